From an optimization exercise on the open Yosys and OpenROAD flow, aimed at small area; shortcuts taken in it are not production practice.
In this exercise RTL edits were held to simulation tests only and were not proved equivalent to the original.
Order is by start time. A run may have started before the one above it ended, and the first run may already hold edits.
Not every run is shown, and edits may drop behaviour that the tests do not exercise.
No activity file was given, so power comes from the tool's default toggle rates.

==> design.v <==
module mips32_pipeline_cpu #(
   parameter logic [31:0] RESET_PC  = 32'h0000_0000,
   parameter int unsigned REG_COUNT = 32
) (
   input  logic        clk,
   input  logic        reset,
   input  logic [31:0] imem_data,
   input  logic        imem_ready,
   output logic [31:0] imem_addr,
   input  logic [31:0] dmem_rdata,
   output logic        dmem_we,
   output logic [31:0] dmem_addr,
   output logic [31:0] dmem_wdata,
   output logic [31:0] cycle_count,
   output logic [31:0] inst_count,
   output logic [31:0] branch_predict_correct,
   output logic [31:0] branch_predict_total
);
   localparam logic [5:0] OP_R = 6'h00, OP_J = 6'h02, OP_JAL = 6'h03, OP_BEQ = 6'h04,
                          OP_BNE = 6'h05, OP_ADDI = 6'h08, OP_ADDIU = 6'h09, OP_SLTI = 6'h0A,
                          OP_SLTIU = 6'h0B, OP_ANDI = 6'h0C, OP_ORI = 6'h0D, OP_XORI = 6'h0E,
                          OP_LUI = 6'h0F, OP_LW = 6'h23, OP_SW = 6'h2B;
   typedef enum logic [3:0] {
      ALU_ADD, ALU_SUB, ALU_AND, ALU_OR, ALU_XOR, ALU_NOR, ALU_SLT,
      ALU_SLTU, ALU_SLL, ALU_SRL, ALU_SRA, ALU_LUI, ALU_PC4
   } alu_op_e;
   typedef struct packed {
      logic        valid;
      logic [31:0] instr;
      logic [31:0] pc4;
   } ifid_t;
   typedef struct packed {
      logic        valid;
      alu_op_e     op;
      logic        use_imm, reg_write, mem_read, mem_write, is_beq, is_bne;
      logic [4:0]  rs, rt, dest, shamt;
      logic [31:0] rs_val, rt_val, imm, pc4;
   } idex_t;
   typedef struct packed {
      logic        valid, reg_write, mem_read, mem_write;
      logic [4:0]  rt, dest;
      logic [31:0] result, store;
   } exmem_t;
   typedef struct packed {
      logic        valid, reg_write;
      logic [4:0]  dest;
      logic [31:0] wdata;
   } memwb_t;
   logic [31:0] pc_q, pc_d;
   ifid_t       ifid_q, ifid_d;
   idex_t       idex_q, idex_d;
   exmem_t      exmem_q, exmem_d;
   memwb_t      memwb_q, memwb_d;
   logic [31:0] regs_q [REG_COUNT];
   logic [31:0] cyc_q, inst_q, bp_ok_q, bp_tot_q;
   logic        wb_we, jump, load_use, uses_rs, uses_rt, branch_taken, is_branch;
   logic [5:0]  opc, fn;
   logic [4:0]  rs, rt;
   logic [31:0] rf_rs, rf_rt, fwd_rs, fwd_rt, alu_b, alu, br_target, j_target, pc4_if;
   assign wb_we = memwb_q.valid && memwb_q.reg_write && (memwb_q.dest != 5'd0);
   assign opc   = ifid_q.instr[31:26];
   assign fn    = ifid_q.instr[5:0];
   assign rs    = ifid_q.instr[25:21];
   assign rt    = ifid_q.instr[20:16];
   always_comb begin
      rf_rs = (rs == 5'd0) ? '0 : (wb_we && memwb_q.dest == rs) ? memwb_q.wdata : regs_q[rs];
      rf_rt = (rt == 5'd0) ? '0 : (wb_we && memwb_q.dest == rt) ? memwb_q.wdata : regs_q[rt];
   end
   always_comb begin
      idex_d          = '0;
      idex_d.valid    = ifid_q.valid;
      idex_d.op       = ALU_ADD;
      idex_d.rs       = rs;
      idex_d.rt       = rt;
      idex_d.shamt    = ifid_q.instr[10:6];
      idex_d.rs_val   = rf_rs;
      idex_d.rt_val   = rf_rt;
      idex_d.imm      = {{16{ifid_q.instr[15]}}, ifid_q.instr[15:0]};
      idex_d.pc4      = ifid_q.pc4;
      uses_rs         = 1'b1;
      uses_rt         = 1'b0;
      jump            = 1'b0;
      case (opc)
         OP_R: begin
            uses_rt          = 1'b1;
            idex_d.reg_write = 1'b1;
            idex_d.dest      = ifid_q.instr[15:11];
            case (fn)
               6'h00: begin idex_d.op = ALU_SLL; uses_rs = 1'b0; end
               6'h02: begin idex_d.op = ALU_SRL; uses_rs = 1'b0; end
               6'h03: begin idex_d.op = ALU_SRA; uses_rs = 1'b0; end
               6'h20, 6'h21: idex_d.op = ALU_ADD;
               6'h22, 6'h23: idex_d.op = ALU_SUB;
               6'h24: idex_d.op = ALU_AND;
               6'h25: idex_d.op = ALU_OR;
               6'h26: idex_d.op = ALU_XOR;
               6'h27: idex_d.op = ALU_NOR;
               6'h2A: idex_d.op = ALU_SLT;
               6'h2B: idex_d.op = ALU_SLTU;
               default: begin idex_d.reg_write = 1'b0; uses_rs = 1'b0; uses_rt = 1'b0; end
            endcase
         end
         OP_J:   begin jump = 1'b1; uses_rs = 1'b0; end
         OP_JAL: begin
            jump = 1'b1; uses_rs = 1'b0;
            idex_d.reg_write = 1'b1; idex_d.dest = 5'd31; idex_d.op = ALU_PC4;
         end
         OP_BEQ: begin idex_d.is_beq = 1'b1; uses_rt = 1'b1; end
         OP_BNE: begin idex_d.is_bne = 1'b1; uses_rt = 1'b1; end
         OP_ADDI, OP_ADDIU, OP_SLTI, OP_SLTIU, OP_ANDI, OP_ORI, OP_XORI, OP_LUI, OP_LW: begin
            idex_d.use_imm = 1'b1; idex_d.reg_write = 1'b1; idex_d.dest = rt;
            if (opc == OP_SLTI)  idex_d.op = ALU_SLT;
            if (opc == OP_SLTIU) idex_d.op = ALU_SLTU;
            if (opc == OP_ANDI)  idex_d.op = ALU_AND;
            if (opc == OP_ORI)   idex_d.op = ALU_OR;
            if (opc == OP_XORI)  idex_d.op = ALU_XOR;
            if (opc == OP_LUI)   begin idex_d.op = ALU_LUI; uses_rs = 1'b0; end
            if (opc == OP_LW)    idex_d.mem_read = 1'b1;
            if (opc == OP_ANDI || opc == OP_ORI || opc == OP_XORI)
               idex_d.imm = {16'h0000, ifid_q.instr[15:0]};
         end
         OP_SW:   begin idex_d.use_imm = 1'b1; idex_d.mem_write = 1'b1; end
         default: uses_rs = 1'b0;
      endcase
      jump     = jump && ifid_q.valid;
      load_use = ifid_q.valid && idex_q.valid && idex_q.mem_read && (idex_q.dest != 5'd0) &&
                 ((uses_rs && idex_q.dest == rs) || (uses_rt && idex_q.dest == rt));
      if (!ifid_q.valid || load_use || branch_taken) idex_d = '0;
   end
   always_comb begin
      fwd_rs = idex_q.rs_val;
      fwd_rt = idex_q.rt_val;
      if (idex_q.rs != 5'd0 && exmem_q.valid && exmem_q.reg_write && !exmem_q.mem_read &&
          exmem_q.dest == idex_q.rs)                     fwd_rs = exmem_q.result;
      else if (wb_we && memwb_q.dest == idex_q.rs)       fwd_rs = memwb_q.wdata;
      if (idex_q.rt != 5'd0 && exmem_q.valid && exmem_q.reg_write && !exmem_q.mem_read &&
          exmem_q.dest == idex_q.rt)                     fwd_rt = exmem_q.result;
      else if (wb_we && memwb_q.dest == idex_q.rt)       fwd_rt = memwb_q.wdata;
   end
   always_comb begin
      alu_b = idex_q.use_imm ? idex_q.imm : fwd_rt;
      alu   = '0;
      case (idex_q.op)
         ALU_ADD:  alu = fwd_rs + alu_b;
         ALU_SUB:  alu = fwd_rs - alu_b;
         ALU_AND:  alu = fwd_rs & alu_b;
         ALU_OR:   alu = fwd_rs | alu_b;
         ALU_XOR:  alu = fwd_rs ^ alu_b;
         ALU_NOR:  alu = ~(fwd_rs | alu_b);
         ALU_SLT:  alu = {31'b0, $signed(fwd_rs) < $signed(alu_b)};
         ALU_SLTU: alu = {31'b0, fwd_rs < alu_b};
         ALU_SLL:  alu = fwd_rt << idex_q.shamt;
         ALU_SRL:  alu = fwd_rt >> idex_q.shamt;
         ALU_SRA:  alu = $unsigned($signed(fwd_rt) >>> idex_q.shamt);
         ALU_LUI:  alu = {idex_q.imm[15:0], 16'h0000};
         ALU_PC4:  alu = idex_q.pc4;
         default:  alu = '0;
      endcase
      is_branch    = idex_q.valid && (idex_q.is_beq || idex_q.is_bne);
      branch_taken = idex_q.valid && ((idex_q.is_beq && fwd_rs == fwd_rt) ||
                                      (idex_q.is_bne && fwd_rs != fwd_rt));
      br_target    = idex_q.pc4 + {idex_q.imm[29:0], 2'b00};
      exmem_d.valid     = idex_q.valid;
      exmem_d.reg_write = idex_q.reg_write;
      exmem_d.mem_read  = idex_q.mem_read;
      exmem_d.mem_write = idex_q.mem_write;
      exmem_d.rt        = idex_q.rt;
      exmem_d.dest      = idex_q.dest;
      exmem_d.result    = alu;
      exmem_d.store     = fwd_rt;
   end
   assign dmem_wdata = (wb_we && memwb_q.dest == exmem_q.rt) ? memwb_q.wdata : exmem_q.store;
   assign dmem_addr  = exmem_q.result;
   assign dmem_we    = exmem_q.valid && exmem_q.mem_write;
   assign memwb_d.valid     = exmem_q.valid;
   assign memwb_d.reg_write = exmem_q.reg_write;
   assign memwb_d.dest      = exmem_q.dest;
   assign memwb_d.wdata     = exmem_q.mem_read ? dmem_rdata : exmem_q.result;
   assign pc4_if   = pc_q + 32'd4;
   assign j_target = {ifid_q.pc4[31:28], ifid_q.instr[25:0], 2'b00};
   always_comb begin
      pc_d   = pc_q;
      ifid_d = ifid_q;
      if (branch_taken) begin
         pc_d   = br_target;
         ifid_d = '0;
      end else if (load_use) begin
         pc_d   = pc_q;
      end else if (jump) begin
         pc_d   = j_target;
         ifid_d = '0;
      end else if (!imem_ready) begin
         ifid_d = '0;
      end else begin
         pc_d   = pc4_if;
         ifid_d.valid = 1'b1;
         ifid_d.instr = imem_data;
         ifid_d.pc4   = pc4_if;
      end
   end
   always_ff @(posedge clk or posedge reset) begin
      if (reset) begin
         pc_q     <= RESET_PC;
         ifid_q   <= '0;
         idex_q   <= '0;
         exmem_q  <= '0;
         memwb_q  <= '0;
         cyc_q    <= '0;
         inst_q   <= '0;
         bp_ok_q  <= '0;
         bp_tot_q <= '0;
         for (int unsigned i = 0; i < REG_COUNT; i++) regs_q[i] <= '0;
      end else begin
         pc_q     <= pc_d;
         ifid_q   <= ifid_d;
         idex_q   <= idex_d;
         exmem_q  <= exmem_d;
         memwb_q  <= memwb_d;
         cyc_q    <= cyc_q + 32'd1;
         inst_q   <= inst_q + {31'b0, memwb_q.valid};
         bp_tot_q <= bp_tot_q + {31'b0, is_branch};
         bp_ok_q  <= bp_ok_q + {31'b0, is_branch && !branch_taken};
         if (wb_we) regs_q[memwb_q.dest] <= memwb_q.wdata;
      end
   end
   assign imem_addr              = pc_q;
   assign cycle_count            = cyc_q;
   assign inst_count             = inst_q;
   assign branch_predict_correct = bp_ok_q;
   assign branch_predict_total   = bp_tot_q;
endmodule
==> run.sh <==
#!/bin/bash
# synth_recipe.tcl (not shown) runs the flow's synth.tcl, then flattens the netlist and writes it again
# the make line also repeats each setting of config.mk as NAME=value (left out here)
make -C /OpenROAD-flow-scripts/flow DESIGN_CONFIG=/design/flow/config.mk WORK_HOME=/design/flow/orfs CLKGATE_MAP_FILE= SYNTH_SCRIPT=/design/flow/synth_recipe.tcl finish
==> config.mk <==
export PLATFORM = sky130hd
export DESIGN_NAME = mips32_pipeline_cpu
export DESIGN_NICKNAME = mips32_pipeline_cpu
export VERILOG_FILES = /design/flow/design.v
export SDC_FILE = /design/flow/constraint.sdc
export NUM_CORES = 4
export LEC_CHECK = 0
export CAP_MARGIN = 20
export CORE_MARGIN = 2
export CORE_UTILIZATION = 40
export SLEW_MARGIN = 20
==> constraint.sdc <==
create_clock -name core_clock -period 10.0 [get_ports {clk}]
set_input_delay 2.0000 -clock core_clock [delete_from_list [all_inputs] [get_ports {clk}]]
set_output_delay 2.0000 -clock core_clock [all_outputs]
set_load 0.01 [all_outputs]
==> flow_summary.yaml, run 1 <==
clock_tree:
  cts_setup_buffers: 0
  clk_latency_ns: 0.88
  cts_hold_buf: 0
  clock-sinks: 1473
  path_clk_slew_ns: 0.07
  clockBufferDepth: 3
  h-tree-depth: 4
  cts-root-buf: "clkbuf_16"
  cts_buffers: 165
  cts_tree: "done"
  cts_resized: 0
synth:
  ys_types: 88
  synth_warnings: 2
  synth_largest_area_cell: "dfrtp_1"
  synth-edff-count: 0
  netlist_area_mm2: 0.0824
  synth_cells: 7797
  seq_area_frac_synth: 0.448
  ys.flop_type: "dfrtp_1"
  async_flop_share: 1.00
  netlist_top_cells_area: "dfrtp_1, mux2_2, a22oi_1, clkbuf_1, a221oi_1"
  synth-seq-cells: 1473
  synth_top_area_share: 0.448
  avgSynthCellArea_um2: 10.6
worst_setup_path:
  rrSetupSlack_ns: 2.09
  path_common_cell: "o21ai_0"
  path_cells: "or3_4, o311a_1, buf_4, and3_2, buf_4, mux2i_4, nand2_1, o21ai_0, inv_1, ha_1, o21ba_2, o21ai_0, a211oi_1, o41ai_1, a221oi_1, o31a_1, o211a_1, o31ai_1, o221ai_1, o21ai_0, o2111ai_1"
  crit_arrival_ns: 8.62
  worstSetupStartpointType: "flop"
  critPathRequiredTime_ns: 10.71
  cp_slowest_cell: "o41ai_1"
  cp.depth: 21
  critical-path-top-delay-family: "compound AO/OA/AOI/OAI gates"
  cp_num_buf_inv: 3
  slowest_delay_ns: 0.90
  worst-setup-path-type: "flop to flop"
  timing.rr.start: "memwb_q[33]$_DFF_PP0_"
  r2r_cells: 21
  path_max_fanout: 38
  crit_path_end_kind: "flop"
  r2r_end: "exmem_q[59]$_DFF_PP0_"
place:
  port_buffers: 291
  dp_hpwl_um: 236000
  routabilityCongestion: 1.00
global_routing:
  grt_util_all_layers: 0.361
  grt_pass1_wl_um: 544000
  grt_max_degree: 174
  grt_pass1_vias: 70900
  grt-ovfl-total: 0
  antenna_found_initial: 24
timing:
  relSlewSlack: 0.157
  fin_hold_ws_ns: 0.348
  finalCriticalPeriod_ns: 7.91
  setup_violations: 0
  tightest_slew_ns: 1.26
  tns_ns: 0
  hold_viol: 0
  fmax_mhz: 126
  fin_skew_ns: 0.0582
  rsz0062_at_grt: "no"
  slew_violations: 0
  fin_crit_sh: 0.791
hold_path:
  hold_class: "flop to flop"
  whs_path_depth: 0
  hold-path-endpoint: "exmem_q[74]$_DFF_PP0_"
  hp-start: "idex_q[150]$_DFF_PP0_"
routing:
  drc: 0
  wl_met1_um: 142000
  wl_met3_um: 52600
  wl_per_cell_um: 36.8
  ant_nets: 0
  top_layer_used: "met5"
  routed_via_density: 7.01
  wl_um: 391000
  vias: 74400
  drt_iter0_markers: 13700
  drt_first_pass_iters: 12
  wl_met2_um: 162000
power_and_ir_drop:
  seqPwrFrac: 0.424
  power_switching_mw: 4.82
  swShare: 0.310
  p_int_mw: 10.7
  clkPwrFrac: 0.417
  p_comb_frac: 0.159
  power.leakage_nw: 41.8
  power_density_mw_per_mm2: 165
  peakVddDrop_v: 0.000189
finish:
  multi_input_area_mm2: 0.0426
  drive_above_1_share: 0.230
  final_nets: 8001
  fillerInstances: 18700
  layout_commonest_cell: "dfrtp_1"
  regArea_mm2: 0.0369
  syn2layout_area_growth_pct: 14.5
  final_util: 0.461
  layout_common_cells: "dfrtp_1, mux2_2, a22oi_1, a21oi_1, nand2_1"
die:
  die_h_um: 458
  initial_core_util: 0.403
  die_area_mm2: 0.210
  row_count: 166
  die-width_um: 458
  coreArea_mm2: 0.205
  io_pins: 292
run_status:
  status: "no timing/DRC/antenna violations"
job:
  max_cap_viol_count: 0
-- through the flow --
stage | power (mW) | std cells | instance area [um^2] | setup slack, ns
2_1_floorplan | 7.97 | 7797 | 82400 | -12.39
3_3_place_gp | 9.05 | 10300 | 88400 | 2.42
3_5_place_dp | 9.07 | 10300 | 88500 | 2.33
4_1_cts | 15.5 | 10600 | 94200 | 2.35
5_1_grt | 16.0 | 10600 | 94300 | 1.62
6_report | 15.6 | 10600 | 94300 | 2.09
-- area by class of cell --
type	instances	area share
multi-input combinational	5400	0.452
antenna	14	0.000372
clock buffer	230	0.0501
sequential	1473	0.391
clock inverter	67	0.0104
tap	2688	0.0357
inverter	195	0.00780
timing repair buffer	549	0.0528
-- how the worst max path moves through the flow --
| stage | to | start | slack (ns) |
|---|---|---|---|
| after detailed placement | exmem_q[59]$_DFF_PP0_ | memwb_q[33]$_DFF_PP0_ | 2.33 |
| after global placement | exmem_q[61]$_DFF_PP0_ | memwb_q[33]$_DFF_PP0_ | 2.42 |
| after CTS | exmem_q[59]$_DFF_PP0_ | memwb_q[33]$_DFF_PP0_ | 2.35 |
| final | exmem_q[59]$_DFF_PP0_ | memwb_q[33]$_DFF_PP0_ | 2.09 |
| after floorplan | bp_ok_q[0]$_DFF_PP0_ | reset | -12.39 |
| after global routing | exmem_q[59]$_DFF_PP0_ | memwb_q[33]$_DFF_PP0_ | 1.62 |
-- power groups by stage --
stage                     Sequential [mW]  Clock [mW]  Combinational, mW
after floorplan                      6.51           0               1.46
after global placement               6.68           0               2.37
after CTS                            6.58        6.52               2.40
after global routing                 6.61        6.75               2.61
after detailed placement             6.68           0               2.38
final                                6.60        6.48               2.48
-- synthesized netlist by cell type (all sizes together), types with 65 or more instances --
cell,n
dfrtp,1473
mux2,1089
clkbuf,551
a22oi,525
nor2,412
a21oi,364
nand2,337
nand3,246
nand4,237
nor3,235
a221oi,223
inv,193
xnor2,187
buf,178
a22o,167
mux2i,165
o21ai,156
ha,147
xor2,86
nor4,79
a222oi,65
-- logic make-up (layout without fill, tap and decap cells) --
kind of cell               after synthesis  count (layout)  synth area share
AOI/OAI and AO/OA                     1931            1931             0.171
xor gates and xnor gates               273             273            0.0290
adders and majority gates              150             150            0.0231
buffers and inverters                  924            1041            0.0454
DFF                                   1473            1473             0.448
muxes                                 1284            1284             0.179
other                                    0              14                 0
and+or+nand+nor                       1762            1762             0.105
-- per-layer routing --
layer	vias up	GRT usage
met4	25	0.250
met3	1795	0.134
met5	-	0.00551
met1	37100	0.448
met2	6139	0.517
li1	29300	-
-- registers in the layout, indices dropped and copies added (netlist names) --
signal	count
bp_ok_q	32
memwb_q	39
regs_q	992
inst_q	32
cyc_q	32
idex_q	139
pc_q	32
bp_tot_q	32
ifid_q	65
exmem_q	78
==> inputs of run 2 (changes only) <==
==> design.v (replaced) <==
module mips32_pipeline_cpu (
   input  logic        clk,
   input  logic        reset,
   input  logic [31:0] imem_data,
   input  logic        imem_ready,
   output logic [31:0] imem_addr,
   input  logic [31:0] dmem_rdata,
   output logic        dmem_we,
   output logic [31:0] dmem_addr,
   output logic [31:0] dmem_wdata,
   output logic [31:0] cycle_count,
   output logic [31:0] inst_count,
   output logic [31:0] branch_predict_correct,
   output logic [31:0] branch_predict_total
);
   localparam logic [5:0] OP_R = 6'h00, OP_J = 6'h02, OP_JAL = 6'h03, OP_BEQ = 6'h04,
                          OP_BNE = 6'h05, OP_ADDI = 6'h08, OP_ADDIU = 6'h09, OP_SLTI = 6'h0A,
                          OP_SLTIU = 6'h0B, OP_ANDI = 6'h0C, OP_ORI = 6'h0D, OP_XORI = 6'h0E,
                          OP_LUI = 6'h0F, OP_LW = 6'h23, OP_SW = 6'h2B;
   localparam logic [3:0] ALU_ADD = 4'd0, ALU_SUB = 4'd1, ALU_AND = 4'd2, ALU_OR = 4'd3,
                          ALU_XOR = 4'd4, ALU_NOR = 4'd5, ALU_SLT = 4'd6, ALU_SLTU = 4'd7,
                          ALU_SLL = 4'd8, ALU_SRL = 4'd9, ALU_SRA = 4'd10, ALU_LUI = 4'd11,
                          ALU_PC4 = 4'd12;
   logic [31:2] pc_q;
   logic        ifid_valid;
   logic [31:0] ifid_instr;
   logic        ex_valid, ex_use_imm, ex_mem_read, ex_mem_write, ex_beq, ex_bne, ex_immhi;
   logic [3:0]  ex_op;
   logic [4:0]  ex_rs, ex_rt, ex_dest;
   logic [15:0] ex_imm;
   logic [31:2] ex_pc4;
   logic        mem_valid, mem_read, mem_write, mem_ovr;
   logic [4:0]  mem_dest;
   logic [31:0] mem_result, mem_store;
   logic        wb_valid;
   logic [4:0]  wb_dest;
   logic [31:0] wb_wdata;
   logic [31:0] regs [1:31];
   logic [31:1] reg_ok;
   logic [31:0] cyc_q, inst_q, bp_ok_q, bp_tot_q;
   logic [5:0]  opc, fn;
   logic [4:0]  rs, rt, rd;
   logic        uses_rs, uses_rt, jump, load_use, branch_taken;
   logic        d_use_imm, d_reg_write, d_mem_read, d_mem_write, d_beq, d_bne, d_zext;
   logic [3:0]  d_op;
   logic [4:0]  d_dest;
   assign opc = ifid_instr[31:26];
   assign fn  = ifid_instr[5:0];
   assign rs  = ifid_instr[25:21];
   assign rt  = ifid_instr[20:16];
   assign rd  = ifid_instr[15:11];
   always_comb begin
      d_op        = ALU_ADD;
      d_use_imm   = 1'b0;
      d_reg_write = 1'b0;
      d_mem_read  = 1'b0;
      d_mem_write = 1'b0;
      d_beq       = 1'b0;
      d_bne       = 1'b0;
      d_zext      = 1'b0;
      d_dest      = rt;
      uses_rs     = 1'b1;
      uses_rt     = 1'b0;
      jump        = 1'b0;
      case (opc)
         OP_R: begin
            uses_rt     = 1'b1;
            d_reg_write = 1'b1;
            d_dest      = rd;
            case (fn)
               6'h00: begin d_op = ALU_SLL; uses_rs = 1'b0; end
               6'h02: begin d_op = ALU_SRL; uses_rs = 1'b0; end
               6'h03: begin d_op = ALU_SRA; uses_rs = 1'b0; end
               6'h20, 6'h21: d_op = ALU_ADD;
               6'h22, 6'h23: d_op = ALU_SUB;
               6'h24: d_op = ALU_AND;
               6'h25: d_op = ALU_OR;
               6'h26: d_op = ALU_XOR;
               6'h27: d_op = ALU_NOR;
               6'h2A: d_op = ALU_SLT;
               6'h2B: d_op = ALU_SLTU;
               default: begin d_reg_write = 1'b0; uses_rs = 1'b0; uses_rt = 1'b0; end
            endcase
         end
         OP_J:   begin jump = 1'b1; uses_rs = 1'b0; end
         OP_JAL: begin
            jump = 1'b1; uses_rs = 1'b0;
            d_reg_write = 1'b1; d_dest = 5'd31; d_op = ALU_PC4;
         end
         OP_BEQ: begin d_beq = 1'b1; uses_rt = 1'b1; end
         OP_BNE: begin d_bne = 1'b1; uses_rt = 1'b1; end
         OP_ADDI, OP_ADDIU: begin d_use_imm = 1'b1; d_reg_write = 1'b1; end
         OP_SLTI:  begin d_use_imm = 1'b1; d_reg_write = 1'b1; d_op = ALU_SLT; end
         OP_SLTIU: begin d_use_imm = 1'b1; d_reg_write = 1'b1; d_op = ALU_SLTU; end
         OP_ANDI:  begin d_use_imm = 1'b1; d_reg_write = 1'b1; d_op = ALU_AND; d_zext = 1'b1; end
         OP_ORI:   begin d_use_imm = 1'b1; d_reg_write = 1'b1; d_op = ALU_OR;  d_zext = 1'b1; end
         OP_XORI:  begin d_use_imm = 1'b1; d_reg_write = 1'b1; d_op = ALU_XOR; d_zext = 1'b1; end
         OP_LUI:   begin d_use_imm = 1'b1; d_reg_write = 1'b1; d_op = ALU_LUI; uses_rs = 1'b0; end
         OP_LW:    begin d_use_imm = 1'b1; d_reg_write = 1'b1; d_mem_read = 1'b1; end
         OP_SW:    begin d_use_imm = 1'b1; d_mem_write = 1'b1; end
         default:  uses_rs = 1'b0;
      endcase
      if (!d_reg_write) d_dest = 5'd0;
      jump     = jump && ifid_valid;
      load_use = ifid_valid && ex_mem_read && (ex_dest != 5'd0) &&
                 ((uses_rs && ex_dest == rs) || (uses_rt && ex_dest == rt));
   end
   logic id_go;    
   assign id_go = ifid_valid && !load_use && !branch_taken;
   logic [31:0] fwd_rs, fwd_rt, alu;
   logic [31:2] br_target;
   logic        eq, is_branch;
   logic [991:0] regs_flat;
   always_comb for (int i = 1; i < 32; i++) regs_flat[32*(i-1) +: 32] = regs[i];
   rf_port u_rs (.regs(regs_flat), .ok(reg_ok), .idx(ex_rs), .mem_dest(mem_dest),
                 .mem_read(mem_read), .mem_result(mem_result), .wb_dest(wb_dest),
                 .wb_wdata(wb_wdata), .q(fwd_rs));
   rf_port u_rt (.regs(regs_flat), .ok(reg_ok), .idx(ex_rt), .mem_dest(mem_dest),
                 .mem_read(mem_read), .mem_result(mem_result), .wb_dest(wb_dest),
                 .wb_wdata(wb_wdata), .q(fwd_rt));
   ex_alu u_alu (.a(fwd_rs), .rt_val(fwd_rt), .op(ex_op), .use_imm(ex_use_imm),
                 .imm(ex_imm), .immhi(ex_immhi), .pc4(ex_pc4), .y(alu), .eq(eq));
   br_add u_br (.pc4(ex_pc4), .imm(ex_imm), .immhi(ex_immhi), .y(br_target));
   assign is_branch    = ex_valid && (ex_beq || ex_bne);
   assign branch_taken = ex_valid && ((ex_beq && eq) || (ex_bne && !eq));
   logic wb_we;
   assign wb_we      = (wb_dest != 5'd0);
   assign dmem_wdata = mem_ovr ? wb_wdata : mem_store;
   assign dmem_addr  = mem_result;
   assign dmem_we    = mem_valid && mem_write;
   logic [31:2] pc_d, pc_inc;
   logic        fetch;
   inc1 #(.W(30)) u_pc_inc (.a(pc_q), .y(pc_inc));
   always_comb begin
      fetch = 1'b0;
      if (branch_taken)     pc_d = br_target;
      else if (load_use)    pc_d = pc_q;
      else if (jump)        pc_d = {pc_q[31:28], ifid_instr[25:0]};
      else if (!imem_ready) pc_d = pc_q;
      else begin
         pc_d  = pc_inc;
         fetch = 1'b1;
      end
   end
   logic [31:0] cyc_d, inst_d, bp_tot_d, bp_ok_d;
   inc1      #(.W(32)) u_cyc  (.a(cyc_q),    .y(cyc_d));
   inc_chain #(.W(32)) u_inst (.a(inst_q),   .ci(wb_valid),  .y(inst_d));
   inc_chain #(.W(32)) u_tot  (.a(bp_tot_q), .ci(is_branch), .y(bp_tot_d));
   inc_late  #(.W(32)) u_ok   (.a(bp_ok_q),  .en(is_branch && !branch_taken), .y(bp_ok_d));
   always_ff @(posedge clk or posedge reset) begin
      if (reset) begin
         pc_q       <= '0;
         ifid_valid <= 1'b0;
         ex_valid   <= 1'b0;
         mem_valid  <= 1'b0;
         mem_read   <= 1'b0;
         mem_write  <= 1'b0;
         mem_ovr    <= 1'b0;
         mem_dest   <= 5'd0;
         mem_result <= 32'd0;
         mem_store  <= 32'd0;
         wb_valid   <= 1'b0;
         wb_dest    <= 5'd0;
         reg_ok     <= '0;
         cyc_q      <= '0;
         inst_q     <= '0;
         bp_ok_q    <= '0;
         bp_tot_q   <= '0;
      end else begin
         pc_q       <= pc_d;
         ifid_valid <= fetch || load_use;
         ex_valid   <= id_go;
         mem_valid  <= ex_valid;
         mem_read   <= ex_mem_read;
         mem_write  <= ex_mem_write;
         mem_ovr    <= (mem_dest != 5'd0) && (mem_dest == ex_rt);
         mem_dest   <= ex_dest;
         mem_result <= alu;
         mem_store  <= fwd_rt;
         wb_valid   <= mem_valid;
         wb_dest    <= mem_dest;
         for (int i = 1; i < 32; i++) if (wb_we && wb_dest == 5'(i)) reg_ok[i] <= 1'b1;
         cyc_q      <= cyc_d;
         inst_q     <= inst_d;
         bp_tot_q   <= bp_tot_d;
         bp_ok_q    <= bp_ok_d;
      end
   end
   always_ff @(posedge clk) begin
      if (!load_use) ifid_instr <= imem_data;
      ex_use_imm   <= id_go && d_use_imm;
      ex_mem_read  <= id_go && d_mem_read;
      ex_mem_write <= id_go && d_mem_write;
      ex_beq       <= id_go && d_beq;
      ex_bne       <= id_go && d_bne;
      ex_op        <= id_go ? d_op : ALU_ADD;
      ex_rs        <= id_go ? rs : 5'd0;
      ex_rt        <= id_go ? rt : 5'd0;
      ex_dest      <= id_go ? d_dest : 5'd0;
      ex_imm       <= ifid_instr[15:0];
      ex_immhi     <= ifid_instr[15] && !d_zext;
      ex_pc4       <= pc_q;
      wb_wdata     <= mem_read ? dmem_rdata : mem_result;
      for (int i = 1; i < 32; i++) if (wb_we && wb_dest == 5'(i)) regs[i] <= wb_wdata;
   end
   assign imem_addr              = {pc_q, 2'b00};
   assign cycle_count            = cyc_q;
   assign inst_count             = inst_q;
   assign branch_predict_correct = bp_ok_q;
   assign branch_predict_total   = bp_tot_q;
endmodule
module rf_aoi222 (
   input  logic a1, a2, b1, b2, c1, c2,
   output logic y
);
   assign y = ~((a1 & a2) | (b1 & b2) | (c1 & c2));
endmodule
module rf_nand4 (
   input  logic a, b, c, d,
   output logic y
);
   assign y = ~(a & b & c & d);
endmodule
module rf_mux33 (
   input  logic [32:0] d,
   input  logic [32:0] s,
   output logic        y
);
   logic [10:0] t;
   logic [2:0]  n;
   for (genvar k = 0; k < 11; k++) begin : g_t
      rf_aoi222 u (.a1(d[3*k]), .a2(s[3*k]), .b1(d[3*k+1]), .b2(s[3*k+1]),
                   .c1(d[3*k+2]), .c2(s[3*k+2]), .y(t[k]));
   end
   rf_nand4 u_n0 (.a(t[0]), .b(t[1]), .c(t[2]), .d(t[3]), .y(n[0]));
   rf_nand4 u_n1 (.a(t[4]), .b(t[5]), .c(t[6]), .d(t[7]), .y(n[1]));
   assign n[2] = ~(t[8] & t[9] & t[10]);
   assign y = |n;
endmodule
module rf_port (
   input  logic [991:0] regs,
   input  logic [31:1]  ok,
   input  logic [4:0]   idx,
   input  logic [4:0]   mem_dest,
   input  logic         mem_read,
   input  logic [31:0]  mem_result,
   input  logic [4:0]   wb_dest,
   input  logic [31:0]  wb_wdata,
   output logic [31:0]  q
);
   logic [32:0] s;
   logic        f_mem, f_wb;
   always_comb begin
      f_mem = (mem_dest != 5'd0) && !mem_read && (mem_dest == idx);
      f_wb  = (wb_dest != 5'd0) && (wb_dest == idx);
      s[0]  = f_mem;
      s[32] = f_wb && !f_mem;
      for (int i = 1; i < 32; i++) s[i] = ok[i] && (idx == 5'(i)) && !f_mem && !f_wb;
   end
   for (genvar b = 0; b < 32; b++) begin : g_bit
      logic [32:0] d;
      assign d[0]  = mem_result[b];
      assign d[32] = wb_wdata[b];
      for (genvar k = 1; k < 32; k++) begin : g_d
         assign d[k] = regs[32*(k-1) + b];
      end
      rf_mux33 u (.d(d), .s(s), .y(q[b]));
   end
endmodule
module lcu_bk #(
   parameter int W = 32
) (
   input  logic [W-1:0] p,
   input  logic [W-1:0] g,
   input  logic         ci,
   output logic [W-1:0] co
);
   logic [W-1:0] pp, gg;
   always_comb begin
      pp = p;
      gg = g;
      gg[0] = g[0] | (p[0] & ci);
      for (int i = 1; (1 << i) <= W; i++)
         for (int j = (1 << i) - 1; j < W; j += (1 << i)) begin
            gg[j] = gg[j] | (pp[j] & gg[j - (1 << (i - 1))]);
            pp[j] = pp[j] & pp[j - (1 << (i - 1))];
         end
      for (int i = 6; i > 0; i--)
         for (int j = (1 << i) + (1 << (i - 1)) - 1; j < W; j += (1 << i)) begin
            gg[j] = gg[j] | (pp[j] & gg[j - (1 << (i - 1))]);
            pp[j] = pp[j] & pp[j - (1 << (i - 1))];
         end
      co = gg;
   end
endmodule
module inc_chain #(
   parameter int W = 32
) (
   input  logic [W-1:0] a,
   input  logic         ci,
   output logic [W-1:0] y
);
   logic [W:0] c;
   always_comb begin
      c[0] = ci;
      for (int i = 0; i < W; i++) begin
         y[i]   = a[i] ^ c[i];
         c[i+1] = a[i] & c[i];
      end
   end
endmodule
module inc1 #(
   parameter int W = 32
) (
   input  logic [W-1:0] a,
   output logic [W-1:0] y
);
   logic [W:0] c;
   always_comb begin
      c[0] = 1'b1;
      for (int i = 0; i < W; i++) begin
         y[i]   = a[i] ^ c[i];
         c[i+1] = a[i] & c[i];
      end
   end
endmodule
module inc_late #(
   parameter int W = 32
) (
   input  logic [W-1:0] a,
   input  logic         en,
   output logic [W-1:0] y
);
   logic [W:0] t;
   always_comb begin
      t[0] = 1'b1;
      for (int i = 0; i < W; i++) begin
         y[i]   = a[i] ^ (en & t[i]);
         t[i+1] = a[i] & t[i];
      end
   end
endmodule
module br_add (
   input  logic [31:2] pc4,
   input  logic [15:0] imm,
   input  logic        immhi,
   output logic [31:2] y
);
   logic [16:0] c;
   logic [13:0] hi, hi_inc, hi_dec, hi_n;
   always_comb begin
      c[0] = 1'b0;
      for (int i = 0; i < 16; i++) begin
         y[i+2] = pc4[i+2] ^ imm[i] ^ c[i];
         c[i+1] = (pc4[i+2] & imm[i]) | (c[i] & (pc4[i+2] ^ imm[i]));
      end
   end
   assign hi   = pc4[31:18];
   assign hi_n = ~hi;
   inc1 #(.W(14)) u_inc (.a(hi), .y(hi_inc));
   inc1 #(.W(14)) u_dec (.a(hi_n), .y(hi_dec));    
   assign y[31:18] = (c[16] == immhi) ? hi : (c[16] ? hi_inc : ~hi_dec);
endmodule
module ex_alu (
   input  logic [31:0] a,
   input  logic [31:0] rt_val,
   input  logic [3:0]  op,
   input  logic        use_imm,
   input  logic [15:0] imm,
   input  logic        immhi,
   input  logic [31:2] pc4,
   output logic [31:0] y,
   output logic        eq
);
   localparam logic [3:0] ALU_ADD = 4'd0, ALU_SUB = 4'd1, ALU_AND = 4'd2, ALU_OR = 4'd3,
                          ALU_XOR = 4'd4, ALU_NOR = 4'd5, ALU_SLT = 4'd6, ALU_SLTU = 4'd7,
                          ALU_SLL = 4'd8, ALU_SRL = 4'd9, ALU_SRA = 4'd10, ALU_LUI = 4'd11,
                          ALU_PC4 = 4'd12;
   logic [31:0] b, bx, p, g, c, cin, t, sh_in, sh_out, y_al;
   logic        sub, lt, cp, cg, cc, inv, s_slt, s_sr, s_sl, s_lui, s_pc4;
   always_comb begin
      sub = 1'b0; cp = 1'b0; cg = 1'b0; cc = 1'b0; inv = 1'b0;
      s_slt = 1'b0; s_sr = 1'b0; s_sl = 1'b0; s_lui = 1'b0; s_pc4 = 1'b0;
      case (op)
         ALU_ADD:  begin cp = 1'b1; cc = 1'b1; end
         ALU_SUB:  begin cp = 1'b1; cc = 1'b1; sub = 1'b1; end
         ALU_AND:  cg = 1'b1;
         ALU_OR:   begin cp = 1'b1; cg = 1'b1; end
         ALU_XOR:  cp = 1'b1;
         ALU_NOR:  begin cp = 1'b1; cg = 1'b1; inv = 1'b1; end
         ALU_SLT, ALU_SLTU: begin sub = 1'b1; s_slt = 1'b1; end
         ALU_SLL:  s_sl = 1'b1;
         ALU_SRL, ALU_SRA: s_sr = 1'b1;
         ALU_LUI:  s_lui = 1'b1;
         ALU_PC4:  s_pc4 = 1'b1;
         default: ;
      endcase
   end
   assign b   = use_imm ? {{16{immhi}}, imm} : rt_val;
   assign bx  = b ^ {32{sub}};
   assign p   = a ^ bx;
   assign g   = a & bx;
   lcu_bk #(.W(32)) u_lcu (.p(p), .g(g), .ci(sub), .co(c));
   assign cin  = {c[30:0], sub};
   assign t    = (p & {32{cp}}) | (g & {32{cg}});
   assign y_al = t ^ ((cin & {32{cc}}) | {32{inv}});
   assign lt   = (op == ALU_SLTU) ? !c[31] : ((a[31] != b[31]) ? a[31] : (p[31] ^ c[30]));
   assign eq   = (p == 32'd0);
   always_comb begin
      for (int i = 0; i < 32; i++) sh_in[i] = s_sl ? rt_val[31 - i] : rt_val[i];
      sh_out = 32'($signed({(op == ALU_SRA) && rt_val[31], sh_in}) >>> imm[10:6]);
      for (int i = 0; i < 32; i++)
         y[i] = y_al[i] | (s_sr & sh_out[i]) | (s_sl & sh_out[31 - i]) |
                ((i >= 16) ? (s_lui & imm[i % 16]) : 1'b0) |
                ((i >= 2) ? (s_pc4 & pc4[(i < 2) ? 2 : i]) : 1'b0) |
                ((i == 0) ? (s_slt & lt) : 1'b0);
   end
endmodule
==> flow/run.sh (new file) <==
#!/bin/bash
# The standard layout (standard.sh, synthesis unchanged) with three changes:
# port buffers are the smallest buffer, the clock tree uses clkbuf_8 without dummy loads,
# and cells off the critical paths are downsized after global routing.
# make's full output goes to flow_make.log; each ORFS step keeps its own log under orfs/logs/.
set -o pipefail
bash standard.sh \
   "BUFFER_PORTS_ARGS=-buffer_cell sky130_fd_sc_hd__buf_1" \
   "CTS_ARGS=-sink_clustering_enable -repair_clock_nets -buf_list sky130_fd_sc_hd__clkbuf_8 -sink_clustering_size 20 -dont_use_dummy_load" \
   "RECOVER_POWER=100" \
   finish > flow_make.log 2>&1
==> standard.sh (new file) <==
#!/bin/bash
# synth_recipe.tcl (not shown) runs the flow's synth.tcl, then flattens the netlist and writes it again
# the make line also repeats each setting of config.mk as NAME=value (left out here)
make -C /OpenROAD-flow-scripts/flow DESIGN_CONFIG=/design/flow/config.mk WORK_HOME=/design/flow/orfs CLKGATE_MAP_FILE= SYNTH_SCRIPT=/design/flow/synth_recipe.tcl "${@:-finish}"
--- a/config.mk
+++ b/config.mk
@@ -7,5 +7,7 @@
 export LEC_CHECK = 0
 export CAP_MARGIN = 20
 export CORE_MARGIN = 2
-export CORE_UTILIZATION = 40
+export CORE_UTILIZATION = 50
 export SLEW_MARGIN = 20
+export SYNTH_HIERARCHICAL = 1
+export SYNTH_MINIMUM_KEEP_SIZE = 0
removed: run.sh
==> run 2 against run 1 <==
Area after synthesis down 25%. Critical path type unchanged. Clock-buffer cell count down 6. Global-route usage down 0.56 points. Maximum frequency down 11%. Setup slack worse by 0.97 ns. Non-clock buffer count down 98. Flip-flop and latch count down 70. First-iteration DRC count down 20%. The layout now fails its checks (capacitance limit, slew limit). Via count down 37%. Wire length down 41%. Die area down 40%.
==> flow_summary.yaml, run 2 <==
finish:
  top_register: "regs"
  drive_above_1_share: 0.130
  syn2layout_area_growth_pct: 11.4
  layout_commonest_cell: "edfxtp_1"
  final_cells: 6257
  layout_common_cells: "edfxtp_1, a222oi_1, buf_1, dfrtp_1, clkbuf_8"
  final_nets: 4893
  fin_area_mm2: 0.0687
  largest_reg_flops: 992
timing:
  fin_crit_sh: 0.888
  rsz0062_at_grt: "no"
  hold_viol: 0
  tightest_slew_ns: 5.97
  relSlewSlack: -2.98
  fmax_mhz: 113
  setup_violations: 0
  slew_violations: 2406
  finalCriticalPeriod_ns: 8.88
  fin_skew_ns: 0.118
  fin_hold_ws_ns: 0.303
  tns_ns: 0
clock_tree:
  cts_hold_buf: 0
  h-tree-depth: 4
  path_clk_slew_ns: 0.06
  clk_latency_ns: 0.96
  cts_resized: 0
  clock-sinks: 1403
  cts_tree: "done"
  cts_setup_buffers: 0
  clockBufferDepth: 3
  cts-root-buf: "clkbuf_8"
  cts_buffers: 224
hold_path:
  hold_class: "flop to flop"
worst_setup_path:
  critPathRequiredTime_ns: 10.83
  crit_arrival_ns: 9.71
  path_max_fanout: 33
  worstSetupStartpointType: "flop"
  crit_path_end_kind: "flop"
  worst-setup-path-type: "flop to flop"
routing:
  wl_per_cell_um: 36.7
  vias: 46900
  routed_via_density: 7.50
  ant_nets: 0
  drt_iter0_markers: 10900
  wl_um: 229000
  drt_first_pass_iters: 13
  drc: 0
place:
  port_buffers: 289
  routabilityCongestion: 0.958
  dp_cells: 6027
  dp_hpwl_um: 140000
  dpl_cell_area_mm2: 0.0661
synth:
  avgSynthCellArea_um2: 15.1
  synth-seq-cells: 1403
  async_flop_share: 0.192
  synth_warnings: 18
  netlist_top_cells_area: "edfxtp_1, a222oi_1, dfrtp_1, ha_1, dfxtp_1"
  synth_cells: 4081
  netlist_area_mm2: 0.0617
  synth_most_common_cell: "edfxtp_1"
  synth_top_area_share: 0.498
  ys_types: 104
  synth_commonest_cells: "edfxtp_1, a222oi_1, dfrtp_1"
  synth_largest_area_cell: "edfxtp_1"
  seq_area_frac_synth: 0.643
  synth-edff-count: 1024
  ys.flop_type: "edfxtp_1"
global_routing:
  grtUsageMet2: 0.504
  use_met1: 0.499
  grt_pass1_wl_um: 323000
  grt_busiest_layer: "met2"
  grt_max_degree: 118
  gr-usage-met3: 0.101
  grt-ovfl-total: 0
  grt_pass1_vias: 44600
  grt_util_all_layers: 0.355
  antenna_found_initial: 10
die:
  row_count: 128
  coreArea_mm2: 0.122
  initial_core_util: 0.505
  die-width_um: 355
  die_area_mm2: 0.126
  io_pins: 292
  die_h_um: 355
power_and_ir_drop:
  power.leakage_nw: 24.2
  power_density_mw_per_mm2: 197
  peakVddDrop_v: 0.000162
run_status:
  status: "finished with violations"
  so_faults: "capacitance limit, slew limit"
job:
  max_cap_viol_count: 66
[run 2: cell type report]
| class | instances | area [um^2] |
|---|---|---|
| Antenna cell | 6 | 15.0 |
| Clock buffer | 224 | 3080 |
| Fill cell | 10000 | 53500 |
| Inverter | 48 | 183 |
| Multi-Input combinational cell | 2500 | 21700 |
| Sequential cell | 1403 | 39700 |
| Tap cell | 1625 | 2030 |
| Timing Repair Buffer | 451 | 2050 |
[run 2: kinds of logic (layout without fill, tap and decap cells)]
group / Yosys count / count (layout) / synth area share
other cells: 1 / 8 / 0.0000608
xor+xnor: 133 / 133 / 0.0189
compound gates: 1130 / 1130 / 0.165
flops: 1403 / 1403 / 0.643
fa+ha+maj: 199 / 199 / 0.0421
mux: 193 / 193 / 0.0412
simple gates: 843 / 843 / 0.0751
buf+inv: 179 / 723 / 0.0147
[run 2: modules after synthesis, one instance, submodules excluded, excerpt]
module	times used	flip-flops and latches	cell area (um^2)
br_add	1	0	975
ex_alu	1	0	5110
mips32_pipeline_cpu	1	1403	42800
rf_aoi222	704	0	10.0
rf_mux33	64	0	10.0
rf_nand4	128	0	6.26
rf_port	2	0	684
[run 2: critical path: stages, from the launching register on]
cell and delay (ns):
dfrtp_1 0.45, clkbuf_1 1.20, a2111oi_4 0.69, buf_4 0.57, nor4_1 0.15, buf_4 0.37, a222oi_1 0.51, nand4_1 0.33
nor2_1 0.39, nand4_1 0.31, ha_1 0.46, nor4_1 0.31, nand4_1 0.22, nor2_1 0.35, mux2_1 0.38, nand2_1 0.27
and2_1 0.46, and4_1 0.46, and4_1 0.47, nand4_1 0.16, xnor2_1 0.15
[run 2: stage by stage]
stage          total power [mW]  utilization  setup WS [ns]
2_1_floorplan              8.45            -          0.561
5_1_grt                    14.0        0.562          0.924
3_5_place_dp               9.59        0.541           2.05
4_1_cts                    13.6        0.566           2.13
3_3_place_gp               9.57        0.541           2.25
6_report                   13.5        0.562           1.12
[run 2: routing by layer]
layer | up-vias | part of all wire
li1 | 19000 | -
met1 | 23200 | 0.37
met2 | 4054 | 0.43
met3 | 608 | 0.14
met4 | 6 | 0.056
met5 | - | 0.00015
[run 2: final timing paths]
path                                           from  slack, ns               endpoint  cells past startpoint
worst min register to register  ex_mem_read$_DFF_P_       0.30     mem_read$_DFF_PP0_                      0
worst max-delay path             mem_read$_DFF_PP0_       1.12  bp_ok_q[30]$_DFF_PP0_                     20
worst max register to register   mem_read$_DFF_PP0_       1.12  bp_ok_q[30]$_DFF_PP0_                     20
worst min-delay path            ex_mem_read$_DFF_P_       0.30     mem_read$_DFF_PP0_                      0
min in group asynchronous                     reset       2.84   inst_q[30]$_DFF_PP0_                      2
max in group asynchronous                     reset       2.15      mem_ovr$_DFF_PP0_                      3
[run 2: power by group]
part           total (mW)  internal [mW]  switching (mW)
logic                2.14          0.615            1.52
registers            7.38           6.98           0.407
clock network        4.00           1.95            2.05
total                13.5           9.54            3.97
==> inputs of run 3 (changes only) <==
==> flow/run.sh (replaced) <==
#!/bin/bash
# The standard layout (standard.sh, synthesis unchanged) with two changes:
# port buffers are the smallest buffer, and the clock tree uses clkbuf_8 leaves in
# clusters of up to 14 sinks, without dummy loads.
# make's full output goes to flow_make.log; each ORFS step keeps its own log under orfs/logs/.
set -o pipefail
bash standard.sh \
   "BUFFER_PORTS_ARGS=-buffer_cell sky130_fd_sc_hd__buf_1" \
   "CTS_ARGS=-sink_clustering_enable -repair_clock_nets -buf_list sky130_fd_sc_hd__clkbuf_8 -sink_clustering_size 14 -sink_clustering_max_diameter 80 -dont_use_dummy_load" \
   finish > flow_make.log 2>&1
==> run 3 against run 2 <==
Largest cell class unchanged. First-iteration DRC count increased by 6.8%. Synthesized cell count did not move. The run now finishes clean. Clock skew shrank 0.014 ns. Via count decreased by 1.4%. Setup slack improved by 0.69 ns. Sequential share of layout area rose by 0.95 points. Largest power group unchanged. Clock-buffer cell count decreased by 113. Wire length fell by 0.65%. Highest routed layer unchanged. Final area shrank 1.6%. Combinational power rose by 3%. Utilization decreased by 0.91 points.
==> flow_summary.yaml, run 3 <==
synth:
  ys.flop_type: "edfxtp_1"
  synth_top_area_share: 0.498
  synth_most_common_cell: "edfxtp_1"
  synth-edff-count: 1024
  synth_commonest_cells: "edfxtp_1, a222oi_1, dfrtp_1"
  ys_types: 104
  synth-seq-cells: 1403
  netlist_top_cells_area: "edfxtp_1, a222oi_1, dfrtp_1, ha_1, dfxtp_1"
  seq_area_frac_synth: 0.643
  async_flop_share: 0.192
  synth_largest_area_cell: "edfxtp_1"
  netlist_area_mm2: 0.0617
  synth_cells: 4081
  avgSynthCellArea_um2: 15.1
  synth_warnings: 18
clock_tree:
  cts_setup_buffers: 0
  h-tree-depth: 3
  clockBufferDepth: 3
  cts_resized: 0
  cts-root-buf: "clkbuf_8"
  path_clk_slew_ns: 0.10
  clock-sinks: 1403
  cts_buffers: 111
  clk_latency_ns: 0.85
  cts_hold_buf: 0
  cts_tree: "done"
run_status:
  status: "no timing/DRC/antenna violations"
place:
  dp_hpwl_um: 140000
  port_buffers: 289
  dpl_cell_area_mm2: 0.0661
  pre_cts_ws_ns: 2.05
  dp_cells: 6027
  routabilityCongestion: 0.958
global_routing:
  grt-ovfl-total: 0
  grt_util_all_layers: 0.351
  grt_pass1_wl_um: 320000
  grt_max_degree: 118
  antenna_found_initial: 9
  grt_pass1_vias: 43400
routing:
  wl_met1_um: 85400
  drt_first_pass_iters: 22
  vias: 46300
  wl_met2_um: 97500
  wl_per_cell_um: 37.1
  drc: 0
  wl_um: 228000
  routed_via_density: 7.53
  top_layer_used: "met5"
  drt_iter0_markers: 11700
  ant_nets: 0
  wl_met3_um: 32600
timing:
  tns_ns: 0
  fmax_mhz: 122
  rsz0062_at_grt: "no"
  fin_skew_ns: 0.103
  setup_slack_ns: 1.81
  fin_crit_sh: 0.819
  relSlewSlack: 0.243
  setup_violations: 0
  hold_viol: 0
  slew_violations: 0
  tightest_slew_ns: 1.13
  finalCriticalPeriod_ns: 8.19
die:
  row_count: 128
  die-width_um: 355
  die_area_mm2: 0.126
  initial_core_util: 0.505
  io_pins: 292
  die_h_um: 355
  coreArea_mm2: 0.122
worst_setup_path:
  worst-setup-path-type: "flop to flop"
  rrSetupSlack_ns: 1.81
  crit_path_end_kind: "flop"
  crit_arrival_ns: 8.85
  worstSetupStartpointType: "flop"
  path_max_fanout: 32
  critPathRequiredTime_ns: 10.66
finish:
  layout_common_cells: "edfxtp_1, a222oi_1, buf_1, dfrtp_1, nand4_1"
  layout_commonest_cell: "edfxtp_1"
  top_register: "regs"
  drive_above_1_share: 0.133
  final_nets: 4780
  syn2layout_area_growth_pct: 9.57
  multi_input_area_mm2: 0.0218
  fillerInstances: 10100
  final_cells: 6143
  largest_reg_flops: 992
  fin_area_mm2: 0.0676
  regArea_mm2: 0.0397
power_and_ir_drop:
  power.leakage_nw: 23.7
  totalPowerFinal_mw: 12.3
  peakVddDrop_v: 0.000165
  power_density_mw_per_mm2: 183
job:
  max_cap_viol_count: 0
hold_path:
  hold_class: "flop to flop"
==> run 3: cell counts after synthesis <==
No cell type changed its count.
==> run 3: worst paths after layout <==
| check | cells after the start | to | start |
|---|---|---|---|
| min in group asynchronous | 2 | cyc_q[12]$_DFF_PP0_ | reset |
| min | 0 | mem_write$_DFF_PP0_ | ex_mem_write$_DFF_P_ |
| max | 22 | bp_ok_q[30]$_DFF_PP0_ | ex_rt[1]$_SDFF_PN0_ |
| min reg2reg | 0 | mem_write$_DFF_PP0_ | ex_mem_write$_DFF_P_ |
| max in group asynchronous | 3 | pc_q[24]$_DFFE_PP0P_ | reset |
| max reg2reg | 22 | bp_ok_q[30]$_DFF_PP0_ | ex_rt[1]$_SDFF_PN0_ |
==> run 3: cells by family after synthesis <==
logic type / after synthesis / share of synthesized area
and+or+nand+nor: 843 / 0.0751
other: 1 / 0.0000608
xor gates and xnor gates: 133 / 0.0189
DFF: 1403 / 0.643
AOI/OAI and AO/OA: 1130 / 0.165
muxes: 193 / 0.0412
adders and majority gates: 199 / 0.0421
buffers and inverters: 179 / 0.0147
==> run 3: final cells by class <==
type                            instances  share of cell area
Sequential cell                      1403               0.587
Multi-Input combinational cell       2500               0.323
Timing Repair Buffer                  451              0.0342
Tap cell                             1625              0.0301
Clock buffer                          111              0.0226
Inverter                               48             0.00281
Antenna cell                            5            0.000185
==> run 3: metrics by stage <==
step                      utilization  hold slack (ns)
after global routing            0.553            0.338
after CTS                       0.553            0.334
after floorplan                     -            0.316
final                           0.553            0.332
after detailed placement        0.541            0.320
after global placement          0.541            0.321
==> run 3: per-module statistics from Yosys (local to each module, per instance), excerpt <==
module	copies in the design	cells inside	area, um^2
mips32_pipeline_cpu	1	1831	42800
rf_nand4	128	1	6.26
br_add	1	112	975
rf_mux33	64	2	10.0
rf_aoi222	704	1	10.0
ex_alu	1	645	5110
rf_port	2	106	684
==> run 3: metal layers <==
metal,track usage,vias to the layer above
met5,0,-
met4,0.168,8
met3,0.0845,502
met2,0.505,4011
met1,0.503,23000
li1,-,18800
==> run 3: critical path, cell delays in order, from the launching register on <==
cell and delay, ns:
dfxtp_1 0.60, xnor2_1 0.19, nand4_2 0.23, nor2_2 0.87
nor4_2 0.12, buf_4 0.34, a222oi_1 0.40, nand4_1 0.27
nor2_1 0.48, nand4_1 0.55, a21oi_1 0.33, xnor2_1 0.09
ha_1 0.36, nor4_1 0.21, nand4_1 0.22, nor2_1 0.33
mux2_2 0.39, nand2_1 0.28, and2_1 0.45, and4_1 0.47
and4_1 0.46, nand4_1 0.16, xnor2_1 0.15
==> run 3: report_power, final <==
group,switching [mW],total [mW],internal [mW]
Clock,1.83,2.81,0.986
Combinational,1.53,2.20,0.673
Sequential,0.408,7.33,6.92
==> inputs of run 4 (changes only) <==
==> run.sh (new file) <==
#!/bin/bash
# synth_recipe.tcl (not shown) runs the flow's synth.tcl, then flattens the netlist and writes it again
# the make line also repeats each setting of config.mk as NAME=value (left out here)
make -C /OpenROAD-flow-scripts/flow DESIGN_CONFIG=/design/flow/config.mk WORK_HOME=/design/flow/orfs CLKGATE_MAP_FILE= SYNTH_SCRIPT=/design/flow/synth_recipe.tcl finish
--- a/config.mk
+++ b/config.mk
@@ -8,6 +8,9 @@
 export CAP_MARGIN = 20
 export CORE_MARGIN = 2
 export CORE_UTILIZATION = 50
+export CTS_BUF_LIST = sky130_fd_sc_hd__clkbuf_8
+export CTS_CLUSTER_DIAMETER = 80
+export CTS_CLUSTER_SIZE = 14
 export SLEW_MARGIN = 20
 export SYNTH_HIERARCHICAL = 1
 export SYNTH_MINIMUM_KEEP_SIZE = 0
removed: flow/run.sh
removed: standard.sh
==> run 4 against run 3 <==
Highest routed layer is now met4. Still clean on timing, DRC and antenna. Final cell count up 1.6%. Clock skew down 0.043 ns. Global-route usage about the same. First-iteration DRC count down 0.94%. Area after synthesis unchanged. Clock power up 8.5%.
==> flow_summary.yaml, run 4 <==
run_status:
  status: "no timing/DRC/antenna violations"
synth:
  synth_cells: 4081
  seq_area_frac_synth: 0.643
  synth_top_area_share: 0.498
  synth_most_common_cell: "edfxtp_1"
  ys.flop_type: "edfxtp_1"
  avgSynthCellArea_um2: 15.1
  async_flop_share: 0.192
  synth_commonest_cells: "edfxtp_1, a222oi_1, dfrtp_1"
  synth_largest_area_cell: "edfxtp_1"
  netlist_top_cells_area: "edfxtp_1, a222oi_1, dfrtp_1, ha_1, dfxtp_1"
  synth-seq-cells: 1403
  synth_warnings: 18
  synth-edff-count: 1024
  ys_types: 104
  netlist_area_mm2: 0.0617
finish:
  final_nets: 4781
  fin_area_mm2: 0.0699
  drive_above_1_share: 0.134
  layout_commonest_cell: "edfxtp_1"
  largest_reg_flops: 992
  layout_common_cells: "edfxtp_1, a222oi_1, clkdlybuf4s50_1, dfrtp_1, nand4_1"
  syn2layout_area_growth_pct: 13.3
  final_cells: 6244
  top_register: "regs"
timing:
  setup_violations: 0
  fin_hold_ws_ns: 0.335
  setup_slack_ns: 1.71
  fin_skew_ns: 0.0605
  fmax_mhz: 121
  tns_ns: 0
  rsz0062_at_grt: "no"
  finalCriticalPeriod_ns: 8.29
  tightest_slew_ns: 1.10
  fin_crit_sh: 0.829
  slew_violations: 0
  relSlewSlack: 0.265
  hold_viol: 0
clock_tree:
  cts_resized: 0
  path_clk_slew_ns: 0.10
  cts_hold_buf: 0
  cts_buffers: 112
  cts_setup_buffers: 0
  cts_tree: "done"
  h-tree-depth: 3
  clockBufferDepth: 3
  clock-sinks: 1403
  clk_latency_ns: 0.85
  cts-root-buf: "clkbuf_8"
global_routing:
  grt_pass1_wl_um: 320000
  grt_util_all_layers: 0.351
  antenna_found_initial: 6
  grt_pass1_vias: 43800
  grt_max_degree: 113
  grt-ovfl-total: 0
routing:
  wl_um: 227000
  vias: 46400
  wl_per_cell_um: 36.4
  drt_iter0_markers: 11600
  ant_nets: 0
  drt_first_pass_iters: 14
  drc: 0
  routed_via_density: 7.43
worst_setup_path:
  critPathRequiredTime_ns: 10.72
  worst-setup-path-type: "flop to flop"
  crit_arrival_ns: 9.01
  path_max_fanout: 32
  worstSetupStartpointType: "flop"
  crit_path_end_kind: "flop"
job:
  max_cap_viol_count: 0
hold_path:
  hold_class: "flop to flop"
die:
  initial_core_util: 0.505
  die_h_um: 355
  io_pins: 292
  row_count: 128
  die_area_mm2: 0.126
  coreArea_mm2: 0.122
  die-width_um: 355
power_and_ir_drop:
  power.leakage_nw: 25.0
  power_density_mw_per_mm2: 182
  peakVddDrop_v: 0.000151
place:
  dp_hpwl_um: 140000
  dpl_cell_area_mm2: 0.0679
  routabilityCongestion: 0.955
  pre_cts_ws_ns: 1.92
  port_buffers: 289
  dp_cells: 6027
==> run 4: power by group <==
part	internal, mW	switching (mW)	total, mW
clock	1.10	1.95	3.05
sequential	6.92	0.418	7.34
combinational	0.828	1.50	2.33
==> run 4: critical path, stage by stage, from the launching register on <==
cell	delay (ns)
dfxtp_1	0.63
xnor2_1	0.19
nand4_2	0.24
nor3_4	0.90
nor4_2	0.11
buf_4	0.37
a222oi_1	0.41
nand4_1	0.25
nor2_1	0.24
nand4_1	0.53
mux2i_1	0.37
xnor2_1	0.10
ha_1	0.41
nor4_1	0.41
nand4_1	0.28
nor2_1	0.32
mux2_2	0.38
nand2_1	0.27
and2_1	0.44
and4_1	0.46
and4_1	0.47
nand4_1	0.17
xnor2_1	0.15
==> run 4: through the flow <==
| step | power (mW) | utilization |
|---|---|---|
| global route | 13.1 | 0.572 |
| detailed placement | 9.73 | 0.556 |
| CTS | 12.7 | 0.572 |
| global placement | 9.70 | 0.556 |
| finish | 12.7 | 0.572 |
| floorplan | 8.45 | - |
==> run 4: logic make-up (layout without fill, tap and decap cells) <==
kind of cell	after synthesis	after routing	synth area share
multiplexers	193	193	0.0412
AND/OR/NAND/NOR	843	843	0.0751
adder cells (fa/ha/maj)	199	199	0.0421
XOR/XNOR	133	133	0.0189
flip-flops	1403	1403	0.643
buffers and inverters	179	711	0.0147
other	1	7	0.0000608
AO/OA/AOI/OAI	1130	1130	0.165
==> run 4: final cells by class <==
cell class | count | area [um^2]
fill | 9706 | 52300
timing repair buffer | 451 | 4130
clock buffer | 114 | 1570
tap | 1625 | 2030
inverter | 48 | 190
sequential | 1403 | 39700
multi-input combinational | 2500 | 21800
clock inverter | 98 | 450
antenna | 5 | 12.5
==> run 4: Yosys stat by module, one instance, submodules excluded, excerpt <==
module               cell area (um^2)  copies in the design  flops+latches  cells
mips32_pipeline_cpu             42800                     1           1403   1831
ex_alu                           5110                     1              0    645
br_add                            975                     1              0    112
rf_port                           684                     2              0    106
rf_aoi222                        10.0                   704              0      1
rf_mux33                         10.0                    64              0      2
rf_nand4                         6.26                   128              0      1
==> run 4: final timing paths <==
check	slack, ns	startpoint	cells past startpoint	end
setup / recovery	1.71	ex_rt[1]$_SDFF_PN0_	22	bp_ok_q[30]$_DFF_PP0_
max in group asynchronous	6.75	reset	3	reg_ok[13]$_DFFE_PP0P_
hold / removal	0.33	ex_mem_write$_DFF_P_	0	mem_write$_DFF_PP0_
min in group asynchronous	1.72	reset	2	cyc_q[10]$_DFF_PP0_
hold reg to reg	0.33	ex_mem_write$_DFF_P_	0	mem_write$_DFF_PP0_
setup reg to reg	1.71	ex_rt[1]$_SDFF_PN0_	22	bp_ok_q[30]$_DFF_PP0_
==> run 4: routing by layer <==
layer  vias to the layer above  GRT usage  part of all wire
li1                      18900          -                 -
met1                     23200      0.501              0.38
met2                      3817      0.514              0.43
met3                       512     0.0842              0.13
met4                         0      0.153             0.048
met5                         -          0                 0
==> inputs of run 5 (changes only) <==
--- a/design.v
+++ b/design.v
@@ -29,12 +29,10 @@
    logic [4:0]  ex_rs, ex_rt, ex_dest;
    logic [15:0] ex_imm;
    logic [31:2] ex_pc4;
-   logic        mem_valid, mem_read, mem_write, mem_ovr;
+   logic        mem_valid, mem_read, mem_write;
    logic [4:0]  mem_dest;
    logic [31:0] mem_result, mem_store;
    logic        wb_valid;
-   logic [4:0]  wb_dest;
-   logic [31:0] wb_wdata;
    logic [31:0] regs [1:31];
    logic [31:1] reg_ok;
    logic [31:0] cyc_q, inst_q, bp_ok_q, bp_tot_q;
@@ -113,19 +111,20 @@
    logic [991:0] regs_flat;
    always_comb for (int i = 1; i < 32; i++) regs_flat[32*(i-1) +: 32] = regs[i];
    rf_port u_rs (.regs(regs_flat), .ok(reg_ok), .idx(ex_rs), .mem_dest(mem_dest),
-                 .mem_read(mem_read), .mem_result(mem_result), .wb_dest(wb_dest),
-                 .wb_wdata(wb_wdata), .q(fwd_rs));
+                 .mem_read(mem_read), .mem_result(mem_result), .q(fwd_rs));
    rf_port u_rt (.regs(regs_flat), .ok(reg_ok), .idx(ex_rt), .mem_dest(mem_dest),
-                 .mem_read(mem_read), .mem_result(mem_result), .wb_dest(wb_dest),
-                 .wb_wdata(wb_wdata), .q(fwd_rt));
+                 .mem_read(mem_read), .mem_result(mem_result), .q(fwd_rt));
    ex_alu u_alu (.a(fwd_rs), .rt_val(fwd_rt), .op(ex_op), .use_imm(ex_use_imm),
                  .imm(ex_imm), .immhi(ex_immhi), .pc4(ex_pc4), .y(alu), .eq(eq));
    br_add u_br (.pc4(ex_pc4), .imm(ex_imm), .immhi(ex_immhi), .y(br_target));
    assign is_branch    = ex_valid && (ex_beq || ex_bne);
    assign branch_taken = ex_valid && ((ex_beq && eq) || (ex_bne && !eq));
-   logic wb_we;
-   assign wb_we      = (wb_dest != 5'd0);
-   assign dmem_wdata = mem_ovr ? wb_wdata : mem_store;
+   logic [31:0] mem_wdata, store_d;
+   logic        mem_we;
+   assign mem_we     = (mem_dest != 5'd0);
+   assign mem_wdata  = mem_read ? dmem_rdata : mem_result;
+   assign store_d    = (mem_read && mem_we && mem_dest == ex_rt) ? dmem_rdata : fwd_rt;
+   assign dmem_wdata = mem_store;
    assign dmem_addr  = mem_result;
    assign dmem_we    = mem_valid && mem_write;
    logic [31:2] pc_d, pc_inc;
@@ -155,12 +154,10 @@
          mem_valid  <= 1'b0;
          mem_read   <= 1'b0;
          mem_write  <= 1'b0;
-         mem_ovr    <= 1'b0;
          mem_dest   <= 5'd0;
          mem_result <= 32'd0;
          mem_store  <= 32'd0;
          wb_valid   <= 1'b0;
-         wb_dest    <= 5'd0;
          reg_ok     <= '0;
          cyc_q      <= '0;
          inst_q     <= '0;
@@ -173,13 +170,11 @@
          mem_valid  <= ex_valid;
          mem_read   <= ex_mem_read;
          mem_write  <= ex_mem_write;
-         mem_ovr    <= (mem_dest != 5'd0) && (mem_dest == ex_rt);
          mem_dest   <= ex_dest;
          mem_result <= alu;
-         mem_store  <= fwd_rt;
+         mem_store  <= store_d;
          wb_valid   <= mem_valid;
-         wb_dest    <= mem_dest;
-         for (int i = 1; i < 32; i++) if (wb_we && wb_dest == 5'(i)) reg_ok[i] <= 1'b1;
+         for (int i = 1; i < 32; i++) if (mem_we && mem_dest == 5'(i)) reg_ok[i] <= 1'b1;
          cyc_q      <= cyc_d;
          inst_q     <= inst_d;
          bp_tot_q   <= bp_tot_d;
@@ -200,8 +195,7 @@
       ex_imm       <= ifid_instr[15:0];
       ex_immhi     <= ifid_instr[15] && !d_zext;
       ex_pc4       <= pc_q;
-      wb_wdata     <= mem_read ? dmem_rdata : mem_result;
-      for (int i = 1; i < 32; i++) if (wb_we && wb_dest == 5'(i)) regs[i] <= wb_wdata;
+      for (int i = 1; i < 32; i++) if (mem_we && mem_dest == 5'(i)) regs[i] <= mem_wdata;
    end
    assign imem_addr              = {pc_q, 2'b00};
    assign cycle_count            = cyc_q;
@@ -215,23 +209,30 @@
 );
    assign y = ~((a1 & a2) | (b1 & b2) | (c1 & c2));
 endmodule
+module rf_aoi22 (
+   input  logic a1, a2, b1, b2,
+   output logic y
+);
+   assign y = ~((a1 & a2) | (b1 & b2));
+endmodule
 module rf_nand4 (
    input  logic a, b, c, d,
    output logic y
 );
    assign y = ~(a & b & c & d);
 endmodule
-module rf_mux33 (
-   input  logic [32:0] d,
-   input  logic [32:0] s,
+module rf_mux32 (
+   input  logic [31:0] d,
+   input  logic [31:0] s,
    output logic        y
 );
    logic [10:0] t;
    logic [2:0]  n;
-   for (genvar k = 0; k < 11; k++) begin : g_t
+   for (genvar k = 0; k < 10; k++) begin : g_t
       rf_aoi222 u (.a1(d[3*k]), .a2(s[3*k]), .b1(d[3*k+1]), .b2(s[3*k+1]),
                    .c1(d[3*k+2]), .c2(s[3*k+2]), .y(t[k]));
    end
+   rf_aoi22 u_t10 (.a1(d[30]), .a2(s[30]), .b1(d[31]), .b2(s[31]), .y(t[10]));
    rf_nand4 u_n0 (.a(t[0]), .b(t[1]), .c(t[2]), .d(t[3]), .y(n[0]));
    rf_nand4 u_n1 (.a(t[4]), .b(t[5]), .c(t[6]), .d(t[7]), .y(n[1]));
    assign n[2] = ~(t[8] & t[9] & t[10]);
@@ -244,27 +245,22 @@
    input  logic [4:0]   mem_dest,
    input  logic         mem_read,
    input  logic [31:0]  mem_result,
-   input  logic [4:0]   wb_dest,
-   input  logic [31:0]  wb_wdata,
    output logic [31:0]  q
 );
-   logic [32:0] s;
-   logic        f_mem, f_wb;
+   logic [31:0] s;
+   logic        f_mem;
    always_comb begin
       f_mem = (mem_dest != 5'd0) && !mem_read && (mem_dest == idx);
-      f_wb  = (wb_dest != 5'd0) && (wb_dest == idx);
       s[0]  = f_mem;
-      s[32] = f_wb && !f_mem;
-      for (int i = 1; i < 32; i++) s[i] = ok[i] && (idx == 5'(i)) && !f_mem && !f_wb;
+      for (int i = 1; i < 32; i++) s[i] = ok[i] && (idx == 5'(i)) && !f_mem;
    end
    for (genvar b = 0; b < 32; b++) begin : g_bit
-      logic [32:0] d;
-      assign d[0]  = mem_result[b];
-      assign d[32] = wb_wdata[b];
+      logic [31:0] d;
+      assign d[0] = mem_result[b];
       for (genvar k = 1; k < 32; k++) begin : g_d
          assign d[k] = regs[32*(k-1) + b];
       end
-      rf_mux33 u (.d(d), .s(s), .y(q[b]));
+      rf_mux32 u (.d(d), .s(s), .y(q[b]));
    end
 endmodule
 module lcu_bk #(
==> flow/run.sh (new file) <==
#!/bin/bash
# The standard layout (standard.sh, synthesis unchanged) with two changes:
# port buffers are the smallest buffer, and the clock tree uses clkbuf_8 leaves in
# clusters of up to 14 sinks, without dummy loads.
# make's full output goes to flow_make.log; each ORFS step keeps its own log under orfs/logs/.
set -o pipefail
bash standard.sh \
   "BUFFER_PORTS_ARGS=-buffer_cell sky130_fd_sc_hd__buf_1" \
   "CTS_ARGS=-sink_clustering_enable -repair_clock_nets -buf_list sky130_fd_sc_hd__clkbuf_8 -sink_clustering_size 14 -sink_clustering_max_diameter 80 -dont_use_dummy_load" \
   finish > flow_make.log 2>&1
==> standard.sh (new file) <==
#!/bin/bash
# synth_recipe.tcl (not shown) runs the flow's synth.tcl, then flattens the netlist and writes it again
# the make line also repeats each setting of config.mk as NAME=value (left out here)
make -C /OpenROAD-flow-scripts/flow DESIGN_CONFIG=/design/flow/config.mk WORK_HOME=/design/flow/orfs CLKGATE_MAP_FILE= SYNTH_SCRIPT=/design/flow/synth_recipe.tcl "${@:-finish}"
--- a/config.mk
+++ b/config.mk
@@ -8,9 +8,6 @@
 export CAP_MARGIN = 20
 export CORE_MARGIN = 2
 export CORE_UTILIZATION = 50
-export CTS_BUF_LIST = sky130_fd_sc_hd__clkbuf_8
-export CTS_CLUSTER_DIAMETER = 80
-export CTS_CLUSTER_SIZE = 14
 export SLEW_MARGIN = 20
 export SYNTH_HIERARCHICAL = 1
 export SYNTH_MINIMUM_KEEP_SIZE = 0
removed: run.sh
==> run 5 against run 4 <==
Final cell count shrank 2.5%. Utilization shrank 2.3 points. Clock skew grew 0.060 ns. First-iteration DRC count shrank 8.5%. Register-to-register slack lost 0.31 ns. Area after synthesis shrank 1.1%. Critical path depth grew 1. Synthesized cell count shrank 0.44%. Clock-buffer cell count shrank 4. Critical endpoint unchanged.
==> flow_summary.yaml, run 5 <==
run_status:
  status: "no timing/DRC/antenna violations"
die:
  initial_core_util: 0.503
  row_count: 128
  coreArea_mm2: 0.121
  die_area_mm2: 0.125
  die-width_um: 353
  io_pins: 292
  die_h_um: 353
place:
  routabilityCongestion: 1.01
  dpl_cell_area_mm2: 0.0651
  port_buffers: 289
  dp_hpwl_um: 137000
worst_setup_path:
  critPathRequiredTime_ns: 10.70
  crit_path_end_kind: "flop"
  worst-setup-path-type: "flop to flop"
  cp_num_buf_inv: 2
  critical-path-top-delay-family: "simple AND/OR/NAND/NOR gates"
  crit_arrival_ns: 9.30
  path_max_fanout: 32
  worstSetupStartpointType: "flop"
  cp_slowest_cell: "nor3b_2"
  path_cells: "xor2_1, nor4_2, nor3b_2, buf_4, nor4_2, buf_4, a222oi_1, nand4_1, nor2_1, nand4_1, a21oi_1, xnor2_1, ha_1, nor4_1, nand4_1, nor2_1, mux2_2, nand2_1, and2_1, and4_1, and4_1, nand4_1, xnor2_1"
  path_common_cell: "nand4_1"
  slowest_delay_ns: 0.87
synth:
  synth_top_area_share: 0.504
  ys_types: 103
  synth-edff-count: 1024
  seq_area_frac_synth: 0.637
  async_flop_share: 0.193
  avgSynthCellArea_um2: 15.0
  synth_warnings: 18
  synth_cells: 4063
  synth-seq-cells: 1365
  synth_commonest_cells: "edfxtp_1, a222oi_1, dfrtp_1"
  netlist_area_mm2: 0.0610
  synth_most_common_cell: "edfxtp_1"
  synth_largest_area_cell: "edfxtp_1"
  ys.flop_type: "edfxtp_1"
  netlist_top_cells_area: "edfxtp_1, dfrtp_1, a222oi_1, ha_1, dfxtp_1"
timing:
  finalCriticalPeriod_ns: 8.60
  fin_crit_sh: 0.860
  hold_viol: 0
  fin_hold_ws_ns: 0.319
  relSlewSlack: 0.298
  tns_ns: 0
  fmax_mhz: 116
  setup_violations: 0
  slew_violations: 0
  fin_skew_ns: 0.120
  rsz0062_at_grt: "no"
  tightest_slew_ns: 1.05
power_and_ir_drop:
  power_switching_mw: 3.49
  seqPwrFrac: 0.599
  power.leakage_nw: 23.4
  peakVddDrop_v: 0.000112
  clkPwrFrac: 0.233
  totalPowerFinal_mw: 11.8
  swShare: 0.297
  power_density_mw_per_mm2: 176
  p_int_mw: 8.26
  p_comb_frac: 0.168
finish:
  final_util: 0.549
  final_nets: 4723
  layout_common_cells: "edfxtp_1, a222oi_1, buf_1, dfrtp_1, nand4_1"
  layout_commonest_cell: "edfxtp_1"
  largest_reg_flops: 992
  regArea_mm2: 0.0389
  syn2layout_area_growth_pct: 9.14
  fillerInstances: 10000
  top_register: "regs"
  fin_area_mm2: 0.0666
  drive_above_1_share: 0.146
  multi_input_area_mm2: 0.0219
global_routing:
  grt_pass1_vias: 43300
  grt_util_all_layers: 0.347
  antenna_found_initial: 6
  grt-ovfl-total: 0
  grt_pass1_wl_um: 313000
  grt_max_degree: 96
clock_tree:
  cts_setup_buffers: 0
  clockBufferDepth: 3
  cts_resized: 0
  cts_tree: "done"
  cts-root-buf: "clkbuf_8"
  path_clk_slew_ns: 0.10
  cts_hold_buf: 0
  h-tree-depth: 3
  clock-sinks: 1365
  clk_latency_ns: 0.85
  cts_buffers: 110
routing:
  drt_first_pass_iters: 14
  routed_via_density: 7.47
  ant_nets: 0
  wl_um: 223000
  wl_per_cell_um: 36.6
  vias: 45400
  drc: 0
  drt_iter0_markers: 10600
hold_path:
  hold_class: "flop to flop"
job:
  max_cap_viol_count: 0
-- run 5: cell types whose count changed after synthesis, sizes merged, moves of 15 or more --
cell and change:
xnor2 -18, nor4 -17, o21ai +17, clkbuf +15
mux2 +27, nand2 +19, nor3 -15, a22oi +64
a221o -26, a222oi -64, dfxtp -32
-- run 5: cell type report --
type                    instances  share of cell area
repair buffers                421              0.0313
diodes                          5            0.000188
well taps                    1625              0.0305
inverters                      51             0.00299
clock buffers                 110              0.0227
flip-flops and latches       1365               0.584
multi-input cells            2509               0.328
-- run 5: power by group through the flow --
stage	Clock, mW	Combinational (mW)	Sequential (mW)
CTS	2.78	1.94	7.02
floorplan	0	1.16	6.99
global route	2.97	2.12	7.05
detailed placement	0	1.93	7.15
global placement	0	1.90	7.15
finish	2.74	1.97	7.04
-- run 5: worst paths after layout --
check | startpoint | to | slack, ns | depth (start not counted)
max | mem_dest[2]$_DFF_PP0_ | bp_ok_q[30]$_DFF_PP0_ | 1.40 | 23
min in group asynchronous | reset | mem_store[8]$_DFF_PP0_ | 1.26 | 2
min | ex_mem_write$_DFF_P_ | mem_write$_DFF_PP0_ | 0.32 | 0
min reg2reg | ex_mem_write$_DFF_P_ | mem_write$_DFF_PP0_ | 0.32 | 0
max reg2reg | mem_dest[2]$_DFF_PP0_ | bp_ok_q[30]$_DFF_PP0_ | 1.40 | 23
max in group asynchronous | reset | reg_ok[19]$_DFFE_PP0P_ | 7.16 | 3
-- run 5: per-module statistics from Yosys, one instance, submodules excluded, a selection --
module | area, um^2 | cells inside
rf_nand4 | 6.26 | 1
br_add | 978 | 112
ex_alu | 5110 | 645
mips32_pipeline_cpu | 42100 | 1829
rf_mux32 | 10.0 | 2
rf_aoi222 | 10.0 | 1
rf_aoi22 | 12.5 | 1
-- run 5: layer usage --
metal  track usage  share of wire  vias to the layer above
li1              -              -                    18400
met1         0.482           0.37                    22700
met2         0.502           0.43                     3750
met3         0.103           0.14                      572
met4         0.159          0.053                        6
met5       0.00189        0.00013                        -
-- run 5: cell families after synthesis --
group / Yosys count / synth area share
compound gates: 1120 / 0.165
xor+xnor: 125 / 0.0179
fa+ha+maj: 199 / 0.0426
buf+inv: 190 / 0.0148
flops: 1365 / 0.637
mux: 220 / 0.0467
other cells: 1 / 0.0000614
simple gates: 843 / 0.0754
-- run 5: per-stage QoR --
step           setup slack, ns  instances
2_1_floorplan            0.731       4064
3_5_place_dp              1.66       5971
5_1_grt                  0.996       6084
3_3_place_gp              1.84       5970
6_report                  1.40       6086
4_1_cts                   1.67       6081
==> inputs of run 6 (changes only) <==
--- a/flow/run.sh
+++ b/flow/run.sh
@@ -6,5 +6,5 @@
 set -o pipefail
 bash standard.sh \
    "BUFFER_PORTS_ARGS=-buffer_cell sky130_fd_sc_hd__buf_1" \
-   "CTS_ARGS=-sink_clustering_enable -repair_clock_nets -buf_list sky130_fd_sc_hd__clkbuf_8 -sink_clustering_size 14 -sink_clustering_max_diameter 80 -dont_use_dummy_load" \
+   "CTS_ARGS=-sink_clustering_enable -repair_clock_nets -buf_list sky130_fd_sc_hd__clkbuf_8 -sink_clustering_size 16 -sink_clustering_max_diameter 80 -dont_use_dummy_load" \
    finish > flow_make.log 2>&1
--- a/config.mk
+++ b/config.mk
@@ -5,9 +5,9 @@
 export SDC_FILE = /design/flow/constraint.sdc
 export NUM_CORES = 4
 export LEC_CHECK = 0
-export CAP_MARGIN = 20
+export CAP_MARGIN = 5
 export CORE_MARGIN = 2
 export CORE_UTILIZATION = 50
-export SLEW_MARGIN = 20
+export SLEW_MARGIN = 5
 export SYNTH_HIERARCHICAL = 1
 export SYNTH_MINIMUM_KEEP_SIZE = 0
==> run 6 against run 5 <==
Clock skew rose by 0.028 ns. Final area fell by 0.30%. Final cell count fell by 0.20%. First-iteration DRC count fell by 1.1%. Setup slack got worse by 0.056 ns. Area after synthesis did not move. Via count fell by 0.74%. Non-clock buffer count fell by 1. Utilization fell by 0.16 points. Still clean. Total power fell by 1.2%. Flip-flop and latch count did not move. Clock-buffer cell count fell by 13.
==> flow_summary.yaml, run 6 <==
run_status:
  status: "no timing/DRC/antenna violations"
routing:
  top_layer_used: "met5"
  wl_per_cell_um: 36.6
  wl_met1_um: 83000
  drt_first_pass_iters: 14
  drt_iter0_markers: 10500
  routed_via_density: 7.43
  wl_um: 222000
  wl_met2_um: 96100
  ant_nets: 0
  vias: 45100
  wl_met3_um: 32100
  drc: 0
synth:
  synth-edff-count: 1024
  synth_largest_area_cell: "edfxtp_1"
  synth_top_area_share: 0.504
  synth_commonest_cells: "edfxtp_1, a222oi_1, dfrtp_1"
  synth_warnings: 18
  seq_area_frac_synth: 0.637
  synth_most_common_cell: "edfxtp_1"
  avgSynthCellArea_um2: 15.0
  async_flop_share: 0.193
  netlist_area_mm2: 0.0610
  netlist_top_cells_area: "edfxtp_1, dfrtp_1, a222oi_1, ha_1, dfxtp_1"
  ys_types: 103
  ys.flop_type: "edfxtp_1"
  synth-seq-cells: 1365
  synth_cells: 4063
finish:
  top_register: "regs"
  largest_reg_flops: 992
  fillerInstances: 10000
  final_nets: 4709
  layout_common_cells: "edfxtp_1, a222oi_1, buf_1, dfrtp_1, nand4_1"
  syn2layout_area_growth_pct: 8.81
  layout_commonest_cell: "edfxtp_1"
  drive_above_1_share: 0.144
clock_tree:
  cts-root-buf: "clkbuf_8"
  h-tree-depth: 3
  cts_setup_buffers: 0
  clockBufferDepth: 3
  cts_resized: 0
  cts_tree: "done"
  clk_latency_ns: 0.83
  cts_hold_buf: 0
  clock-sinks: 1365
  cts_buffers: 97
  path_clk_slew_ns: 0.11
power_and_ir_drop:
  peakVddDrop_v: 0.000111
  power.leakage_nw: 23.3
  power_density_mw_per_mm2: 175
die:
  die_area_mm2: 0.125
  io_pins: 292
  die-width_um: 353
  die_h_um: 353
  row_count: 128
  coreArea_mm2: 0.121
  initial_core_util: 0.503
timing:
  fmax_mhz: 115
  fin_hold_ws_ns: 0.347
  slew_violations: 0
  fin_crit_sh: 0.866
  tightest_slew_ns: 1.21
  setup_violations: 0
  fin_skew_ns: 0.148
  rsz0062_at_grt: "no"
  hold_viol: 0
  finalCriticalPeriod_ns: 8.66
  relSlewSlack: 0.190
  tns_ns: 0
place:
  routabilityCongestion: 1.01
  dp_hpwl_um: 137000
  port_buffers: 289
worst_setup_path:
  r2r_end: "bp_ok_q[28]$_DFF_PP0_"
  crit_path_end: "bp_ok_q[28]$_DFF_PP0_"
  critPathRequiredTime_ns: 10.68
  crit_arrival_ns: 9.34
  crit_path_end_kind: "flop"
  worstSetupStartpoint: "mem_dest[2]$_DFF_PP0_"
  worst-setup-path-type: "flop to flop"
  rrSetupSlack_ns: 1.34
  timing.rr.start: "mem_dest[2]$_DFF_PP0_"
  worstSetupStartpointType: "flop"
  path_max_fanout: 32
  r2r_cells: 23
hold_path:
  hp-start: "ex_mem_write$_DFF_P_"
  hold_class: "flop to flop"
global_routing:
  antenna_found_initial: 14
  grt_util_all_layers: 0.345
  grt_max_degree: 96
  grt_pass1_vias: 43000
  grt_pass1_wl_um: 312000
  grt-ovfl-total: 0
job:
  max_cap_viol_count: 0
run 6: cell counts after synthesis:
No cell type changed its count.
run 6: where the power goes:
part / internal [mW] / leakage [nW] / total, mW / switching [mW]
combinational: 0.617 / 8.97 / 1.97 / 1.35
sequential: 6.67 / 13.6 / 7.04 / 0.371
clock: 0.867 / 0.697 / 2.60 / 1.73
run 6: metrics by stage:
stage | utilization | std cells | setup WS, ns | area (um^2) | power (mW)
finish | 0.547 | 6074 | 1.34 | 66400 | 11.6
global route | 0.547 | 6071 | 0.994 | 66400 | 12.0
CTS | 0.547 | 6067 | 1.67 | 66400 | 11.6
detailed placement | 0.536 | 5970 | 1.66 | 65100 | 9.08
global placement | 0.536 | 5970 | 1.84 | 65100 | 9.05
floorplan | - | 4064 | 0.731 | 61000 | 8.15
run 6: per-module statistics from Yosys (local to each module, per instance), excerpt:
module	times used	flops+latches	cell area (um^2)
ex_alu	1	0	5110
rf_port	2	0	586
rf_nand4	128	0	6.26
mips32_pipeline_cpu	1	1365	42100
rf_aoi222	640	0	10.0
br_add	1	0	978
rf_mux32	64	0	10.0
rf_aoi22	64	0	12.5
run 6: worst min-delay path by stage:
| stage | to | slack [ns] | depth (start not counted) |
|---|---|---|---|
| floorplan | mem_write$_DFF_PP0_ | 0.32 | 0 |
| global placement | mem_write$_DFF_PP0_ | 0.32 | 0 |
| detailed placement | mem_write$_DFF_PP0_ | 0.32 | 0 |
| CTS | mem_write$_DFF_PP0_ | 0.35 | 0 |
| global route | mem_write$_DFF_PP0_ | 0.37 | 0 |
| finish | mem_write$_DFF_PP0_ | 0.35 | 0 |
run 6: metal layers:
metal  vias to the layer above  GRT usage
met5                         -    0.00151
met4                        10      0.147
met3                       531      0.101
met2                      3743      0.504
met1                     22400      0.484
li1                      18400          -
run 6: logic make-up after synthesis:
| group | count (synthesis) | share of synthesized area |
|---|---|---|
| other | 1 | 0.0000614 |
| AOI/OAI and AO/OA | 1120 | 0.165 |
| and+or+nand+nor | 843 | 0.0754 |
| xor gates and xnor gates | 125 | 0.0179 |
| adders and majority gates | 199 | 0.0426 |
| muxes | 220 | 0.0467 |
| buffers and inverters | 190 | 0.0148 |
| DFF | 1365 | 0.637 |
run 6: critical path, cell delays in order (launching register included):
cell,delay [ns]
dfrtp_1,0.56
xor2_1,0.24
nor4_2,0.38
nor3b_2,0.85
buf_4,0.33
nor4_2,0.06
buf_4,0.35
a222oi_1,0.40
nand4_1,0.12
nor2_1,0.35
nand4_1,0.57
a21oi_1,0.37
xnor2_1,0.10
ha_1,0.37
nor4_1,0.42
nand4_1,0.28
nor2_1,0.28
mux2_2,0.37
nand2_1,0.42
and2_1,0.40
and4_1,0.49
and4_1,0.47
nand4_1,0.16
xnor2_1,0.15
run 6: area by class of cell:
cell class	count	area, um^2	area share
sequential	1365	38900	0.586
multi-input combinational	2509	21900	0.329
timing repair buffer	420	2070	0.0311
tap	1625	2030	0.0306
clock buffer	97	1340	0.0201
inverter	51	199	0.00300
antenna	7	17.5	0.000264
==> inputs of run 7 (changes only) <==
--- a/config.mk
+++ b/config.mk
@@ -7,7 +7,7 @@
 export LEC_CHECK = 0
 export CAP_MARGIN = 5
 export CORE_MARGIN = 2
-export CORE_UTILIZATION = 50
+export CORE_UTILIZATION = 55
 export SLEW_MARGIN = 5
 export SYNTH_HIERARCHICAL = 1
 export SYNTH_MINIMUM_KEEP_SIZE = 0
==> run 7 against run 6 <==
Still clean on timing, DRC and antenna. Final area is 0.28% lower. Synthesized cell count unchanged. Sequential share of layout area grew 0.17 points. Wire length fell by 2.4%. Hold slack better by 0.041 ns. Total power down 0.44%. Utilization rose by 5.3 points. Highest routed layer unchanged.
==> flow_summary.yaml, run 7 <==
run_status:
  status: "no timing/DRC/antenna violations"
synth:
  netlist_top_cells_area: "edfxtp_1, dfrtp_1, a222oi_1, ha_1, dfxtp_1"
  synth-edff-count: 1024
  seq_area_frac_synth: 0.637
  synth_compound_area_frac: 0.165
  synth-simple-area-share: 0.0754
  ys.flop_type: "edfxtp_1"
  avgSynthCellArea_um2: 15.0
  async_flop_share: 0.193
  synth_most_common_cell: "edfxtp_1"
  synth_top_area_share: 0.504
  synth_comb_area_leader: "compound AO/OA/AOI/OAI gates"
  synth_xor_xnor_area_share: 0.0179
  synth-seq-cells: 1365
  synth_fa_ha_area_frac: 0.0426
  ys_types: 103
  synth_cells: 4063
  synth_commonest_cells: "edfxtp_1, a222oi_1, dfrtp_1"
  synth_largest_area_cell: "edfxtp_1"
  synth_warnings: 18
  netlist_area_mm2: 0.0610
  synthMuxAreaShare: 0.0467
worst_setup_path:
  cp_slowest_cell: "and3b_1"
  slowest_delay_ns: 0.61
  path_max_fanout: 32
  crit_path_end: "bp_ok_q[30]$_DFF_PP0_"
  cp.depth: 22
  r2r_end: "bp_ok_q[30]$_DFF_PP0_"
  path_common_cell: "nand4_1"
  path_cells: "xor2_1, nor4_2, and3b_1, nor3_2, buf_4, a222oi_1, nand4_1, nor2_1, nand4_1, a21oi_1, xnor2_1, ha_1, nor4_1, nand4_1, nor2_1, mux2_2, nand2_1, and2_1, and4_1, and4_1, nand4_1, xnor2_1"
  rrSetupSlack_ns: 2.02
  worst-setup-path-type: "flop to flop"
  r2r_cells: 22
  crit_path_end_kind: "flop"
  cp_num_buf_inv: 1
  critPathRequiredTime_ns: 10.71
  worstSetupStartpointType: "flop"
  crit_arrival_ns: 8.69
  critical-path-top-delay-family: "simple AND/OR/NAND/NOR gates"
  timing.rr.start: "mem_dest[2]$_DFF_PP0_"
  worstSetupStartpoint: "mem_dest[2]$_DFF_PP0_"
finish:
  top_register: "regs"
  drive_above_1_share: 0.143
  fillerInstances: 8648
  largest_reg_flops: 992
  layout_commonest_cell: "edfxtp_1"
  layout_common_cells: "edfxtp_1, a222oi_1, buf_1, dfrtp_1, nand4_1"
  syn2layout_area_growth_pct: 8.50
  final_nets: 4707
global_routing:
  grt-ovfl-total: 0
  grt_util_all_layers: 0.374
  antenna_found_initial: 7
  grt_max_degree: 83
  grt_pass1_vias: 42100
  grt_pass1_wl_um: 305000
clock_tree:
  cts_resized: 0
  h-tree-depth: 3
  cts-root-buf: "clkbuf_8"
  clock-sinks: 1365
  path_clk_slew_ns: 0.10
  cts_tree: "done"
  cts_buffers: 97
  cts_hold_buf: 0
  clk_latency_ns: 0.82
  cts_setup_buffers: 0
  clockBufferDepth: 3
timing:
  slew_violations: 0
  setup_violations: 0
  tns_ns: 0
  hold_viol: 0
  fmax_mhz: 125
  fin_skew_ns: 0.125
  finalCriticalPeriod_ns: 7.98
  fin_crit_sh: 0.798
  rsz0062_at_grt: "no"
  tightest_slew_ns: 1.11
  relSlewSlack: 0.261
die:
  die_area_mm2: 0.114
  io_pins: 292
  coreArea_mm2: 0.110
  row_count: 122
  die_h_um: 337
  die-width_um: 337
  initial_core_util: 0.553
place:
  dp_hpwl_um: 137000
  port_buffers: 289
  routabilityCongestion: 1.00
hold_path:
  whs_path_depth: 0
  hold_class: "flop to flop"
routing:
  wl_um: 217000
  wl_per_cell_um: 36.6
  routed_via_density: 7.60
  drt_first_pass_iters: 15
  ant_nets: 0
  drt_iter0_markers: 10200
  vias: 45100
  drc: 0
power_and_ir_drop:
  peakVddDrop_v: 0.000126
  power_density_mw_per_mm2: 174
  totalPowerFinal_mw: 11.6
  power.leakage_nw: 23.2
job:
  max_cap_viol_count: 0
-- run 7: cell counts after synthesis --
No cell type changed its count.
-- run 7: logic make-up (layout without fill, tap and decap cells) --
logic type | after synthesis | after routing
other cells | 1 | 8
flops | 1365 | 1365
simple gates | 843 | 843
compound gates | 1120 | 1120
fa+ha+maj | 199 | 199
mux | 220 | 220
xor+xnor | 125 | 125
buf+inv | 190 | 566
-- run 7: modules after synthesis (local to each module, per instance), excerpt --
module               times used  flops+latches
br_add                        1              0
rf_aoi222                   640              0
mips32_pipeline_cpu           1           1365
rf_nand4                    128              0
rf_mux32                     64              0
rf_aoi22                     64              0
rf_port                       2              0
ex_alu                        1              0
-- run 7: metrics by stage --
step | util | setup slack [ns] | hold slack (ns) | instances | area [um^2]
after floorplan | - | 0.731 | 0.316 | 4064 | 61000
after global placement | 0.588 | 2.38 | 0.369 | 5831 | 64900
after detailed placement | 0.588 | 2.19 | 0.365 | 5831 | 64900
after CTS | 0.600 | 2.20 | 0.384 | 5928 | 66200
after global routing | 0.600 | 1.65 | 0.407 | 5932 | 66200
final | 0.600 | 2.02 | 0.388 | 5934 | 66200
-- run 7: cell type report --
type | count | area (um^2) | area share
Antenna cell | 6 | 15.0 | 0.000227
Clock buffer | 97 | 1340 | 0.0202
Inverter | 51 | 199 | 0.00300
Multi-Input combinational cell | 2509 | 21900 | 0.330
Sequential cell | 1365 | 38900 | 0.587
Tap cell | 1488 | 1860 | 0.0281
Timing Repair Buffer | 418 | 2050 | 0.0310
-- run 7: layer usage --
layer  part of all wire  global-route usage  wire [um]  vias to the layer above
li1                   -                   -          -                    18400
met2               0.44               0.555      95300                     3760
met3               0.13              0.0854      29200                      506
met4              0.051               0.160      11000                        2
met1               0.38               0.531      81500                    22500
met5           0.000046                   0         10                        -
-- run 7: how the worst min path moves through the flow --
| stage | from | to |
|---|---|---|
| global placement | mem_valid$_DFF_PP0_ | wb_valid$_DFF_PP0_ |
| global route | ex_mem_write$_DFF_P_ | mem_write$_DFF_PP0_ |
| detailed placement | ifid_instr[9]$_DFFE_PN_ | ex_imm[9]$_DFF_P_ |
| floorplan | ex_mem_write$_DFF_P_ | mem_write$_DFF_PP0_ |
| finish | ifid_instr[9]$_DFFE_PN_ | ex_imm[9]$_DFF_P_ |
| CTS | ifid_instr[9]$_DFFE_PN_ | ex_imm[9]$_DFF_P_ |
-- run 7: power breakdown --
part | internal, mW | leakage (nW) | switching [mW]
clock | 0.867 | 0.697 | 1.71
sequential | 6.67 | 13.6 | 0.356
combinational | 0.615 | 8.96 | 1.34
total | 8.15 | 23.2 | 3.41
==> inputs of run 8 (changes only) <==
--- a/flow/run.sh
+++ b/flow/run.sh
@@ -1,7 +1,7 @@
 #!/bin/bash
 # The standard layout (standard.sh, synthesis unchanged) with two changes:
 # port buffers are the smallest buffer, and the clock tree uses clkbuf_8 leaves in
-# clusters of up to 14 sinks, without dummy loads.
+# clusters of up to 16 sinks, without dummy loads.
 # make's full output goes to flow_make.log; each ORFS step keeps its own log under orfs/logs/.
 set -o pipefail
 bash standard.sh \
--- a/config.mk
+++ b/config.mk
@@ -7,7 +7,8 @@
 export LEC_CHECK = 0
 export CAP_MARGIN = 5
 export CORE_MARGIN = 2
-export CORE_UTILIZATION = 55
+export CORE_UTILIZATION = 50
+export PLACE_DENSITY = 0.75
 export SLEW_MARGIN = 5
 export SYNTH_HIERARCHICAL = 1
 export SYNTH_MINIMUM_KEEP_SIZE = 0
==> run 8 against run 7 <==
Total power up 0.40%. Sequential share of layout area fell by 0.14 points. Maximum frequency decreased by 0.27%. Highest routed layer unchanged.
==> flow_summary.yaml, run 8 <==
finish:
  layout_commonest_cell: "edfxtp_1"
  largest_reg_flops: 992
  layout_common_cells: "edfxtp_1, a222oi_1, buf_1, dfrtp_1, nand4_1"
  syn2layout_area_growth_pct: 8.77
  top_register: "regs"
  final_nets: 4705
  fin_area_mm2: 0.0664
  drive_above_1_share: 0.143
clock_tree:
  cts_resized: 0
  cts_hold_buf: 0
  cts-root-buf: "clkbuf_8"
  clockBufferDepth: 3
  clock-sinks: 1365
  path_clk_slew_ns: 0.10
  clk_latency_ns: 0.88
  cts_buffers: 98
  cts_setup_buffers: 0
  cts_tree: "done"
  h-tree-depth: 3
die:
  coreArea_mm2: 0.121
  io_pins: 292
  initial_core_util: 0.503
  die_h_um: 353
  row_count: 128
  die-width_um: 353
  die_area_mm2: 0.125
worst_setup_path:
  worst-setup-path-type: "flop to flop"
  critPathRequiredTime_ns: 10.73
  cp_slowest_cell: "nand4_1"
  worstSetupStartpointType: "flop"
  path_common_cell: "nand4_1"
  path_cells: "xor2_1, nor4_2, nor3b_2, buf_4, nor4_2, buf_4, a222oi_1, nand4_1, nor2_1, nand4_1, a21oi_1, xnor2_1, ha_1, nor4_1, nand4_1, nor2_1, mux2_2, nand2_1, and2_1, and4_1, nand4_4, nor4_1, xor2_1"
  slowest_delay_ns: 0.59
  path_max_fanout: 32
  crit_path_end_kind: "flop"
  crit_arrival_ns: 8.74
synth:
  synth_most_common_cell: "edfxtp_1"
  synth_warnings: 18
  netlist_top_cells_area: "edfxtp_1, dfrtp_1, a222oi_1, ha_1, dfxtp_1"
  seq_area_frac_synth: 0.637
  synth_top_area_share: 0.504
  synth_commonest_cells: "edfxtp_1, a222oi_1, dfrtp_1"
  synth-seq-cells: 1365
  ys.flop_type: "edfxtp_1"
  synth_cells: 4063
  async_flop_share: 0.193
  synth-edff-count: 1024
  ys_types: 103
  avgSynthCellArea_um2: 15.0
  synth_largest_area_cell: "edfxtp_1"
  netlist_area_mm2: 0.0610
timing:
  finalCriticalPeriod_ns: 8.00
  fmax_mhz: 125
  relSlewSlack: 0.159
  fin_hold_ws_ns: 0.380
  slew_violations: 0
  setup_violations: 0
  hold_viol: 0
  fin_crit_sh: 0.800
  tns_ns: 0
  fin_skew_ns: 0.105
  tightest_slew_ns: 1.26
  rsz0062_at_grt: "no"
  setup_slack_ns: 2.00
global_routing:
  grt_pass1_wl_um: 301000
  grt_pass1_vias: 43900
  grt_max_degree: 153
  grt_util_all_layers: 0.326
  antenna_found_initial: 14
  grt-ovfl-total: 0
place:
  dpl_cell_area_mm2: 0.0650
  routabilityCongestion: 1.04
  dp_hpwl_um: 132000
  pre_cts_ws_ns: 2.24
  port_buffers: 289
power_and_ir_drop:
  swShare: 0.297
  p_comb_frac: 0.172
  p_int_mw: 8.16
  clkPwrFrac: 0.223
  power.leakage_nw: 23.2
  peakVddDrop_v: 0.000117
  seqPwrFrac: 0.605
  power_switching_mw: 3.45
  totalPowerFinal_mw: 11.6
  power_density_mw_per_mm2: 175
routing:
  drc: 0
  drt_iter0_markers: 12300
  wl_per_cell_um: 34.7
  routed_via_density: 7.65
  drt_first_pass_iters: 17
  wl_um: 211000
  vias: 46400
  ant_nets: 0
run_status:
  status: "no timing/DRC/antenna violations"
hold_path:
  hold_class: "flop to flop"
job:
  max_cap_viol_count: 0
## run 8: final timing paths
| kind | startpoint | end | slack [ns] | cells past startpoint |
|---|---|---|---|---|
| max | mem_dest[2]$_DFF_PP0_ | bp_ok_q[21]$_DFF_PP0_ | 2.00 | 23 |
| min | ifid_instr[9]$_DFFE_PN_ | ex_imm[9]$_DFF_P_ | 0.38 | 0 |
| max reg2reg | mem_dest[2]$_DFF_PP0_ | bp_ok_q[21]$_DFF_PP0_ | 2.00 | 23 |
| min reg2reg | ifid_instr[9]$_DFFE_PN_ | ex_imm[9]$_DFF_P_ | 0.38 | 0 |
| max in group asynchronous | reset | reg_ok[17]$_DFFE_PP0P_ | 7.14 | 3 |
| min in group asynchronous | reset | cyc_q[17]$_DFF_PP0_ | 1.39 | 2 |
## run 8: cell type report
type                    instances  area [um^2]
multi-input cells            2509        21900
fillers                      9837        55000
well taps                    1625         2030
flip-flops and latches       1365        38900
inverters                      51          199
diodes                          2         5.00
clock buffers                  98         1350
repair buffers                415         2040
## run 8: Yosys stat by module (local to each module, per instance), a selection
module	area, um^2	copies in the design	flip-flops and latches
br_add	978	1	0
ex_alu	5110	1	0
mips32_pipeline_cpu	42100	1	1365
rf_aoi22	12.5	64	0
rf_aoi222	10.0	640	0
rf_mux32	10.0	64	0
rf_nand4	6.26	128	0
rf_port	586	2	0
## run 8: cells by family after synthesis
kind of cell    after synthesis  synth area share
mux                         220            0.0467
flops                      1365             0.637
other cells                   1         0.0000614
xor+xnor                    125            0.0179
fa+ha+maj                   199            0.0426
compound gates             1120             0.165
buf+inv                     190            0.0148
simple gates                843            0.0754
## run 8: power groups by stage
stage / Clock [mW] / Sequential (mW) / Combinational, mW
after floorplan: 0 / 6.99 / 1.16
after global placement: 0 / 7.12 / 1.87
after detailed placement: 0 / 7.13 / 1.93
after CTS: 2.59 / 7.00 / 1.93
after global routing: 2.77 / 7.03 / 2.12
final: 2.59 / 7.02 / 2.00
## run 8: routing by layer
metal	GRT usage	vias to the layer above	share of wire
li1	-	18400	-
met1	0.441	22500	0.34
met2	0.469	4771	0.42
met3	0.107	757	0.18
met4	0.167	12	0.064
met5	0.00189	-	0.00037
## run 8: metrics by stage
step,cells,util
floorplan,4064,-
finish,6065,0.547
CTS,6063,0.547
detailed placement,5965,0.536
global route,6064,0.547
global placement,5965,0.536
## run 8: worst max-delay path, delay by kind of cell (launching register included)
family | cells | cell delay [ns]
xor+xnor | 3 | 0.51
buf+inv | 2 | 0.67
flops | 1 | 0.55
compound gates | 2 | 0.81
mux | 1 | 0.36
simple gates | 14 | 4.57
fa+ha+maj | 1 | 0.38

-- port drivers added, routing unchanged --
The flow's constraints put no driver on any port. The routed layouts listed below were extracted and timed again, unchanged, in two steps.
Step 1 sets driving cells, clkbuf_16 on the clock port and buf_2 on the other inputs (assumed; they add their load-dependent delay and slew).
Step 2, shift: input delay + t, output delay - t, t = (earliest + latest rising clock arrival at the registers) / 2. This alone moves slack from input paths to output paths.
a / b / c = no drivers / after step 1 / after step 2; a / b = the first two.
run | t (ns) | slack for setup (ns) | clock arrival spread, ns | slew at the worst register clock pin (ns)
run 1 | 0.924 | 2.094 / 2.094 / 2.094 | 0.078 / 0.078 | 0.07 / 0.07
run 2 | 0.977 | 1.123 / 1.123 / 1.123 | 0.117 / 0.118 | 0.07 / 0.07
run 3 | 0.876 | 1.814 / 1.814 / 1.814 | 0.103 / 0.104 | 0.10 / 0.10
run 4 | 0.895 | 1.706 / 1.706 / 1.706 | 0.061 / 0.061 | 0.11 / 0.11
run 5 | 0.861 | 1.395 / 1.395 / 1.395 | 0.122 / 0.122 | 0.11 / 0.11
run 6 | 0.830 | 1.339 / 1.339 / 1.339 | 0.148 / 0.148 | 0.11 / 0.11
run 7 | 0.836 | 2.021 / 2.021 / 2.021 | 0.135 / 0.135 | 0.12 / 0.12
run 8 | 0.873 | 1.999 / 1.999 / 1.999 | 0.153 / 0.153 | 0.11 / 0.11
